Context: an optimization exercise on an open-source flow, tuned for a short achievable clock period and few clock cycles. The choices shown serve that exercise and are no tape-out recipe.
In this exercise RTL edits were held to simulation tests only and were not proved equivalent to the original.
The runs stand in the order in which they began. Some may have run side by side, so a run need not build on the results above it, and the first need not be the original design.
Some runs may be left out. An edit can pass the tests and still lose a function that they never use.
Power figures rest on the tool's default switching activity, not on a simulated workload.

==> flow/config.mk <==
export PLATFORM = sky130hd
export DESIGN_NAME = cpu_top
export DESIGN_NICKNAME = cpu_top
export VERILOG_FILES = /design/flow/design.v
export SDC_FILE = /design/flow/constraint.sdc
export NUM_CORES = 4
export LEC_CHECK = 0
export CAP_MARGIN = 20
export CORE_MARGIN = 2
export CORE_UTILIZATION = 40
export PLACE_DENSITY = 0.6
export SLEW_MARGIN = 20
==> flow/constraint.sdc <==
create_clock -name core_clock -period 10.0 [get_ports {clk}]
set_input_delay 2.0000 -clock core_clock [delete_from_list [all_inputs] [get_ports {clk}]]
set_output_delay 2.0000 -clock core_clock [all_outputs]
set_load 0.01 [all_outputs]
==> flow/design.v <==
`timescale 1ns/1ps
module alu (
	input  logic [2:0]  op,
	input  logic [31:0] a,
	input  logic [31:0] b,
	output logic [31:0] result
);
	localparam int WORD_W   = 32;
	localparam logic [2:0] ALU_ADD = 3'd0;
	localparam logic [2:0] ALU_SUB = 3'd1;
	localparam logic [2:0] ALU_AND = 3'd2;
	localparam logic [2:0] ALU_OR  = 3'd3;
	localparam logic [2:0] ALU_SHR = 3'd4;
	localparam logic [2:0] ALU_SHL = 3'd5;
	localparam logic [2:0] ALU_NEG = 3'd6;
	localparam logic [2:0] ALU_NOT = 3'd7;
	localparam int SHAMT_W = $clog2(WORD_W);
	logic [SHAMT_W-1:0] shamt;
	assign shamt = b[SHAMT_W-1:0];  
	always_comb begin
		case (op)
			ALU_ADD: result = a + b;    
			ALU_SUB: result = a - b;
			ALU_AND: result = a & b;
			ALU_OR:  result = a | b;
			ALU_SHR: result = a >> shamt;  
			ALU_SHL: result = a << shamt;
			ALU_NEG: result = -b;
			ALU_NOT: result = ~b;
			default: result = '0;
		endcase
	end
endmodule
`timescale 1ns/1ps
module register_file (
	input  logic        clk,
	input  logic        reset_n,
	input  logic [3:0]  read_a_idx,
	input  logic [3:0]  read_b_idx,
	input  logic [3:0]  write_idx,
	input  logic        base_mode,
	input  logic        write_en,
	input  logic [31:0] write_data,
	output logic [31:0] read_a,
	output logic [31:0] read_b
);
	localparam int WORD_W   = 32;
	localparam int REG_CNT  = 16;
	logic [WORD_W-1:0] regs [REG_CNT];
	always_ff @(posedge clk) begin
		if (!reset_n) begin
			for (int i = 0; i < REG_CNT; i++) begin
				regs[i] <= '0;
			end
		end else if (write_en) begin
			regs[write_idx] <= write_data;
		end
	end
	assign read_a = regs[read_a_idx];
	assign read_b = (base_mode && read_b_idx == '0) ? '0 : regs[read_b_idx];
endmodule
`timescale 1ns/1ps
module program_counter (
	input  logic        clk,
	input  logic        reset_n,
	input  logic        pc_inc,
	input  logic        pc_load,
	input  logic [31:0] target,
	output logic [31:0] pc
);
	localparam int WORD_W   = 32;
	logic [WORD_W-1:0] pc_reg;
	always_ff @(posedge clk) begin
		if (!reset_n) begin
			pc_reg <= '0;
		end else if (pc_load) begin
			pc_reg <= target;  
		end else if (pc_inc) begin
			pc_reg <= pc_reg + 1'b1;  
		end
	end
	assign pc = pc_reg;
endmodule
`timescale 1ns/1ps
module cpu_control (
	input  logic        clk,
	input  logic        reset_n,
	input  logic [31:0] instr,
	input  logic        cond_true,
	input  logic        mem_ack,
	output logic        ir_load,
	output logic        mar_load,
	output logic        mdr_load_mem,
	output logic        mdr_load_reg,      
	output logic        y_load,
	output logic        z_load,
	output logic [1:0]  b_sel,
	output logic [2:0]  alu_op,
	output logic        reg_write,
	output logic        wr_sel,            
	output logic        base_mode,         
	output logic        mar_from_pc,       
	output logic        pc_inc,
	output logic        pc_load,
	output logic        mem_req_valid,
	output logic        mem_we,
	output logic        halted
);
	localparam logic [4:0] OP_LD   = 5'b00000;
	localparam logic [4:0] OP_LDI  = 5'b00001;
	localparam logic [4:0] OP_ST   = 5'b00010;
	localparam logic [4:0] OP_ADD  = 5'b00011;
	localparam logic [4:0] OP_SUB  = 5'b00100;
	localparam logic [4:0] OP_SHR  = 5'b00101;
	localparam logic [4:0] OP_SHL  = 5'b00110;
	localparam logic [4:0] OP_AND  = 5'b01001;
	localparam logic [4:0] OP_OR   = 5'b01010;
	localparam logic [4:0] OP_ANDI = 5'b01100;
	localparam logic [4:0] OP_ORI  = 5'b01101;
	localparam logic [4:0] OP_NEG  = 5'b10000;
	localparam logic [4:0] OP_NOT  = 5'b10001;
	localparam logic [4:0] OP_BR   = 5'b10010;
	localparam logic [4:0] OP_NOP  = 5'b11001;
	localparam logic [4:0] OP_HALT = 5'b11010;
	localparam logic [2:0] ALU_ADD = 3'd0;
	localparam logic [2:0] ALU_SUB = 3'd1;
	localparam logic [2:0] ALU_AND = 3'd2;
	localparam logic [2:0] ALU_OR  = 3'd3;
	localparam logic [2:0] ALU_SHR = 3'd4;
	localparam logic [2:0] ALU_SHL = 3'd5;
	localparam logic [2:0] ALU_NEG = 3'd6;
	localparam logic [2:0] ALU_NOT = 3'd7;
	localparam logic [1:0] B_CONST = 2'd0;
	localparam logic [1:0] B_RC    = 2'd1;
	localparam logic [1:0] B_RB    = 2'd2;
	localparam logic [3:0] S_RESET       = 4'd0;
	localparam logic [3:0] S_FETCH_ADDR  = 4'd1;
	localparam logic [3:0] S_FETCH_WAIT  = 4'd2;
	localparam logic [3:0] S_DECODE      = 4'd3;
	localparam logic [3:0] S_OPERAND     = 4'd4;
	localparam logic [3:0] S_RESULT      = 4'd5;
	localparam logic [3:0] S_WRITE       = 4'd6;
	localparam logic [3:0] S_MEM_ADDR    = 4'd7;
	localparam logic [3:0] S_MEM_WAIT    = 4'd8;
	localparam logic [3:0] S_MEM_RELEASE = 4'd9;
	localparam logic [3:0] S_HALTED      = 4'd10;
	logic [3:0] state;
	logic [3:0] state_next;
	logic [4:0] opcode;
	logic       take_branch;
	logic       is_alu_r;
	logic       is_unary;
	logic       is_imm;
	logic       is_ld;
	logic       is_st;
	logic       is_br;
	logic [2:0] alu_of;
	always_comb begin
		case (opcode)
			OP_SUB:          alu_of = ALU_SUB;
			OP_AND, OP_ANDI: alu_of = ALU_AND;
			OP_OR, OP_ORI:   alu_of = ALU_OR;
			OP_SHR:          alu_of = ALU_SHR;
			OP_SHL:          alu_of = ALU_SHL;
			OP_NEG:          alu_of = ALU_NEG;
			OP_NOT:          alu_of = ALU_NOT;
			default:         alu_of = ALU_ADD;  
		endcase
	end
	assign opcode   = instr[31:27];
	assign is_alu_r = (opcode == OP_ADD) || (opcode == OP_SUB) || (opcode == OP_AND) ||
	                  (opcode == OP_OR) || (opcode == OP_SHR) || (opcode == OP_SHL);
	assign is_unary = (opcode == OP_NEG) || (opcode == OP_NOT);
	assign is_imm   = (opcode == OP_LDI) || (opcode == OP_ANDI) || (opcode == OP_ORI);
	assign is_ld    = (opcode == OP_LD);
	assign is_st    = (opcode == OP_ST);
	assign is_br    = (opcode == OP_BR);
	always_ff @(posedge clk) begin
		if (!reset_n) begin
			state <= S_RESET;
			take_branch <= 1'b0;
		end else begin
			state <= state_next;
			if (state == S_OPERAND && is_br) begin
				take_branch <= cond_true;  
			end
		end
	end
	always_comb begin
		state_next = state;
		case (state)
			S_RESET:      state_next = S_FETCH_ADDR;
			S_FETCH_ADDR: state_next = S_FETCH_WAIT;
			S_FETCH_WAIT: if (mem_ack) state_next = S_DECODE;
			S_DECODE:     if (!mem_ack) state_next = S_OPERAND;  
			S_OPERAND: begin
				if (is_alu_r || is_unary || is_imm || is_ld || is_st || is_br) begin
					state_next = S_RESULT;
				end else if (opcode == OP_HALT) begin
					state_next = S_HALTED;
				end else begin
					state_next = S_FETCH_ADDR;  
				end
			end
			S_RESULT:      state_next = (is_ld || is_st) ? S_MEM_ADDR : S_WRITE;
			S_WRITE:       state_next = S_FETCH_ADDR;
			S_MEM_ADDR:    state_next = S_MEM_WAIT;
			S_MEM_WAIT:    if (mem_ack) state_next = S_MEM_RELEASE;
			S_MEM_RELEASE: if (!mem_ack) state_next = S_FETCH_ADDR;
			S_HALTED:      state_next = S_HALTED;  
			default:       state_next = S_RESET;
		endcase
	end
	always_comb begin
		ir_load = 1'b0;
		mar_load = 1'b0;
		mdr_load_mem = 1'b0;
		mdr_load_reg = 1'b0;
		y_load = 1'b0;
		z_load = 1'b0;
		b_sel = B_CONST;
		alu_op = ALU_ADD;
		reg_write = 1'b0;
		wr_sel = 1'b0;
		base_mode = 1'b0;
		mar_from_pc = 1'b0;
		pc_inc = 1'b0;
		pc_load = 1'b0;
		case (state)
			S_FETCH_ADDR: begin
				mar_load = 1'b1;
				mar_from_pc = 1'b1;
				pc_inc = 1'b1;
			end
			S_FETCH_WAIT: mdr_load_mem = mem_ack;
			S_DECODE:     ir_load = 1'b1;
			S_OPERAND: begin
				y_load = is_alu_r || is_unary || is_imm || is_ld || is_st || is_br;
				base_mode = is_imm || is_ld || is_st;
				mar_from_pc = is_br;
			end
			S_RESULT: begin
				z_load = 1'b1;
				alu_op = alu_of;
				if (is_alu_r) begin
					b_sel = B_RC;
				end else if (is_unary) begin
					b_sel = B_RB;
				end else begin
					b_sel = B_CONST;
				end
			end
			S_WRITE: begin
				reg_write = !is_br;
				pc_load = is_br && take_branch;
			end
			S_MEM_ADDR: begin
				mar_load = 1'b1;  
				mdr_load_reg = is_st;
			end
			S_MEM_WAIT:    mdr_load_mem = mem_ack && is_ld;
			S_MEM_RELEASE: begin
				reg_write = is_ld;
				wr_sel = 1'b1;
			end
			default: ;
		endcase
	end
	assign mem_req_valid = (state == S_FETCH_WAIT) || (state == S_MEM_WAIT);
	assign mem_we = (state == S_MEM_WAIT) && is_st;
	assign halted = (state == S_HALTED);
endmodule
`timescale 1ns/1ps
module cpu_datapath (
	input  logic        clk,
	input  logic        reset_n,
	input  logic        ir_load,
	input  logic        mar_load,
	input  logic        mdr_load_mem,
	input  logic        mdr_load_reg,
	input  logic        y_load,
	input  logic        z_load,
	input  logic [1:0]  b_sel,
	input  logic [2:0]  alu_op,
	input  logic        reg_write,
	input  logic        wr_sel,
	input  logic        base_mode,
	input  logic        mar_from_pc,
	input  logic [31:0] pc,
	input  logic [31:0] mem_rdata,
	output logic [31:0] instr,
	output logic        cond_true,
	output logic [31:0] target,
	output logic [31:0] mem_addr,
	output logic [31:0] mem_wdata
);
	localparam int WORD_W   = 32;
	localparam int REG_W    = 4;
	localparam int CONST_W  = 19;
	localparam logic [1:0] B_CONST = 2'd0;
	localparam logic [1:0] B_RC    = 2'd1;
	localparam logic [1:0] B_RB    = 2'd2;
	logic [WORD_W-1:0] ir;
	logic [WORD_W-1:0] mar;
	logic [WORD_W-1:0] mdr;
	logic [WORD_W-1:0] y_reg;
	logic [WORD_W-1:0] z_reg;
	logic [WORD_W-1:0] const_ext;
	logic [WORD_W-1:0] read_a;
	logic [WORD_W-1:0] read_b;
	logic [WORD_W-1:0] alu_b;
	logic [WORD_W-1:0] alu_result;
	logic [WORD_W-1:0] write_data;
	logic [REG_W-1:0]  read_a_idx;
	logic [REG_W-1:0]  ir_ra;
	logic [REG_W-1:0]  ir_rb;
	logic [REG_W-1:0]  ir_rc;
	logic [1:0]        ir_c2;
	assign ir_ra = ir[26:23];
	assign ir_rb = ir[22:19];
	assign ir_rc = ir[18:15];
	assign ir_c2 = ir[20:19];
	assign const_ext = {{(WORD_W-CONST_W){ir[CONST_W-1]}}, ir[CONST_W-1:0]};
	always_comb begin
		case (b_sel)
			B_RC:    read_a_idx = ir_rc;
			B_RB:    read_a_idx = ir_rb;
			default: read_a_idx = ir_ra;
		endcase
	end
	assign alu_b = (b_sel == B_CONST) ? const_ext : read_a;
	assign write_data = wr_sel ? mdr : z_reg;
	always_ff @(posedge clk) begin
		if (ir_load) begin
			ir <= mdr;  
		end
		if (mar_load) begin
			mar <= mar_from_pc ? pc : z_reg;
		end
		if (mdr_load_mem) begin
			mdr <= mem_rdata;
		end else if (mdr_load_reg) begin
			mdr <= read_a;
		end
		if (y_load) begin
			y_reg <= mar_from_pc ? pc : read_b;
		end
		if (z_load) begin
			z_reg <= alu_result;
		end
	end
	always_comb begin
		case (ir_c2)
			2'd0:    cond_true = (read_a == '0);
			2'd1:    cond_true = (read_a != '0);
			2'd2:    cond_true = !read_a[WORD_W-1] && (read_a != '0);
			default: cond_true = read_a[WORD_W-1];
		endcase
	end
	register_file u_register_file (
		.clk        (clk),
		.reset_n    (reset_n),
		.read_a_idx (read_a_idx),
		.read_b_idx (ir_rb),
		.write_idx  (ir_ra),
		.base_mode  (base_mode),
		.write_en   (reg_write),
		.write_data (write_data),
		.read_a     (read_a),
		.read_b     (read_b)
	);
	alu u_alu (
		.op     (alu_op),
		.a      (y_reg),
		.b      (alu_b),
		.result (alu_result)
	);
	assign instr = ir;
	assign target = z_reg;  
	assign mem_addr = mar;
	assign mem_wdata = mdr;
endmodule
`timescale 1ns/1ps
module cpu_top (
	input  logic        clk,
	input  logic        reset_n,
	input  logic        mem_ack,
	input  logic [31:0] mem_rdata,
	output logic        mem_req,
	output logic        mem_we,
	output logic [31:0] mem_addr,
	output logic [31:0] mem_wdata,
	output logic        halted
);
	logic        ir_load;
	logic        mar_load;
	logic        mdr_load_mem;
	logic        mdr_load_reg;
	logic        y_load;
	logic        z_load;
	logic [1:0]  b_sel;
	logic [2:0]  alu_op;
	logic        reg_write;
	logic        wr_sel;
	logic        base_mode;
	logic        mar_from_pc;
	logic [31:0] instr;
	logic        cond_true;
	logic        pc_inc;
	logic        pc_load;
	logic [31:0] pc;
	logic [31:0] target;
	cpu_control u_cpu_control (
		.clk           (clk),
		.reset_n       (reset_n),
		.instr         (instr),
		.cond_true     (cond_true),
		.mem_ack       (mem_ack),
		.ir_load       (ir_load),
		.mar_load      (mar_load),
		.mdr_load_mem  (mdr_load_mem),
		.mdr_load_reg  (mdr_load_reg),
		.y_load        (y_load),
		.z_load        (z_load),
		.b_sel         (b_sel),
		.alu_op        (alu_op),
		.reg_write     (reg_write),
		.wr_sel        (wr_sel),
		.base_mode     (base_mode),
		.mar_from_pc   (mar_from_pc),
		.pc_inc        (pc_inc),
		.pc_load       (pc_load),
		.mem_req_valid (mem_req),
		.mem_we        (mem_we),
		.halted        (halted)
	);
	program_counter u_program_counter (
		.clk     (clk),
		.reset_n (reset_n),
		.pc_inc  (pc_inc),
		.pc_load (pc_load),
		.target  (target),
		.pc      (pc)
	);
	cpu_datapath u_cpu_datapath (
		.clk          (clk),
		.reset_n      (reset_n),
		.ir_load      (ir_load),
		.mar_load     (mar_load),
		.mdr_load_mem (mdr_load_mem),
		.mdr_load_reg (mdr_load_reg),
		.y_load       (y_load),
		.z_load       (z_load),
		.b_sel        (b_sel),
		.alu_op       (alu_op),
		.reg_write    (reg_write),
		.wr_sel       (wr_sel),
		.base_mode    (base_mode),
		.mar_from_pc  (mar_from_pc),
		.pc           (pc),
		.mem_rdata    (mem_rdata),
		.instr        (instr),
		.cond_true    (cond_true),
		.target       (target),
		.mem_addr     (mem_addr),
		.mem_wdata    (mem_wdata)
	);
endmodule
==> flow/run.sh <==
#!/bin/bash
# synth_recipe.tcl (not shown) runs the flow's synth.tcl, then flattens the netlist and writes it again
# the make line also repeats each setting of config.mk as NAME=value (left out here)
make -C /OpenROAD-flow-scripts/flow DESIGN_CONFIG=/design/flow/config.mk WORK_HOME=/design/flow/orfs CLKGATE_MAP_FILE= SYNTH_SCRIPT=/design/flow/synth_recipe.tcl finish
==> results by group, run 1 <==
Status
  • Status: complete, no violations

STA
  • Final setup vio count: 0
  • Min Tclk post-route: 9040 ps
  • Pins Over Slew Limit: 0
  • RSZ-0062 raised after global routing: no
  • PnR worst setup slack: 961 ps
  • Setup TNS: 0 ps
  • Worst Skew: between 30 and 40 ps
  • Slew HR: 0.141
  • Achievable Freq: 0.111 GHz
  • Fin crit share: 0.904
  • Final-report hold violation count: 0
  • Slew @ Worst Pin: roughly 1300 ps

Setup path
  • Worst Setup End Kind: flip-flop
  • Req. time, crit path: ~10000 ps
  • Setup CP Type: reg2reg
  • R2r startpoint: u_cpu_control.state[0]
  • CP Launch Type: flip-flop
  • R2R setup slack: around 960 ps
  • Reg2Reg Depth: 26
  • Reg-to-Reg End: u_cpu_datapath.z_reg[28]
  • Worst EP arrival: roughly 9400 ps
  • Crit Path Max Fanout: 19

Placement
  • Placed Area: roughly 46000 um^2
  • Post-DP HPWL: approximately 110 mm
  • Gpl congestion: about 1
  • Place WS: ~1200 ps
  • IO buf count: 101

Run
  • Count of max-cap constraint violations: 0

CTS
  • Clock-pin slew on the worst setup and hold paths: 70 ps
  • Number of CTS-inserted buffers: 82
  • Clock sinks: ~720
  • Post-CTS setup buffers: 0
  • CTS tree: built
  • Resized cells post-CTS: 0
  • Latest clock arrival within the worst-skew pair: a little under 700 ps
  • Hold-fix buffers at CTS: 0
  • Root Driver: clkbuf_16
  • H-tree depth: 3
  • Bufs on Longest Clock Path: 3

Power
  • P per Cell Area: roughly 160 nW/um^2
  • Tot Pwr: about 8.0 mW
  • Leak: roughly 18 nW
  • Maximum VDD drop: between 0.1 and 0.15 mV

Synth
  • Flops & latches, synth: about 720
  • Syn Nets: 3955
  • Post-Syn Instances: ~3.8k
  • Post-synth EDFFs: about 670
  • Syn Area/Cell: about 11 um^2
  • Fraction of the yosys area taken by sequential cells: 0.487
  • Cell Area, Synth: 43300 um^2
  • Yosys cell types: a little over 90
  • Synth Flop Type: edfxtp_1
  • Async set-reset flop share out of synthesis: 0
  • Warnings from Yosys: 5

Global routing
  • Total congestion overflow: 0
  • Met3 GRT Util: 0.0610
  • First-pass GRT wire length: between 200 and 250 mm
  • Initial antenna violation count: 8
  • Grt met2 use: 0.484
  • Largest net degree at the start of global routing: 84
  • GRT Max-Usage Layer: met2
  • Grt met1 use: 0.387
  • Number of global-route vias before repair: 33.3k
  • Global-route usage over all layers: 0.302

Floorplanning
  • Core area: about 110000 um^2
  • Initial Utilization: 0.404
  • Die width: 333 um
  • # IOs: slightly above 100
  • Die Area: between 100000 and 150000 um^2
  • Row cnt: between 100 and 150
  • Die Ht: 333 um

Drt
  • DR pass1 iterations: 9
  • Initial DRC Count: 5161
  • Vias per cell: around 6.6
  • Total routed wirelength: roughly 170 mm
  • Vias: between 30k and 40k
  • WL/cell: roughly 32 um
  • Antenna Nets Post-Route: 0
  • DRC: 0

Final layout
  • P&R area growth vs syn: 12.5%
  • Most flops, register: u_cpu_datapath.u_register_file.regs
  • Final Core Density: 0.454
  • Final-stage net count: just under 4k
  • Most common cell after layout, fill and taps aside: edfxtp_1
  • Post-route design area: between 40000 and 50000 um^2
  • Commonest non-fill, non-tap cells in the layout: 672 x edfxtp_1, 650 x nor2_1, 316 x nand2_1
  • Share of cells above drive strength 1: 0.169
  • Max reg flops: 512

Hold path
  • Hold Path End: u_program_counter.pc_reg[31]
  • HP Class: reg2reg
  • Hold Path Depth: 2
  • Min-Delay Startpoint: u_program_counter.pc_reg[31]
cells in the mapped netlist (18+ instances only):
cell | number | area share
inv_1 | 121 | 0.010
nor4_1 | 19 | 0.0027
o21ai_0 | 154 | 0.018
a221oi_1 | 40 | 0.0081
o22ai_1 | 23 | 0.0033
nor3_1 | 44 | 0.0051
mux4_2 | 271 | 0.14
buf_1 | 27 | 0.0023
and3_1 | 61 | 0.0088
nand4_1 | 36 | 0.0052
nand2b_1 | 18 | 0.0026
a21oi_1 | 185 | 0.021
nand3_1 | 101 | 0.012
a21o_1 | 38 | 0.0066
ha_1 | 103 | 0.030
a211oi_1 | 34 | 0.0059
o211ai_1 | 30 | 0.0052
xnor2_1 | 28 | 0.0057
edfxtp_1 | 672 | 0.47
dfxtp_1 | 44 | 0.020
nand2_1 | 342 | 0.030
clkbuf_1 | 212 | 0.018
mux2_2 | 46 | 0.012
buf_2 | 36 | 0.0042
nor2_1 | 655 | 0.057
a22oi_1 | 24 | 0.0042
mux2i_1 | 135 | 0.031
a31oi_1 | 20 | 0.0029
xor2_1 | 31 | 0.0063
cell type report:
type	count	area (um^2)
clock buffers	100	2160
flip-flops and latches	716	21100
well taps	1403	1760
clock inverters	51	527
inverters	123	462
fillers	9842	58500
repair buffers	226	1970
multi-input cells	2685	20700
diodes	1	2.50
metal layers:
layer  wire (um)  vias to the layer above
met1       63100                    17400
met3       18900                      504
met4        9960                        4
li1            -                    14500
met2       79000                     2386
met5          32                        -
per-stage QoR:
| step | instances | hold slack, ps |
|---|---|---|
| floorplan | 3815 | 446 |
| global placement | 5153 | 457 |
| detailed placement | 5153 | 462 |
| CTS | 5304 | 474 |
| global route | 5304 | 505 |
| finish | 5305 | 486 |
worst max-delay path, stage by stage, from the launching register on:
cell       delay [ps]
dfxtp_1           600
nand2_1           270
or2_2             410
inv_1             110
nand4_1           180
ha_1              720
and2b_1           340
or2_1             750
a2111oi_0         310
or4_4             620
nand2_1           170
buf_4             290
nand3_2           100
inv_1             110
ha_1              180
fa_1              220
nor2b_1            80
o31ai_1           440
a2bb2oi_1         200
a221oi_1          720
o21ai_0           400
a41o_1            380
o211ai_1          340
nand3b_1          190
a41oi_1           280
xor2_1            180
o221ai_1          150
power by group:
group / internal, mW / switching (mW)
Clock: 1.74 / 1.32
Sequential: 3.43 / 0.121
Combinational: 0.544 / 0.855
Total: 5.71 / 2.29
worst max-delay path by stage:
stage                                 startpoint                       end  cells past startpoint
after floorplan           u_cpu_control.state[1]  u_cpu_datapath.z_reg[28]                     32
after global placement    u_cpu_control.state[0]  u_cpu_datapath.z_reg[28]                     26
after detailed placement  u_cpu_control.state[0]  u_cpu_datapath.z_reg[28]                     26
after CTS                 u_cpu_control.state[0]  u_cpu_datapath.z_reg[28]                     26
after global routing      u_cpu_control.state[0]  u_cpu_datapath.z_reg[28]                     26
final                     u_cpu_control.state[0]  u_cpu_datapath.z_reg[28]                     26
logic make-up (layout without fill, tap and decap cells):
kind of cell	Yosys count	in the layout	share of synthesized area
and+or+nand+nor	1341	1341	0.133
AOI/OAI and AO/OA	727	727	0.113
DFF	716	716	0.487
muxes	453	453	0.185
buffers and inverters	414	500	0.0392
adders and majority gates	105	105	0.0307
xor gates and xnor gates	59	59	0.0119
other	0	1	0
Testbench counts, summed over its fixed seeds: cycles 110,215.
==> run 2: changes to the inputs <==
==> flow/design.v (replaced) <==
`timescale 1ns/1ps
module alu (
	input  logic [2:0]  op,
	input  logic [31:0] a,
	input  logic [31:0] b,
	output logic [31:0] result
);
	localparam logic [2:0] ALU_ADD = 3'd0;
	localparam logic [2:0] ALU_SUB = 3'd1;
	localparam logic [2:0] ALU_AND = 3'd2;
	localparam logic [2:0] ALU_OR  = 3'd3;
	localparam logic [2:0] ALU_SHR = 3'd4;
	localparam logic [2:0] ALU_SHL = 3'd5;
	localparam logic [2:0] ALU_NEG = 3'd6;
	localparam logic [2:0] ALU_NOT = 3'd7;
	logic [4:0] shamt;
	assign shamt = b[4:0];
	always_comb begin
		case (op)
			ALU_ADD: result = a + b;
			ALU_SUB: result = a - b;
			ALU_AND: result = a & b;
			ALU_OR:  result = a | b;
			ALU_SHR: result = a >> shamt;
			ALU_SHL: result = a << shamt;
			ALU_NEG: result = -a;
			default: result = ~a;
		endcase
	end
endmodule
`timescale 1ns/1ps
module register_file (
	input  logic        clk,
	input  logic        reset_n,
	input  logic [3:0]  ra_idx,
	input  logic [3:0]  rb_idx,
	input  logic [3:0]  rc_idx,
	input  logic        write_en,
	input  logic [3:0]  write_idx,
	input  logic [31:0] write_data,
	output logic [31:0] ra_val,
	output logic [31:0] rb_val,
	output logic [31:0] rc_val
);
	logic [31:0] regs [16];
	always_ff @(posedge clk) begin
		if (!reset_n) begin
			for (int i = 0; i < 16; i++) begin
				regs[i] <= '0;
			end
		end else if (write_en) begin
			regs[write_idx] <= write_data;
		end
	end
	assign ra_val = regs[ra_idx];
	assign rb_val = regs[rb_idx];
	assign rc_val = regs[rc_idx];
endmodule
`timescale 1ns/1ps
module cpu_top (
	input  logic        clk,
	input  logic        reset_n,
	input  logic        mem_ack,
	input  logic [31:0] mem_rdata,
	output logic        mem_req,
	output logic        mem_we,
	output logic [31:0] mem_addr,
	output logic [31:0] mem_wdata,
	output logic        halted
);
	logic        boot;       
	logic        pend;       
	logic        issued;     
	logic        phase;      
	logic        ld_pend;    
	logic [3:0]  ld_idx;     
	logic [31:0] addr_q;
	logic        we_q;
	logic [31:0] wdata_q;
	logic [31:0] npc;        
	logic        halted_q;
	logic        our_ack;
	logic        fetch_ack;
	logic        data_ack;
	logic [31:0] w;
	logic [4:0]  op;
	logic [3:0]  ra, rb, rc;
	logic [1:0]  c2;
	logic [31:0] imm;
	logic [31:0] rav, rbv, rcv, base, ea, pc1, target;
	logic        cond;
	logic        is_ld, is_st, is_br, is_halt, is_ifm, is_alu;
	logic [2:0]  alu_sel;
	logic        ex;
	logic [3:0]  ex_idx;
	logic [2:0]  ex_op;
	logic [31:0] ex_a, ex_b;
	logic [31:0] ex_res;
	logic        rf_we;
	logic [3:0]  rf_widx;
	logic [31:0] rf_wdata;
	localparam logic [4:0] OP_LD   = 5'b00000;
	localparam logic [4:0] OP_LDI  = 5'b00001;
	localparam logic [4:0] OP_ST   = 5'b00010;
	localparam logic [4:0] OP_ADD  = 5'b00011;
	localparam logic [4:0] OP_SUB  = 5'b00100;
	localparam logic [4:0] OP_SHR  = 5'b00101;
	localparam logic [4:0] OP_SHL  = 5'b00110;
	localparam logic [4:0] OP_AND  = 5'b01001;
	localparam logic [4:0] OP_OR   = 5'b01010;
	localparam logic [4:0] OP_ANDI = 5'b01100;
	localparam logic [4:0] OP_ORI  = 5'b01101;
	localparam logic [4:0] OP_NEG  = 5'b10000;
	localparam logic [4:0] OP_NOT  = 5'b10001;
	localparam logic [4:0] OP_BR   = 5'b10010;
	localparam logic [4:0] OP_HALT = 5'b11010;
	localparam logic [2:0] ALU_ADD = 3'd0;
	localparam logic [2:0] ALU_SUB = 3'd1;
	localparam logic [2:0] ALU_AND = 3'd2;
	localparam logic [2:0] ALU_OR  = 3'd3;
	localparam logic [2:0] ALU_SHR = 3'd4;
	localparam logic [2:0] ALU_SHL = 3'd5;
	localparam logic [2:0] ALU_NEG = 3'd6;
	localparam logic [2:0] ALU_NOT = 3'd7;
	assign mem_req   = pend && !mem_ack;
	assign mem_we    = we_q;
	assign mem_addr  = addr_q;
	assign mem_wdata = wdata_q;
	assign halted    = halted_q;
	assign our_ack   = mem_ack && issued;
	assign fetch_ack = our_ack && !phase;
	assign data_ack  = our_ack && phase;
	assign w   = mem_rdata;
	assign op  = w[31:27];
	assign ra  = w[26:23];
	assign rb  = w[22:19];
	assign rc  = w[18:15];
	assign c2  = w[20:19];
	assign imm = {{13{w[18]}}, w[18:0]};
	assign is_ld   = (op == OP_LD);
	assign is_st   = (op == OP_ST);
	assign is_br   = (op == OP_BR);
	assign is_halt = (op == OP_HALT);
	assign is_ifm  = (op == OP_LDI) || (op == OP_ANDI) || (op == OP_ORI);
	always_comb begin
		is_alu  = 1'b1;
		alu_sel = ALU_ADD;
		case (op)
			OP_LDI, OP_ADD: alu_sel = ALU_ADD;
			OP_SUB:         alu_sel = ALU_SUB;
			OP_AND, OP_ANDI: alu_sel = ALU_AND;
			OP_OR, OP_ORI:  alu_sel = ALU_OR;
			OP_SHR:         alu_sel = ALU_SHR;
			OP_SHL:         alu_sel = ALU_SHL;
			OP_NEG:         alu_sel = ALU_NEG;
			OP_NOT:         alu_sel = ALU_NOT;
			default:        is_alu = 1'b0;
		endcase
	end
	register_file u_register_file (
		.clk        (clk),
		.reset_n    (reset_n),
		.ra_idx     (ra),
		.rb_idx     (rb),
		.rc_idx     (rc),
		.write_en   (rf_we),
		.write_idx  (rf_widx),
		.write_data (rf_wdata),
		.ra_val     (rav),
		.rb_val     (rbv),
		.rc_val     (rcv)
	);
	assign base   = (rb == 4'd0) ? 32'd0 : rbv;
	assign ea     = base + imm;
	assign pc1    = addr_q + 32'd1;
	assign target = pc1 + imm;
	always_comb begin
		case (c2)
			2'd0:    cond = (rav == 32'd0);
			2'd1:    cond = (rav != 32'd0);
			2'd2:    cond = !rav[31] && (rav != 32'd0);
			default: cond = rav[31];
		endcase
	end
	alu u_alu (
		.op     (ex_op),
		.a      (ex_a),
		.b      (ex_b),
		.result (ex_res)
	);
	always_comb begin
		rf_we    = 1'b0;
		rf_widx  = ex_idx;
		rf_wdata = ex_res;
		if (ex) begin
			rf_we = 1'b1;
		end else if (data_ack && ld_pend) begin
			rf_we    = 1'b1;
			rf_widx  = ld_idx;
			rf_wdata = mem_rdata;
		end
	end
	always_ff @(posedge clk) begin
		if (!reset_n) begin
			boot     <= 1'b1;
			pend     <= 1'b0;
			issued   <= 1'b0;
			phase    <= 1'b0;
			ld_pend  <= 1'b0;
			addr_q   <= 32'd0;
			we_q     <= 1'b0;
			halted_q <= 1'b0;
			ex       <= 1'b0;
		end else begin
			boot <= 1'b0;
			ex   <= 1'b0;
			if (boot) begin
				pend <= 1'b1;
			end
			if (mem_req) begin
				issued <= 1'b1;
			end
			if (fetch_ack) begin
				issued <= 1'b0;
				if (is_ld || is_st) begin
					addr_q  <= ea;
					we_q    <= is_st;
					phase   <= 1'b1;
					ld_pend <= is_ld;
					npc     <= pc1;
				end else if (is_halt) begin
					pend     <= 1'b0;
					halted_q <= 1'b1;
				end else begin
					addr_q <= (is_br && cond) ? target : pc1;
				end
				ex <= is_alu;
			end
			if (data_ack) begin
				issued <= 1'b0;
				addr_q <= npc;
				we_q   <= 1'b0;
				phase  <= 1'b0;
			end
		end
	end
	always_ff @(posedge clk) begin
		if (fetch_ack) begin
			ld_idx  <= ra;
			ex_idx  <= ra;
			ex_op   <= alu_sel;
			ex_a    <= is_ifm ? base : rbv;
			ex_b    <= is_ifm ? imm : rcv;
			wdata_q <= rav;
		end
	end
endmodule
==> run 2 against run 1 <==
Net effect:
- die area is 12% higher
- critical path type is now in2reg
- final area is 10% higher
- via count is 12% higher
- utilization is 0.75 points lower
==> results by group, run 2 <==
CTS
  • Root Driver: clkbuf_16 (unchanged)
  • Post-CTS setup buffers: 0 (unchanged)
  • Clock-pin slew on the worst setup and hold paths: 60 ps (was 70 ps)
  • Resized cells post-CTS: 0 (unchanged)
  • Hold-fix buffers at CTS: 0 (unchanged)
  • Clock sinks: 687 (was 716)
  • Latest clock arrival within the worst-skew pair: 670 ps (was 680 ps)
  • CTS tree: built (unchanged)
  • Number of CTS-inserted buffers: 80 (was 82)
  • Bufs on Longest Clock Path: 3 (unchanged)
  • H-tree depth: 3 (unchanged)

Setup path
  • R2R setup slack: 3740 ps (was 960 ps)
  • Worst Setup EP: addr_q[5] (was u_cpu_datapath.z_reg[28])
  • Crit Path Max Fanout: 75 (was 19)
  • Worst EP arrival: 7540 ps (was 9410 ps)
  • Req. time, crit path: 10530 ps (was 10370 ps)
  • Reg2Reg Depth: 17 (was 26)
  • Worst Setup End Kind: flip-flop (unchanged)
  • Setup CP Type: in2reg (was reg2reg)
  • Crit path from: mem_rdata[23] (was u_cpu_control.state[0])
  • R2r startpoint: ex_op[1] (was u_cpu_control.state[0])
  • CP Launch Type: primary input (was flip-flop)
  • Reg-to-Reg End: u_register_file.regs[4][26] (was u_cpu_datapath.z_reg[28])

Synth
  • Cell Area, Synth: 48300 um^2 (was 43300 um^2)
  • Syn Nets: 4302 (was 3955)
  • Flops & latches, synth: 687 (was 716)
  • Warnings from Yosys: 3 (was 5)
  • Yosys cell types: 95 (was 93)
  • Ranking of synthesized cells by area: edfxtp_1 40%, mux4_2 22%, nor2_1 5.6% (was edfxtp_1 47%, mux4_2 14%, nor2_1 5.7%)
  • Post-synth EDFFs: 647 (was 672)
  • Fraction of the yosys area taken by sequential cells: 0.418 (was 0.487)
  • Synth Flop Type: edfxtp_1 (unchanged)
  • Synth top area share: 0.402 (was 0.466)
  • Top cell type by total area after synthesis: edfxtp_1 (unchanged)
  • Syn Area/Cell: 11.6 um^2 (was 11.3 um^2)
  • Post-Syn Instances: 4161 (was 3815)
  • Post-synth top cells: 724 x nor2_1, 647 x edfxtp_1, 478 x mux4_2 (was 672 x edfxtp_1, 655 x nor2_1, 342 x nand2_1)
  • Top-count cell post-synth: nor2_1 (was edfxtp_1)
  • Async set-reset flop share out of synthesis: 0 (unchanged)

Drt
  • DRC: 0 (unchanged)
  • Total routed wirelength: 184 mm (was 171 mm)
  • Initial DRC Count: 6165 (was 5161)
  • Vias: 38.9k (was 34.9k)
  • Vias per cell: 6.74 (was 6.57)
  • DR pass1 iterations: 6 (was 9)
  • Antenna Nets Post-Route: 0 (unchanged)
  • WL/cell: 31.9 um (was 32.2 um)

STA
  • RSZ-0062 raised after global routing: no (unchanged)
  • Fin crit share: 0.701 (was 0.904)
  • Achievable Freq: 0.143 GHz (was 0.111 GHz)
  • Slew HR: 0.251 (was 0.141)
  • Worst Skew: 45.2 ps (was 34.8 ps)
  • Final-report hold violation count: 0 (unchanged)
  • Slew @ Worst Pin: 1120 ps (was 1280 ps)
  • Min Tclk post-route: 7010 ps (was 9040 ps)
  • Pins Over Slew Limit: 0 (unchanged)
  • Final setup vio count: 0 (unchanged)
  • Setup TNS: 0 ps (unchanged)

Global routing
  • Global-route usage over all layers: 0.295 (was 0.302)
  • Number of global-route vias before repair: 37.0k (was 33.3k)
  • Initial antenna violation count: 9 (was 8)
  • First-pass GRT wire length: 264 mm (was 241 mm)
  • Largest net degree at the start of global routing: 81 (was 84)
  • Total congestion overflow: 0 (unchanged)

Final layout
  • Register Area: 20200 um^2 (was 21100 um^2)
  • Final-stage net count: 4236 (was 3974)
  • Most common cell after layout, fill and taps aside: nor2_1 (was edfxtp_1)
  • Final Core Density: 0.446 (was 0.454)
  • Most flops, register: u_register_file.regs (was u_cpu_datapath.u_register_file.regs)
  • Area of the multi-input gates: 26700 um^2 (was 20700 um^2)
  • P&R area growth vs syn: 10.8% (was 12.5%)
  • Share of cells above drive strength 1: 0.202 (was 0.169)
  • Number of fill cells in the layout: 11.0k (was 9842)
  • Commonest non-fill, non-tap cells in the layout: 719 x nor2_1, 647 x edfxtp_1, 478 x mux4_2 (was 672 x edfxtp_1, 650 x nor2_1, 316 x nand2_1)
  • Max reg flops: 512 (unchanged)

Floorplanning
  • Initial Utilization: 0.403 (was 0.404)
  • # IOs: 102 (unchanged)
  • Row cnt: 127 (was 120)
  • Core area: 120000 um^2 (was 107000 um^2)
  • Die Area: 124000 um^2 (was 111000 um^2)
  • Die width: 352 um (was 333 um)
  • Die Ht: 352 um (was 333 um)

Run
  • Count of max-cap constraint violations: 0 (unchanged)

Placement
  • Post-DP HPWL: 118 mm (was 114 mm)
  • Gpl congestion: 0.987 (was 1.01)
  • IO buf count: 101 (unchanged)

Hold path
  • HP Class: reg2reg (unchanged)

Power
  • P per Cell Area: 140 nW/um^2 (was 165 nW/um^2)
  • Maximum VDD drop: 0.131 mV (was 0.139 mV)
  • Leak: 18.6 nW (was 17.6 nW)

Status
  • Status: complete, no violations (unchanged)
-- run 2: cell types whose count changed after synthesis, sizes merged, moves of 34 or more --
cell / change
and3: -43
nand3: -45
nor2b: +58
a22oi: +51
mux4: +207
nand2: -124
nor2: +68
xnor2: +50
inv: -79
clkbuf: +59
and2: +34
-- run 2: cells by family after synthesis --
logic type      after synthesis  share of synthesized area
compound gates              831                      0.113
buf+inv                     414                     0.0344
mux                         625                      0.254
xor+xnor                    136                     0.0248
simple gates               1347                      0.124
flops                       687                      0.418
fa+ha+maj                   121                     0.0310
-- run 2: worst min-delay path by stage --
stage | from | to | slack [ps] | cells after the start
floorplan | ld_pend | ld_pend | 430 | 2
global placement | ld_pend | ld_pend | 450 | 2
detailed placement | halted_q | halted_q | 470 | 2
CTS | pend | issued | 480 | 2
global route | boot | pend | 510 | 2
finish | halted_q | halted_q | 480 | 2
-- run 2: per-layer routing --
layer	part of all wire	GRT usage	up-vias	wire length, um
met4	0.046	0.125	10	8430
met3	0.13	0.0730	474	24400
met2	0.44	0.442	2877	81600
met1	0.38	0.408	19500	69600
li1	-	-	16100	-
met5	0.00037	0	-	69
-- run 2: cell type report --
cell class,instances,share of cell area
Multi-Input combinational cell,3060,0.498
Sequential cell,687,0.378
Clock buffer,97,0.0395
Tap cell,1612,0.0377
Timing Repair Buffer,221,0.0361
Clock inverter,49,0.00813
Inverter,45,0.00315
Antenna cell,3,0.000140
-- run 2: critical path, cell delays in order --
cell	delay [ps]
clkbuf_8	690
buf_4	550
mux4_2	570
a22oi_1	230
nand2_1	130
nor4_1	750
nand4_1	220
nor4_2	400
xor2_1	180
o211ai_4	720
buf_4	440
mux2i_1	220
a21oi_1	80
a21o_1	190
-- run 2: report_power, final --
group | internal (mW) | switching (mW)
Clock | 1.69 | 1.26
Sequential | 3.24 | 0.0796
Combinational | 0.499 | 0.748
Total | 5.42 | 2.09
-- run 2: stage by stage --
| step | setup slack (ps) | hold slack, ps | power (mW) | instance area (um^2) | instances |
|---|---|---|---|---|---|
| after floorplan | 1190 | 432 | 4.15 | 48300 | 4161 |
| after global placement | 2530 | 449 | 4.58 | 51000 | 5623 |
| after detailed placement | 2410 | 475 | 4.59 | 51000 | 5625 |
| after CTS | 3090 | 484 | 7.50 | 53600 | 5771 |
| after global routing | 2720 | 511 | 7.71 | 53600 | 5771 |
| final | 2990 | 484 | 7.51 | 53600 | 5774 |
Testbench counts for the RTL of run 2, summed over its fixed seeds: cycles 45,848.
==> run 3: changes to the inputs <==
--- a/flow/design.v
+++ b/flow/design.v
@@ -40,7 +40,9 @@
 	input  logic [31:0] write_data,
 	output logic [31:0] ra_val,
 	output logic [31:0] rb_val,
-	output logic [31:0] rc_val
+	output logic [31:0] rc_val,
+	output logic [15:0] zero,
+	output logic [15:0] neg
 );
 	logic [31:0] regs [16];
 	always_ff @(posedge clk) begin
@@ -50,6 +52,12 @@
 			end
 		end else if (write_en) begin
 			regs[write_idx] <= write_data;
+		end
+	end
+	always_comb begin
+		for (int i = 0; i < 16; i++) begin
+			zero[i] = (regs[i] == '0);
+			neg[i]  = regs[i][31];
 		end
 	end
 	assign ra_val = regs[ra_idx];
@@ -79,6 +87,8 @@
 	logic [31:0] wdata_q;
 	logic [31:0] npc;        
 	logic        halted_q;
+	logic        ea_step;    
+	logic        ea_st;
 	logic        our_ack;
 	logic        fetch_ack;
 	logic        data_ack;
@@ -89,6 +99,8 @@
 	logic [31:0] imm;
 	logic [31:0] rav, rbv, rcv, base, ea, pc1, target;
 	logic        cond;
+	logic [15:0] rz, rn;
+	logic        ra_z, ra_n;
 	logic        is_ld, is_st, is_br, is_halt, is_ifm, is_alu;
 	logic [2:0]  alu_sel;
 	logic        ex;
@@ -168,18 +180,22 @@
 		.write_data (rf_wdata),
 		.ra_val     (rav),
 		.rb_val     (rbv),
-		.rc_val     (rcv)
+		.rc_val     (rcv),
+		.zero       (rz),
+		.neg        (rn)
 	);
 	assign base   = (rb == 4'd0) ? 32'd0 : rbv;
-	assign ea     = base + imm;
+	assign ea     = ex_a + ex_b;  
 	assign pc1    = addr_q + 32'd1;
 	assign target = pc1 + imm;
+	assign ra_z = rz[ra];
+	assign ra_n = rn[ra];
 	always_comb begin
 		case (c2)
-			2'd0:    cond = (rav == 32'd0);
-			2'd1:    cond = (rav != 32'd0);
-			2'd2:    cond = !rav[31] && (rav != 32'd0);
-			default: cond = rav[31];
+			2'd0:    cond = ra_z;
+			2'd1:    cond = !ra_z;
+			2'd2:    cond = !ra_n && !ra_z;
+			default: cond = ra_n;
 		endcase
 	end
 	alu u_alu (
@@ -211,9 +227,11 @@
 			we_q     <= 1'b0;
 			halted_q <= 1'b0;
 			ex       <= 1'b0;
+			ea_step  <= 1'b0;
 		end else begin
 			boot <= 1'b0;
 			ex   <= 1'b0;
+			ea_step <= 1'b0;
 			if (boot) begin
 				pend <= 1'b1;
 			end
@@ -223,9 +241,9 @@
 			if (fetch_ack) begin
 				issued <= 1'b0;
 				if (is_ld || is_st) begin
-					addr_q  <= ea;
-					we_q    <= is_st;
-					phase   <= 1'b1;
+					pend    <= 1'b0;
+					ea_step <= 1'b1;
+					ea_st   <= is_st;
 					ld_pend <= is_ld;
 					npc     <= pc1;
 				end else if (is_halt) begin
@@ -236,6 +254,12 @@
 				end
 				ex <= is_alu;
 			end
+			if (ea_step) begin
+				addr_q <= ea;
+				we_q   <= ea_st;
+				phase  <= 1'b1;
+				pend   <= 1'b1;
+			end
 			if (data_ack) begin
 				issued <= 1'b0;
 				addr_q <= npc;
@@ -249,8 +273,8 @@
 			ld_idx  <= ra;
 			ex_idx  <= ra;
 			ex_op   <= alu_sel;
-			ex_a    <= is_ifm ? base : rbv;
-			ex_b    <= is_ifm ? imm : rcv;
+			ex_a    <= (is_ifm || is_ld || is_st) ? base : rbv;
+			ex_b    <= (is_ifm || is_ld || is_st) ? imm : rcv;
 			wdata_q <= rav;
 		end
 	end
--- a/flow/config.mk
+++ b/flow/config.mk
@@ -5,8 +5,11 @@
 export SDC_FILE = /design/flow/constraint.sdc
 export NUM_CORES = 4
 export LEC_CHECK = 0
+export ABC_CLOCK_PERIOD_IN_PS = 3000
 export CAP_MARGIN = 20
 export CORE_MARGIN = 2
 export CORE_UTILIZATION = 40
 export PLACE_DENSITY = 0.6
+export SETUP_SLACK_MARGIN = 5
 export SLEW_MARGIN = 20
+export TNS_END_PERCENT = 100
==> run 3 against run 2 <==
Net effect:
- global-route usage rose by 1.2 points
- sequential cell count rose by 2
- non-clock buffer count rose by 5
- fmax rose by 40%
- final area rose by 3.5%
- wire length rose by 7.6%
- utilization rose by 0.25 points
- critical endpoint is now addr_q[31]
- largest cell class unchanged
- highest routed layer unchanged
==> results by group, run 3 <==
Synth
  • Yosys cell types: 95 (unchanged)
  • Warnings from Yosys: 3 (unchanged)
  • Flops & latches, synth: 689 (was 687)
  • Post-synth top cells: 707 x nor2_1, 648 x edfxtp_1, 508 x mux4_2 (was 724 x nor2_1, 647 x edfxtp_1, 478 x mux4_2)
  • Async set-reset flop share out of synthesis: 0 (unchanged)
  • Synth Flop Type: edfxtp_1 (unchanged)
  • Synth top area share: 0.392 (was 0.402)
  • Cell Area, Synth: 49700 um^2 (was 48300 um^2)
  • Post-synth EDFFs: 648 (was 647)
  • Fraction of the yosys area taken by sequential cells: 0.408 (was 0.418)
  • Ranking of synthesized cells by area: edfxtp_1 39%, mux4_2 23%, nor2_1 5.3% (was edfxtp_1 40%, mux4_2 22%, nor2_1 5.6%)
  • Syn Area/Cell: 11.6 um^2 (about the same)
  • Post-Syn Instances: 4288 (was 4161)
  • Top cell type by total area after synthesis: edfxtp_1 (unchanged)
  • Top-count cell post-synth: nor2_1 (unchanged)
  • Syn Nets: 4482 (was 4302)

Drt
  • Vias: 40.8k (was 38.9k)
  • Vias per cell: 6.89 (was 6.74)
  • Total routed wirelength: 198 mm (was 184 mm)
  • DRC: 0 (unchanged)
  • Antenna Nets Post-Route: 0 (unchanged)
  • Initial DRC Count: 7089 (was 6165)
  • DR pass1 iterations: 6 (unchanged)
  • WL/cell: 33.4 um (was 31.9 um)

Power
  • Leak: 19.3 nW (was 18.6 nW)
  • Maximum VDD drop: 0.135 mV (was 0.131 mV)
  • P per Cell Area: 137 nW/um^2 (was 140 nW/um^2)

Global routing
  • Largest net degree at the start of global routing: 83 (was 81)
  • First-pass GRT wire length: 282 mm (was 264 mm)
  • Total congestion overflow: 0 (unchanged)
  • Global-route usage over all layers: 0.307 (was 0.295)
  • Number of global-route vias before repair: 37.5k (was 37.0k)
  • Initial antenna violation count: 8 (was 9)

Placement
  • Post-DP HPWL: 144 mm (was 118 mm)
  • Gpl congestion: 1.03 (was 0.987)
  • Place WS: 3230 ps (was 2410 ps)
  • Placed cells: 5753 (was 5625)
  • IO buf count: 101 (unchanged)

Final layout
  • Final-stage net count: 4415 (was 4236)
  • Finished Layout Cells: 5924 (was 5774)
  • Most common cell after layout, fill and taps aside: nor2_1 (unchanged)
  • P&R area growth vs syn: 11.6% (was 10.8%)
  • Share of cells above drive strength 1: 0.212 (was 0.202)
  • Most flops, register: u_register_file.regs (unchanged)
  • Max reg flops: 512 (unchanged)
  • Commonest non-fill, non-tap cells in the layout: 703 x nor2_1, 648 x edfxtp_1, 508 x mux4_2 (was 719 x nor2_1, 647 x edfxtp_1, 478 x mux4_2)

CTS
  • Root Driver: clkbuf_16 (unchanged)
  • Hold-fix buffers at CTS: 0 (unchanged)
  • Bufs on Longest Clock Path: 3 (unchanged)
  • CTS tree: built (unchanged)
  • Clock sinks: 689 (was 687)
  • Number of CTS-inserted buffers: 78 (was 80)
  • H-tree depth: 3 (unchanged)
  • Latest clock arrival within the worst-skew pair: 680 ps (was 670 ps)
  • Clock-pin slew on the worst setup and hold paths: 60 ps (about the same)

Run
  • Count of max-cap constraint violations: 0 (unchanged)

STA
  • Slew HR: 0.0585 (was 0.251)
  • PnR worst setup slack: 5000 ps (was 2990 ps)
  • Final-report hold violation count: 0 (unchanged)
  • Final setup vio count: 0 (unchanged)
  • Slew @ Worst Pin: 1410 ps (was 1120 ps)
  • Setup TNS: 0 ps (unchanged)
  • Min Tclk post-route: 5000 ps (was 7010 ps)
  • Worst Skew: 61.3 ps (was 45.2 ps)
  • Pins Over Slew Limit: 0 (unchanged)
  • RSZ-0062 raised after global routing: yes (was no)
  • Fin crit share: 0.500 (was 0.701)
  • Achievable Freq: 0.200 GHz (was 0.143 GHz)

Setup path
  • Setup CP Type: in2reg (unchanged)
  • Worst EP arrival: 5590 ps (was 7540 ps)
  • Worst Setup End Kind: flip-flop (unchanged)
  • CP Launch Type: primary input (unchanged)
  • Crit Path Max Fanout: 5 (was 75)
  • Req. time, crit path: 10590 ps (was 10530 ps)

Floorplanning
  • Core area: 123000 um^2 (was 120000 um^2)
  • Row cnt: 129 (was 127)
  • Die Ht: 356 um (was 352 um)
  • Initial Utilization: 0.402 (was 0.403)
  • # IOs: 102 (unchanged)
  • Die width: 356 um (was 352 um)
  • Die Area: 127000 um^2 (was 124000 um^2)

Hold path
  • HP Class: reg2reg (unchanged)

Status
  • Status: complete, no violations (unchanged)
-- run 3: cell count changes in the layout (fill, tap and decap cells not counted), sizes merged, moves of 29 or more --
cell / before / now
nor4: 21 / 127
inv: 45 / 121
a22oi: 75 / 21
ha: 103 / 156
mux2i: 109 / 70
and2: 43 / 9
xor2: 58 / 25
mux4: 478 / 508
nand2: 218 / 189
-- run 3: power breakdown --
group          internal (mW)  total, mW  switching [mW]  leakage [nW]
Combinational          0.477       1.20           0.719          11.1
Sequential              3.25       3.37           0.117          6.86
Clock                   1.73       3.01            1.28          1.27
-- run 3: per-stage QoR --
stage | hold WS, ps | utilization | cell area, um^2 | power, mW
detailed placement | 463 | 0.422 | 52100 | 4.55
global route | 490 | 0.449 | 55400 | 7.73
finish | 477 | 0.449 | 55400 | 7.57
global placement | 467 | 0.422 | 52100 | 4.55
floorplan | 437 | - | 49700 | 4.09
CTS | 477 | 0.446 | 55100 | 7.53
-- run 3: worst max-delay path, stage by stage --
cell and delay [ps]:
clkdlybuf4s50_1 560, ha_1 430, a211oi_1 250, o21ai_0 190, a211oi_1 230, o21ai_0 380
a21oi_2 390, o211ai_1 180, o41ai_1 420, xnor2_1 180, nand2_1 80, xor2_1 150
o21ai_0 160
-- run 3: what timing repair did --
| action | CTS | global route |
|---|---|---|
| setup buffers | 1 | 22 |
| cloned | 0 | 1 |
| pin swaps | 2 | 9 |
| resized for setup | 52 | 34 |
| setup endpoints to repair | 530 | 667 |
| endpoints found under the hold margin | 0 | 0 |
-- run 3: final timing paths --
path | startpoint | to | slack (ps) | cells after the start
worst max-delay path | mem_rdata[12] | addr_q[31] | 5000 | 13
worst min-delay path | halted_q | halted_q | 480 | 1
worst min register to register | halted_q | halted_q | 480 | 1
worst max register to register | addr_q[4] | addr_q[31] | 5080 | 17
-- run 3: logic make-up (layout without fill, tap and decap cells) --
logic type / Yosys count / after routing / synth area share
XOR/XNOR: 115 / 115 / 0.0203
AND/OR/NAND/NOR: 1408 / 1408 / 0.131
AO/OA/AOI/OAI: 806 / 806 / 0.107
other: 0 / 2 / 0
buffers and inverters: 491 / 488 / 0.0395
adder cells (fa/ha/maj): 159 / 159 / 0.0405
multiplexers: 620 / 620 / 0.254
flip-flops: 689 / 689 / 0.408
-- run 3: per-layer routing --
| metal | routed length [um] | global-route usage | vias up | part of all wire |
|---|---|---|---|---|
| met1 | 74900 | 0.425 | 20600 | 0.38 |
| li1 | - | - | 16700 | - |
| met2 | 87600 | 0.462 | 3145 | 0.44 |
| met4 | 9470 | 0.120 | 6 | 0.048 |
| met5 | 36 | 0 | - | 0.00018 |
| met3 | 26100 | 0.0769 | 418 | 0.13 |
-- run 3: cell type report --
class | instances | area (um^2)
fillers | 11300 | 68000
multi-input cells | 3108 | 27900
flip-flops and latches | 689 | 20300
repair buffers | 226 | 2110
well taps | 1637 | 2050
clock buffers | 93 | 2030
clock inverters | 51 | 623
inverters | 118 | 448
diodes | 2 | 5.00
Testbench counts for the RTL of run 3, summed over its fixed seeds: cycles 47,634.
==> run 4: changes to the inputs <==
==> flow/flow/run.sh (new file) <==
#!/bin/bash
# The standard layout, with timing repair aimed well below the clock period.
set -euo pipefail
bash standard.sh SETUP_SLACK_MARGIN=6 finish > make_finish.log 2>&1
==> flow/standard.sh (new file) <==
#!/bin/bash
# synth_recipe.tcl (not shown) runs the flow's synth.tcl, then flattens the netlist and writes it again
# the make line also repeats each setting of config.mk as NAME=value (left out here)
make -C /OpenROAD-flow-scripts/flow DESIGN_CONFIG=/design/flow/config.mk WORK_HOME=/design/flow/orfs CLKGATE_MAP_FILE= SYNTH_SCRIPT=/design/flow/synth_recipe.tcl "${@:-finish}"
--- a/flow/config.mk
+++ b/flow/config.mk
@@ -10,6 +10,5 @@
 export CORE_MARGIN = 2
 export CORE_UTILIZATION = 40
 export PLACE_DENSITY = 0.6
-export SETUP_SLACK_MARGIN = 5
 export SLEW_MARGIN = 20
 export TNS_END_PERCENT = 100
removed: flow/run.sh
==> run 4 against run 3 <==
Net effect:
- critical endpoint is now addr_q[18]
- first-iteration DRC count down 5.1%
- area after synthesis unchanged
- synthesized cell count unchanged
- sequential share of layout area down 3.2 points
- critical path type unchanged
- final area up 9.6%
- register-to-register slack better by 700 ps
==> results by group, run 4 <==
Synth
  • Simple-Gate Fraction of Synth Area: 0.131 (unchanged)
  • Complex-gate fraction of the synthesized area: 0.107 (unchanged)
  • Cell Area, Synth: 49700 um^2 (unchanged)
  • Post-synthesis mux area share: 0.254 (unchanged)
  • XOR/XNOR share of the synthesized area: 0.0203 (unchanged)
  • Flops & latches, synth: 689 (unchanged)
  • Post-synthesis adder-cell area fraction: 0.0405 (unchanged)
  • Top-count cell post-synth: nor2_1 (unchanged)
  • Ranking of synthesized cells by area: edfxtp_1 39%, mux4_2 23%, nor2_1 5.3% (unchanged)
  • Synth Flop Type: edfxtp_1 (unchanged)
  • Fraction of the yosys area taken by sequential cells: 0.408 (unchanged)
  • Syn Area/Cell: 11.6 um^2 (unchanged)
  • Synth top area share: 0.392 (unchanged)
  • Warnings from Yosys: 3 (unchanged)
  • Post-synth top cells: 707 x nor2_1, 648 x edfxtp_1, 508 x mux4_2 (unchanged)
  • Syn Nets: 4482 (unchanged)
  • Largest family of logic cells by synthesized area: multiplexers (unchanged)
  • Async set-reset flop share out of synthesis: 0 (unchanged)
  • Post-synth EDFFs: 648 (unchanged)
  • Post-Syn Instances: 4288 (unchanged)
  • Top cell type by total area after synthesis: edfxtp_1 (unchanged)
  • Yosys cell types: 95 (unchanged)

Floorplanning
  • Row cnt: 129 (unchanged)
  • Die width: 356 um (unchanged)
  • Core area: 123000 um^2 (unchanged)
  • Die Ht: 356 um (unchanged)
  • # IOs: 102 (unchanged)
  • Die Area: 127000 um^2 (unchanged)
  • Initial Utilization: 0.402 (unchanged)

CTS
  • Root Driver: clkbuf_16 (unchanged)
  • Bufs on Longest Clock Path: 3 (unchanged)
  • Clock sinks: 689 (unchanged)
  • H-tree depth: 3 (unchanged)
  • Clock-pin slew on the worst setup and hold paths: 60 ps (about the same)
  • Number of CTS-inserted buffers: 78 (unchanged)
  • Latest clock arrival within the worst-skew pair: 680 ps (about the same)
  • CTS tree: built (unchanged)

Setup path
  • Worst Setup End Kind: flip-flop (unchanged)
  • Setup CP Type: in2reg (unchanged)
  • Reg-to-Reg End: addr_q[18] (was addr_q[31])
  • Crit Path Max Fanout: 6 (was 5)
  • Req. time, crit path: 10540 ps (was 10590 ps)
  • Critical Path, Cell by Cell: buf_16 -> buf_16 -> buf_4 -> nand3_1 -> o31ai_1 -> o22ai_2 -> and3_4 -> or4_4 -> a31oi_4 -> buf_6 -> buf_12 -> buf_12 -> mux2i_1 -> nand2_1 -> a222oi_1 -> nor2_1 (was clkdlybuf4s50_1 -> ha_1 -> a211oi_1 -> o21ai_0 -> a211oi_1 -> o21ai_0 -> a21oi_2 -> o211ai_1 -> o41ai_1 -> xnor2_1 -> nand2_1 -> xor2_1 -> o21ai_0)
  • R2r startpoint: u_register_file.regs[5][31] (was addr_q[4])
  • CP peak stage delay: 500 ps (was 560 ps)
  • Worst EP arrival: 4880 ps (was 5590 ps)
  • R2R setup slack: 5780 ps (was 5080 ps)
  • CP max stage cell: or4_4 (was clkdlybuf4s50_1)
  • CP Launch Type: primary input (unchanged)
  • WP buf/inv: 6 (was 1)
  • Crit path from: mem_rdata[23] (was mem_rdata[12])
  • Reg2Reg Depth: 14 (was 17)
  • Delay-heaviest family, CP: simple AND/OR/NAND/NOR gates (was compound AO/OA/AOI/OAI gates)

Status
  • Status: complete, no violations (unchanged)

Final layout
  • Final-stage net count: 4601 (was 4415)
  • Final Core Density: 0.492 (was 0.449)
  • Max reg flops: 512 (unchanged)
  • Most flops, register: u_register_file.regs (unchanged)
  • Most common cell after layout, fill and taps aside: edfxtp_1 (was nor2_1)
  • Share of cells above drive strength 1: 0.323 (was 0.212)
  • P&R area growth vs syn: 22.3% (was 11.6%)
  • Commonest non-fill, non-tap cells in the layout: 648 x edfxtp_1, 641 x nor2_1, 508 x mux4_2 (was 703 x nor2_1, 648 x edfxtp_1, 508 x mux4_2)

Placement
  • Gpl congestion: 1.02 (was 1.03)
  • IO buf count: 101 (unchanged)
  • Post-DP HPWL: 140 mm (was 144 mm)

Power
  • Maximum VDD drop: 0.171 mV (was 0.135 mV)
  • P_int: 5.56 mW (was 5.46 mW)
  • Net Switching: 2.19 mW (was 2.12 mW)
  • Switching Share: 0.283 (was 0.279)
  • P per Cell Area: 128 nW/um^2 (was 137 nW/um^2)
  • Leak: 21.3 nW (was 19.3 nW)
  • Clock share of power: 0.389 (was 0.398)
  • Seq pwr share: 0.433 (was 0.444)
  • Gate power share: 0.178 (was 0.158)

Global routing
  • Number of global-route vias before repair: 39.1k (was 37.5k)
  • Largest net degree at the start of global routing: 76 (was 83)
  • Total congestion overflow: 0 (unchanged)
  • Global-route usage over all layers: 0.316 (was 0.307)
  • Initial antenna violation count: 13 (was 8)
  • First-pass GRT wire length: 292 mm (was 282 mm)

Drt
  • DRC: 0 (unchanged)
  • DR pass1 iterations: 9 (was 6)
  • Vias per cell: 7.01 (was 6.89)
  • Antenna Nets Post-Route: 0 (unchanged)
  • Initial DRC Count: 6728 (was 7089)
  • Vias: 42.8k (was 40.8k)
  • Total routed wirelength: 210 mm (was 198 mm)
  • WL/cell: 34.4 um (was 33.4 um)

STA
  • Fin crit share: 0.435 (was 0.500)
  • Slew HR: 0.110 (was 0.0585)
  • Achievable Freq: 0.230 GHz (was 0.200 GHz)
  • Slew @ Worst Pin: 1330 ps (was 1410 ps)
  • Pins Over Slew Limit: 0 (unchanged)
  • Final-report hold violation count: 0 (unchanged)
  • Min Tclk post-route: 4350 ps (was 5000 ps)
  • Worst Skew: 64.8 ps (was 61.3 ps)
  • Setup TNS: 0 ps (unchanged)
  • RSZ-0062 raised after global routing: yes (unchanged)
  • Final setup vio count: 0 (unchanged)

Hold path
  • Hold Path Depth: 1 (unchanged)
  • HP Class: reg2reg (unchanged)
  • Min-Delay Startpoint: halted_q (unchanged)
  • Hold Path End: halted_q (unchanged)

Run
  • Count of max-cap constraint violations: 0 (unchanged)
[run 4: cell types whose count changed in the layout (fill, tap and decap cells not counted), sizes merged, moves of 4 or more]
| cell | change |
|---|---|
| buf | +161 |
| bufbuf | +19 |
| clkbuf | +14 |
| clkdlybuf4s15 | +4 |
| clkdlybuf4s50 | -19 |
| clkinv | -5 |
| clkinvlp | +4 |
| nand2 | +5 |
[run 4: what timing repair did]
action	CTS	global route
gates resized for setup	380	322
pin swaps	104	115
cloned	33	14
hold buffers	0	0
setup endpoints to repair	1243	970
setup buffers	104	75
[run 4: routing by layer]
metal | up-vias | wire length, um | global-route usage
met5 | - | 175 | 0.00556
met4 | 16 | 11900 | 0.134
met3 | 593 | 30600 | 0.0920
met2 | 3603 | 91100 | 0.469
met1 | 21500 | 76000 | 0.433
li1 | 17100 | - | -
[run 4: layout make-up]
cell class / instances / area (um^2)
Inverter: 118 / 483
Clock buffer: 94 / 2040
Fill cell: 10700 / 62700
Sequential cell: 689 / 20300
Antenna cell: 1 / 2.50
Multi-Input combinational cell: 3115 / 30500
Timing Repair Buffer: 405 / 4850
Tap cell: 1637 / 2050
Clock inverter: 49 / 598
[run 4: metrics by stage]
stage	hold slack, ps	std cells	instance area, um^2	setup slack, ps	power [mW]
after floorplan	444	4288	50300	5160	4.11
after global placement	467	5738	52300	3650	4.54
after detailed placement	462	5738	52300	3520	4.55
after CTS	478	6018	58500	5690	7.63
after global routing	500	6107	60800	5560	7.90
final	479	6108	60800	5650	7.76
[run 4: kinds of logic (layout without fill, tap and decap cells)]
logic type | count (synthesis) | in the layout
AO/OA/AOI/OAI | 806 | 806
XOR/XNOR | 115 | 115
adder cells (fa/ha/maj) | 159 | 159
buffers and inverters | 491 | 666
flip-flops | 689 | 689
multiplexers | 620 | 620
other | 0 | 1
AND/OR/NAND/NOR | 1408 | 1415
[run 4: how the worst max path moves through the flow]
stage                            end  cells after the start
after floorplan                ea_st                      5
after global placement     addr_q[6]                     14
after detailed placement   addr_q[7]                     14
after CTS                    mem_req                      3
after global routing      addr_q[28]                     14
final                     addr_q[18]                     16
[run 4: power by group through the flow]
| stage | clock, mW | sequential (mW) | combinational [mW] |
|---|---|---|---|
| final | 3.02 | 3.36 | 1.38 |
| after global routing | 3.12 | 3.36 | 1.42 |
| after CTS | 3.01 | 3.35 | 1.26 |
| after detailed placement | 0 | 3.41 | 1.13 |
| after global placement | 0 | 3.41 | 1.13 |
| after floorplan | 0 | 3.36 | 0.743 |
==> run 5: changes to the inputs <==
==> flow/flow/run.sh (replaced) <==
#!/bin/bash
# The standard synthesis, then the standard layout steps with timing repair aimed well
# below the clock period, free cell swaps in repair, and plain buffers on the ports.
set -euo pipefail
here=$(pwd)
bash standard.sh synth > make_synth.log 2>&1
bash standard.sh MATCH_CELL_FOOTPRINT=0 SETUP_SLACK_MARGIN=6 \
	PRE_GLOBAL_PLACE_TCL=$here/flow/pre_global_place.tcl finish > make_finish.log 2>&1
==> flow/flow/pre_global_place.tcl (new file) <==
# Port buffers: keep buffer_ports off the delay cells, whose delay sits on every I/O path.
set_dont_use [get_lib_cells {sky130_fd_sc_hd__clkdlybuf4s* sky130_fd_sc_hd__dlygate4sd* sky130_fd_sc_hd__dlymetal6s*}]
==> run 5 against run 4 <==
Net effect:
- now fails the layout checks on max-capacitance violations, max-slew violations
- final cell count up 0.67%
- fmax down 0.83%
- hold slack about the same
- synthesized cell count unchanged
- utilization down 0.81 points
- sequential cell count unchanged
- global-route usage up 2.1 points
- clock skew down 25 ps
- combinational power down 4%
- die area unchanged
- total power down 1.9%
- non-clock buffer count up 38
- largest cell class unchanged
==> results by group, run 5 <==
Status
  • Status: failed layout checks (was complete, no violations)
  • Violated Checks: max-capacitance violations, max-slew violations

STA
  • Slew HR: -0.120 (was 0.110)
  • Hold slack: 479 ps (about the same)
  • Achievable Freq: 0.228 GHz (was 0.230 GHz)
  • Pins Over Slew Limit: 7 (was 0)
  • Worst Skew: 39.8 ps (was 64.8 ps)
  • Setup TNS: 0 ps (unchanged)
  • Fin crit share: 0.438 (was 0.435)
  • Final-report hold violation count: 0 (unchanged)
  • Slew @ Worst Pin: 1680 ps (was 1330 ps)
  • Final setup vio count: 0 (unchanged)
  • Min Tclk post-route: 4380 ps (was 4350 ps)
  • RSZ-0062 raised after global routing: yes (unchanged)

Synth
  • Top-count cell post-synth: nor2_1 (unchanged)
  • Warnings from Yosys: 3 (unchanged)
  • Synth Flop Type: edfxtp_1 (unchanged)
  • Cell Area, Synth: 49700 um^2 (unchanged)
  • Post-synth EDFFs: 648 (unchanged)
  • Post-synthesis adder-cell area fraction: 0.0405 (unchanged)
  • Syn Nets: 4482 (unchanged)
  • Async set-reset flop share out of synthesis: 0 (unchanged)
  • Complex-gate fraction of the synthesized area: 0.107 (unchanged)
  • Post-synthesis mux area share: 0.254 (unchanged)
  • Post-Syn Instances: 4288 (unchanged)
  • Post-synth top cells: 707 x nor2_1, 648 x edfxtp_1, 508 x mux4_2 (unchanged)
  • Flops & latches, synth: 689 (unchanged)
  • Top cell type by total area after synthesis: edfxtp_1 (unchanged)
  • Syn Area/Cell: 11.6 um^2 (unchanged)
  • Fraction of the yosys area taken by sequential cells: 0.408 (unchanged)
  • Largest family of logic cells by synthesized area: multiplexers (unchanged)
  • Synth top area share: 0.392 (unchanged)
  • XOR/XNOR share of the synthesized area: 0.0203 (unchanged)
  • Simple-Gate Fraction of Synth Area: 0.131 (unchanged)
  • Ranking of synthesized cells by area: edfxtp_1 39%, mux4_2 23%, nor2_1 5.3% (unchanged)
  • Yosys cell types: 95 (unchanged)

CTS
  • Clock-pin slew on the worst setup and hold paths: 60 ps (about the same)
  • H-tree depth: 3 (unchanged)
  • Clock sinks: 689 (unchanged)
  • Bufs on Longest Clock Path: 3 (unchanged)
  • Latest clock arrival within the worst-skew pair: 690 ps (was 680 ps)
  • CTS tree: built (unchanged)
  • Number of CTS-inserted buffers: 79 (was 78)
  • Root Driver: clkbuf_16 (unchanged)

Setup path
  • Worst EP arrival: 2380 ps (was 4880 ps)
  • Worst Setup End Kind: output port (was flip-flop)
  • Crit Path Max Fanout: 2 (was 6)
  • CP Launch Type: primary input (unchanged)
  • Req. time, crit path: 8000 ps (was 10540 ps)
  • Setup CP Type: in2out (was in2reg)

Global routing
  • Global-route usage over all layers: 0.337 (was 0.316)
  • First-pass GRT wire length: 307 mm (was 292 mm)
  • Number of global-route vias before repair: 40.6k (was 39.1k)
  • Initial antenna violation count: 11 (was 13)
  • Total congestion overflow: 0 (unchanged)
  • Largest net degree at the start of global routing: 65 (was 76)

Final layout
  • Final-stage net count: 4648 (was 4601)
  • Share of cells above drive strength 1: 0.319 (was 0.323)
  • Commonest non-fill, non-tap cells in the layout: 648 x edfxtp_1, 627 x nor2_1, 508 x mux4_2 (was 648 x edfxtp_1, 641 x nor2_1, 508 x mux4_2)
  • Number of fill cells in the layout: 10.9k (was 10.7k)
  • Max reg flops: 512 (unchanged)
  • Most common cell after layout, fill and taps aside: edfxtp_1 (unchanged)
  • Most flops, register: u_register_file.regs (unchanged)
  • P&R area growth vs syn: 20.3% (was 22.3%)

Floorplanning
  • Die Ht: 356 um (unchanged)
  • Initial Utilization: 0.402 (unchanged)
  • Core area: 123000 um^2 (unchanged)
  • # IOs: 102 (unchanged)
  • Die Area: 127000 um^2 (unchanged)
  • Die width: 356 um (unchanged)
  • Row cnt: 129 (unchanged)

Power
  • Maximum VDD drop: 0.146 mV (was 0.171 mV)
  • Leak: 20.9 nW (was 21.3 nW)
  • P per Cell Area: 127 nW/um^2 (was 128 nW/um^2)

Drt
  • DR pass1 iterations: 6 (was 9)
  • Vias per cell: 7.14 (was 7.01)
  • DRC: 0 (unchanged)
  • Total routed wirelength: 223 mm (was 210 mm)
  • Vias: 43.9k (was 42.8k)
  • Initial DRC Count: 7747 (was 6728)
  • Antenna Nets Post-Route: 0 (unchanged)
  • WL/cell: 36.3 um (was 34.4 um)

Placement
  • Gpl congestion: 1.04 (was 1.02)
  • Post-DP HPWL: 146 mm (was 140 mm)
  • IO buf count: 101 (unchanged)

Hold path
  • HP Class: reg2reg (unchanged)

Run
  • Count of max-cap constraint violations: 1 (was 0)
run 5: changes by cell type in the layout (fill, tap and decap cells not counted), sizes merged, moves of 2 or more:
cell           before  now
clkdlybuf4s50      67    0
clkinv             28   31
bufbuf             19    0
clkdlybuf4s15       4    0
buf               297  390
bufinv             11    6
clkinvlp            9    2
clkbuf            108  149
nand2             194  199
inv               119  121
dlygate4sd2         4    0
run 5: kinds of logic (layout without fill, tap and decap cells):
family | Yosys count | after routing
other | 0 | 1
muxes | 620 | 620
adders and majority gates | 159 | 159
and+or+nand+nor | 1408 | 1421
xor gates and xnor gates | 115 | 115
buffers and inverters | 491 | 699
AOI/OAI and AO/OA | 806 | 808
DFF | 689 | 689
run 5: report_power, final:
group,internal (mW),switching (mW)
logic,0.551,0.773
registers,3.25,0.125
clock network,1.64,1.27
run 5: worst paths after layout:
kind | startpoint | endpoint | slack [ps] | cells after the start
setup / recovery | mem_ack | mem_req | 5620 | 3
hold / removal | npc[10] | addr_q[10] | 480 | 2
setup reg to reg | u_register_file.regs[5][6] | addr_q[6] | 5690 | 13
hold reg to reg | npc[10] | addr_q[10] | 480 | 2
run 5: stage by stage:
| stage | instance area [um^2] | setup WS [ps] | utilization | power, mW | instances |
|---|---|---|---|---|---|
| 6_report | 59800 | 5620 | 0.484 | 7.61 | 6149 |
| 5_1_grt | 59800 | 5620 | 0.484 | 7.75 | 6148 |
| 4_1_cts | 57200 | 5630 | 0.464 | 7.47 | 6038 |
| 3_5_place_dp | 51600 | 3560 | 0.418 | 4.52 | 5750 |
| 3_3_place_gp | 51500 | 3630 | 0.417 | 4.50 | 5748 |
| 2_1_floorplan | 50300 | 5160 | - | 4.11 | 4288 |
run 5: what timing repair did:
action,4_1_cts,5_1_grt
setup endpoints to repair,1151,911
setup buffers,130,97
cloned,20,13
resized for setup,419,369
pin swaps,88,127
hold buffers,0,0
run 5: layout make-up:
class	count	area, um^2	share of cell area
timing repair buffer	443	4030	0.0675
sequential	689	20300	0.340
tap	1637	2050	0.0343
inverter	118	488	0.00816
antenna	1	2.50	0.0000419
multi-input combinational	3123	30400	0.509
clock inverter	42	417	0.00697
clock buffer	96	2080	0.0348
run 5: metal layers:
metal / vias up / part of all wire / track usage / routed length [um]
met2: 3985 / 0.43 / 0.496 / 95600
met1: 21900 / 0.34 / 0.435 / 76300
met4: 18 / 0.080 / 0.206 / 17900
met5: - / 0.00089 / 0 / 198
met3: 830 / 0.15 / 0.105 / 33000
li1: 17200 / - / - / -
run 5: worst max-delay path, stage by stage:
cell,delay (ps)
buf_12,100
nor2b_4,150
buf_6,120
==> run 6: changes to the inputs <==
--- a/flow/design.v
+++ b/flow/design.v
@@ -76,41 +76,6 @@
 	output logic [31:0] mem_wdata,
 	output logic        halted
 );
-	logic        boot;       
-	logic        pend;       
-	logic        issued;     
-	logic        phase;      
-	logic        ld_pend;    
-	logic [3:0]  ld_idx;     
-	logic [31:0] addr_q;
-	logic        we_q;
-	logic [31:0] wdata_q;
-	logic [31:0] npc;        
-	logic        halted_q;
-	logic        ea_step;    
-	logic        ea_st;
-	logic        our_ack;
-	logic        fetch_ack;
-	logic        data_ack;
-	logic [31:0] w;
-	logic [4:0]  op;
-	logic [3:0]  ra, rb, rc;
-	logic [1:0]  c2;
-	logic [31:0] imm;
-	logic [31:0] rav, rbv, rcv, base, ea, pc1, target;
-	logic        cond;
-	logic [15:0] rz, rn;
-	logic        ra_z, ra_n;
-	logic        is_ld, is_st, is_br, is_halt, is_ifm, is_alu;
-	logic [2:0]  alu_sel;
-	logic        ex;
-	logic [3:0]  ex_idx;
-	logic [2:0]  ex_op;
-	logic [31:0] ex_a, ex_b;
-	logic [31:0] ex_res;
-	logic        rf_we;
-	logic [3:0]  rf_widx;
-	logic [31:0] rf_wdata;
 	localparam logic [4:0] OP_LD   = 5'b00000;
 	localparam logic [4:0] OP_LDI  = 5'b00001;
 	localparam logic [4:0] OP_ST   = 5'b00010;
@@ -134,6 +99,41 @@
 	localparam logic [2:0] ALU_SHL = 3'd5;
 	localparam logic [2:0] ALU_NEG = 3'd6;
 	localparam logic [2:0] ALU_NOT = 3'd7;
+	logic        boot;       
+	logic        pend;       
+	logic        issued;     
+	logic        phase;      
+	logic        ea_step;    
+	logic        ea_st;
+	logic        ld_pend;    
+	logic [31:0] addr_q;
+	logic        we_q;
+	logic [31:0] wdata_q;
+	logic [31:0] npc;        
+	logic        halted_q;
+	logic        our_ack;
+	logic        fetch_ack;
+	logic        data_ack;
+	logic [4:0]  op;
+	logic [3:0]  ra, rb, rc;
+	logic [1:0]  c2;
+	logic [31:0] imm;
+	logic        is_ld, is_st, is_br, is_halt, is_ifm, is_alu;
+	logic [2:0]  alu_sel;
+	logic [31:0] rav, rbv, rcv, base;
+	logic [15:0] rz, rn;
+	logic        ra_z, ra_n, cond;
+	logic [31:0] pc1, target;
+	logic        ex;
+	logic [2:0]  ex_op;
+	logic [31:0] ex_a, ex_b;
+	logic [31:0] ex_res;
+	logic [31:0] ea;
+	logic [3:0]  wdst;       
+	logic        wb;         
+	logic [31:0] wb_data;
+	logic        rf_we;
+	logic [31:0] rf_wdata;
 	assign mem_req   = pend && !mem_ack;
 	assign mem_we    = we_q;
 	assign mem_addr  = addr_q;
@@ -142,31 +142,30 @@
 	assign our_ack   = mem_ack && issued;
 	assign fetch_ack = our_ack && !phase;
 	assign data_ack  = our_ack && phase;
-	assign w   = mem_rdata;
-	assign op  = w[31:27];
-	assign ra  = w[26:23];
-	assign rb  = w[22:19];
-	assign rc  = w[18:15];
-	assign c2  = w[20:19];
-	assign imm = {{13{w[18]}}, w[18:0]};
+	assign op  = mem_rdata[31:27];
+	assign ra  = mem_rdata[26:23];
+	assign rb  = mem_rdata[22:19];
+	assign rc  = mem_rdata[18:15];
+	assign c2  = mem_rdata[20:19];
+	assign imm = {{13{mem_rdata[18]}}, mem_rdata[18:0]};
 	assign is_ld   = (op == OP_LD);
 	assign is_st   = (op == OP_ST);
 	assign is_br   = (op == OP_BR);
 	assign is_halt = (op == OP_HALT);
-	assign is_ifm  = (op == OP_LDI) || (op == OP_ANDI) || (op == OP_ORI);
+	assign is_ifm  = (op == OP_LDI) || (op == OP_ANDI) || (op == OP_ORI) || is_ld || is_st;
 	always_comb begin
 		is_alu  = 1'b1;
 		alu_sel = ALU_ADD;
 		case (op)
-			OP_LDI, OP_ADD: alu_sel = ALU_ADD;
-			OP_SUB:         alu_sel = ALU_SUB;
+			OP_LDI, OP_ADD:  alu_sel = ALU_ADD;
+			OP_SUB:          alu_sel = ALU_SUB;
 			OP_AND, OP_ANDI: alu_sel = ALU_AND;
-			OP_OR, OP_ORI:  alu_sel = ALU_OR;
-			OP_SHR:         alu_sel = ALU_SHR;
-			OP_SHL:         alu_sel = ALU_SHL;
-			OP_NEG:         alu_sel = ALU_NEG;
-			OP_NOT:         alu_sel = ALU_NOT;
-			default:        is_alu = 1'b0;
+			OP_OR, OP_ORI:   alu_sel = ALU_OR;
+			OP_SHR:          alu_sel = ALU_SHR;
+			OP_SHL:          alu_sel = ALU_SHL;
+			OP_NEG:          alu_sel = ALU_NEG;
+			OP_NOT:          alu_sel = ALU_NOT;
+			default:         is_alu = 1'b0;
 		endcase
 	end
 	register_file u_register_file (
@@ -176,7 +175,7 @@
 		.rb_idx     (rb),
 		.rc_idx     (rc),
 		.write_en   (rf_we),
-		.write_idx  (rf_widx),
+		.write_idx  (wdst),
 		.write_data (rf_wdata),
 		.ra_val     (rav),
 		.rb_val     (rbv),
@@ -184,8 +183,7 @@
 		.zero       (rz),
 		.neg        (rn)
 	);
-	assign base   = (rb == 4'd0) ? 32'd0 : rbv;
-	assign ea     = ex_a + ex_b;  
+	assign base = (rb == 4'd0) ? 32'd0 : rbv;
 	assign pc1    = addr_q + 32'd1;
 	assign target = pc1 + imm;
 	assign ra_z = rz[ra];
@@ -204,34 +202,27 @@
 		.b      (ex_b),
 		.result (ex_res)
 	);
-	always_comb begin
-		rf_we    = 1'b0;
-		rf_widx  = ex_idx;
-		rf_wdata = ex_res;
-		if (ex) begin
-			rf_we = 1'b1;
-		end else if (data_ack && ld_pend) begin
-			rf_we    = 1'b1;
-			rf_widx  = ld_idx;
-			rf_wdata = mem_rdata;
-		end
-	end
+	assign ea = ex_a + ex_b;  
+	assign rf_we    = ex || wb;
+	assign rf_wdata = wb ? wb_data : ex_res;
 	always_ff @(posedge clk) begin
 		if (!reset_n) begin
 			boot     <= 1'b1;
 			pend     <= 1'b0;
 			issued   <= 1'b0;
 			phase    <= 1'b0;
+			ea_step  <= 1'b0;
 			ld_pend  <= 1'b0;
 			addr_q   <= 32'd0;
 			we_q     <= 1'b0;
 			halted_q <= 1'b0;
 			ex       <= 1'b0;
-			ea_step  <= 1'b0;
+			wb       <= 1'b0;
 		end else begin
-			boot <= 1'b0;
-			ex   <= 1'b0;
-			ea_step <= 1'b0;
+			boot    <= 1'b0;
+			ex      <= fetch_ack && is_alu;
+			wb      <= data_ack && ld_pend;
+			ea_step <= fetch_ack && (is_ld || is_st);
 			if (boot) begin
 				pend <= 1'b1;
 			end
@@ -242,7 +233,6 @@
 				issued <= 1'b0;
 				if (is_ld || is_st) begin
 					pend    <= 1'b0;
-					ea_step <= 1'b1;
 					ea_st   <= is_st;
 					ld_pend <= is_ld;
 					npc     <= pc1;
@@ -252,7 +242,6 @@
 				end else begin
 					addr_q <= (is_br && cond) ? target : pc1;
 				end
-				ex <= is_alu;
 			end
 			if (ea_step) begin
 				addr_q <= ea;
@@ -269,12 +258,14 @@
 		end
 	end
 	always_ff @(posedge clk) begin
+		ex_op   <= alu_sel;
+		ex_a    <= is_ifm ? base : rbv;
+		ex_b    <= is_ifm ? imm : rcv;
+		wb_data <= mem_rdata;
+	end
+	always_ff @(posedge clk) begin
 		if (fetch_ack) begin
-			ld_idx  <= ra;
-			ex_idx  <= ra;
-			ex_op   <= alu_sel;
-			ex_a    <= (is_ifm || is_ld || is_st) ? base : rbv;
-			ex_b    <= (is_ifm || is_ld || is_st) ? imm : rcv;
+			wdst    <= ra;
 			wdata_q <= rav;
 		end
 	end
==> flow/flow/run.sh (replaced) <==
#!/bin/bash
# The standard synthesis, then the standard layout steps with timing repair aimed well
# below the clock period, free cell swaps in repair, no gate cloning (its clones were
# left with slow slews), and plain buffers on the ports.
set -euo pipefail
here=$(pwd)
bash standard.sh synth > make_synth.log 2>&1
bash standard.sh MATCH_CELL_FOOTPRINT=0 SETUP_SLACK_MARGIN=6 SKIP_GATE_CLONING=1 \
	PRE_GLOBAL_PLACE_TCL=$here/flow/pre_global_place.tcl finish > make_finish.log 2>&1
==> run 6 against run 5 <==
Net effect:
- first-iteration DRC count down 13%
- total power up 27%
- sequential cell count up 33
- clock skew down 19 ps
- now clean on timing, DRC and antenna
- critical path depth unchanged
- clock-buffer cell count up 12
- global-route usage down 3.3 points
- utilization down 2.1 points
- wire length down 11%
==> results by group, run 6 <==
Hold path
  • Hold Path Depth: 2 (unchanged)
  • Min-Delay Startpoint: halted_q (was npc[10])
  • Hold Path End: halted_q (was addr_q[10])
  • HP Class: reg2reg (unchanged)

Final layout
  • Final Core Density: 0.463 (was 0.484)
  • Final-stage net count: 4524 (was 4648)
  • Most common cell after layout, fill and taps aside: nor2_1 (was edfxtp_1)
  • Share of cells above drive strength 1: 0.262 (was 0.319)
  • Commonest non-fill, non-tap cells in the layout: 609 x nor2_1, 581 x edfxtp_1, 521 x mux4_2 (was 648 x edfxtp_1, 627 x nor2_1, 508 x mux4_2)
  • Ant diodes: 0 (was 1)
  • P&R area growth vs syn: 14.6% (was 20.3%)
  • Number of fill cells in the layout: 11.2k (was 10.9k)
  • Most flops, register: u_register_file.regs (unchanged)
  • Max reg flops: 512 (unchanged)

Drt
  • Highest routed layer: met5 (unchanged)
  • Initial DRC Count: 6737 (was 7747)
  • DR pass1 iterations: 8 (was 6)
  • Vias: 41.5k (was 43.9k)
  • DRC: 0 (unchanged)
  • Met3 Wirelength: 26.8 mm (was 33.0 mm)
  • Total routed wirelength: 199 mm (was 223 mm)
  • WL/cell: 33.0 um (was 36.3 um)
  • Vias per cell: 6.87 (was 7.14)
  • Met2 wire length: 86.7 mm (was 95.6 mm)
  • WL met1: 74.7 mm (was 76.3 mm)
  • Antenna Nets Post-Route: 0 (unchanged)

STA
  • Slew @ Worst Pin: 1320 ps (was 1680 ps)
  • Min Tclk post-route: 4300 ps (was 4380 ps)
  • Final setup vio count: 0 (unchanged)
  • PnR worst setup slack: 5700 ps (was 5620 ps)
  • Setup TNS: 0 ps (unchanged)
  • Slew HR: 0.111 (was -0.120)
  • Final-report hold violation count: 0 (unchanged)
  • RSZ-0062 raised after global routing: yes (unchanged)
  • Achievable Freq: 0.233 GHz (was 0.228 GHz)
  • Worst Skew: 20.4 ps (was 39.8 ps)
  • Pins Over Slew Limit: 0 (was 7)
  • Fin crit share: 0.430 (was 0.438)

Synth
  • Top-count cell post-synth: nor2_1 (unchanged)
  • Simple-Gate Fraction of Synth Area: 0.133 (was 0.131)
  • Largest family of logic cells by synthesized area: multiplexers (unchanged)
  • Post-synthesis adder-cell area fraction: 0.0362 (was 0.0405)
  • Post-synthesis mux area share: 0.257 (was 0.254)
  • Post-Syn Instances: 4334 (was 4288)
  • Post-synth EDFFs: 581 (was 648)
  • Fraction of the yosys area taken by sequential cells: 0.405 (was 0.408)
  • Top cell type by total area after synthesis: edfxtp_1 (unchanged)
  • Flops & latches, synth: 722 (was 689)
  • Cell Area, Synth: 50000 um^2 (was 49700 um^2)
  • Synth Flop Type: edfxtp_1 (unchanged)
  • Synth top area share: 0.349 (was 0.392)
  • Post-synth top cells: 624 x nor2_1, 581 x edfxtp_1, 521 x mux4_2 (was 707 x nor2_1, 648 x edfxtp_1, 508 x mux4_2)
  • Syn Nets: 4512 (was 4482)
  • Warnings from Yosys: 3 (unchanged)
  • Ranking of synthesized cells by area: edfxtp_1 35%, mux4_2 23%, dfxtp_1 5.6% (was edfxtp_1 39%, mux4_2 23%, nor2_1 5.3%)
  • XOR/XNOR share of the synthesized area: 0.0203 (about the same)
  • Syn Area/Cell: 11.5 um^2 (was 11.6 um^2)
  • Async set-reset flop share out of synthesis: 0 (unchanged)
  • Complex-gate fraction of the synthesized area: 0.108 (was 0.107)
  • Yosys cell types: 98 (was 95)

CTS
  • Clock sinks: 722 (was 689)
  • Clock-pin slew on the worst setup and hold paths: 60 ps (about the same)
  • Root Driver: clkbuf_16 (unchanged)
  • Hold-fix buffers at CTS: 0 (unchanged)
  • Latest clock arrival within the worst-skew pair: 660 ps (was 690 ps)
  • CTS tree: built (unchanged)
  • Bufs on Longest Clock Path: 3 (unchanged)
  • H-tree depth: 3 (unchanged)
  • Number of CTS-inserted buffers: 83 (was 79)

Floorplanning
  • Die Area: 128000 um^2 (was 127000 um^2)
  • # IOs: 102 (unchanged)
  • Row cnt: 129 (unchanged)
  • Die width: 358 um (was 356 um)
  • Core area: 124000 um^2 (was 123000 um^2)
  • Die Ht: 358 um (was 356 um)
  • Initial Utilization: 0.404 (was 0.402)

Placement
  • IO buf count: 101 (unchanged)
  • Place WS: 3190 ps (was 3560 ps)
  • Post-DP HPWL: 142 mm (was 146 mm)
  • Gpl congestion: 0.996 (was 1.04)

Setup path
  • R2R setup slack: 6000 ps (was 5690 ps)
  • CP Launch Type: primary input (unchanged)
  • Worst Setup End Kind: output port (unchanged)
  • Reg2Reg Depth: 14 (was 13)
  • R2r startpoint: addr_q[11] (was u_register_file.regs[5][6])
  • Crit Path Max Fanout: 2 (unchanged)
  • Reg-to-Reg End: addr_q[31] (was addr_q[6])
  • Worst EP arrival: 2300 ps (was 2380 ps)
  • Setup CP Type: in2out (unchanged)
  • Req. time, crit path: 8000 ps (about the same)

Global routing
  • Total congestion overflow: 0 (unchanged)
  • First-pass GRT wire length: 283 mm (was 307 mm)
  • Global-route usage over all layers: 0.304 (was 0.337)
  • Number of global-route vias before repair: 39.3k (was 40.6k)
  • Largest net degree at the start of global routing: 64 (was 65)
  • Initial antenna violation count: 9 (was 11)

Run
  • Count of max-cap constraint violations: 0 (was 1)

Status
  • Status: complete, no violations (was failed layout checks)

Power
  • P per Cell Area: 168 nW/um^2 (was 127 nW/um^2)
  • Maximum VDD drop: 0.117 mV (was 0.146 mV)
  • Tot Pwr: 9.64 mW (was 7.61 mW)
  • Leak: 19.9 nW (was 20.9 nW)
[run 6: cell types whose count changed after synthesis, moves of 24 or more]
| cell | previous run | this run |
|---|---|---|
| dfxtp_1 | 41 | 141 |
| nor2_1 | 707 | 624 |
| edfxtp_1 | 648 | 581 |
| a21oi_1 | 227 | 284 |
| nand2_1 | 189 | 231 |
| o21ai_0 | 167 | 137 |
| a211oi_1 | 40 | 64 |
[run 6: worst max path at each step]
stage / from / end / cells after the start
floorplan: mem_rdata[23] / addr_q[26] / 10
global placement: mem_rdata[23] / addr_q[26] / 12
detailed placement: mem_rdata[23] / addr_q[26] / 12
CTS: mem_ack / mem_req / 3
global route: mem_rdata[23] / addr_q[26] / 15
finish: mem_ack / mem_req / 3
[run 6: layout make-up]
cell class / instances / area (um^2) / share of cell area
multi-input cells: 3116 / 29200 / 0.510
flip-flops and latches: 722 / 20400 / 0.355
repair buffers: 299 / 2490 / 0.0434
clock buffers: 108 / 2290 / 0.0401
well taps: 1637 / 2050 / 0.0358
inverters: 124 / 488 / 0.00852
clock inverters: 43 / 415 / 0.00725
[run 6: cells by family (layout without fill, tap and decap cells)]
logic type	Yosys count	after routing
xor+xnor	116	116
mux	628	628
compound gates	825	825
fa+ha+maj	143	143
simple gates	1404	1404
flops	722	722
buf+inv	496	574
[run 6: metal layers]
metal  global-route usage  vias to the layer above
met4                0.138                        8
met3               0.0802                      490
met2                0.454                     3230
met1                0.415                    20900
li1                     -                    16900
met5                    0                        -
[run 6: timing repair]
action,4_1_cts,5_1_grt
pin swaps,55,34
gates resized for setup,332,152
setup buffers,67,43
endpoints found under the setup margin,1167,760
hold endpoints to repair,0,0
[run 6: report_power, final]
group	switching [mW]	internal (mW)	leakage, nW
registers	0.214	3.37	7.12
logic	1.85	1.10	11.5
clock network	1.32	1.78	1.31
total	3.39	6.25	19.9
[run 6: critical path, stage by stage]
cell and delay, ps:
buf_8 100, nor2b_4 90, buf_6 100
[run 6: per-stage QoR]
step	hold slack, ps	cell area [um^2]	cells
finish	470	57300	6049
CTS	478	56200	6005
global route	491	57300	6049
global placement	452	51600	5787
detailed placement	464	51600	5787
floorplan	437	50200	4334
Testbench counts for the RTL of run 6, summed over its fixed seeds: cycles 47,634.
==> run 7: changes to the inputs <==
--- a/flow/design.v
+++ b/flow/design.v
@@ -186,6 +186,16 @@
 	assign base = (rb == 4'd0) ? 32'd0 : rbv;
 	assign pc1    = addr_q + 32'd1;
 	assign target = pc1 + imm;
+	logic        sel_ab, sel_tg, sel_pc, sel_ex, sel_np, addr_load;
+	logic [31:0] addr_next;
+	assign sel_ab    = fetch_ack && (is_ld || is_st) && (rb == 4'd0);
+	assign sel_tg    = fetch_ack && is_br && cond;
+	assign sel_pc    = fetch_ack && !is_ld && !is_st && !is_halt && !(is_br && cond);
+	assign sel_ex    = ea_step;
+	assign sel_np    = data_ack;
+	assign addr_load = sel_ab || sel_tg || sel_pc || sel_ex || sel_np;
+	assign addr_next = ({32{sel_ab}} & imm) | ({32{sel_tg}} & target) | ({32{sel_pc}} & pc1) |
+	                   ({32{sel_ex}} & ea) | ({32{sel_np}} & npc);
 	assign ra_z = rz[ra];
 	assign ra_n = rn[ra];
 	always_comb begin
@@ -219,10 +229,13 @@
 			ex       <= 1'b0;
 			wb       <= 1'b0;
 		end else begin
+			if (addr_load) begin
+				addr_q <= addr_next;
+			end
 			boot    <= 1'b0;
 			ex      <= fetch_ack && is_alu;
 			wb      <= data_ack && ld_pend;
-			ea_step <= fetch_ack && (is_ld || is_st);
+			ea_step <= fetch_ack && (is_ld || is_st) && (rb != 4'd0);
 			if (boot) begin
 				pend <= 1'b1;
 			end
@@ -232,26 +245,27 @@
 			if (fetch_ack) begin
 				issued <= 1'b0;
 				if (is_ld || is_st) begin
-					pend    <= 1'b0;
+					if (rb == 4'd0) begin
+						we_q   <= is_st;
+						phase  <= 1'b1;
+					end else begin
+						pend   <= 1'b0;
+					end
 					ea_st   <= is_st;
 					ld_pend <= is_ld;
 					npc     <= pc1;
 				end else if (is_halt) begin
 					pend     <= 1'b0;
 					halted_q <= 1'b1;
-				end else begin
-					addr_q <= (is_br && cond) ? target : pc1;
 				end
 			end
 			if (ea_step) begin
-				addr_q <= ea;
 				we_q   <= ea_st;
 				phase  <= 1'b1;
 				pend   <= 1'b1;
 			end
 			if (data_ack) begin
 				issued <= 1'b0;
-				addr_q <= npc;
 				we_q   <= 1'b0;
 				phase  <= 1'b0;
 			end
==> run 7 against run 6 <==
Net effect:
- still clean on timing, DRC and antenna
- wire length increased by 4.3%
- utilization increased by 0.58 points
- clock power is essentially flat
- global-route usage grew 1.5 points
- total power up 2.4%
- sequential power is essentially flat
- area after synthesis shrank 0.97%
- clock skew rose by 15 ps
- hold slack improved by 21 ps
- critical path depth unchanged
- synthesized cell count decreased by 1.5%
- critical endpoint unchanged
- largest power group unchanged
- highest routed layer unchanged
==> results by group, run 7 <==
Status
  • Status: complete, no violations (unchanged)

Setup path
  • R2R setup slack: 5900 ps (was 6000 ps)
  • Req. time, crit path: 8000 ps (about the same)
  • Crit Path Max Fanout: 2 (unchanged)
  • CP Launch Type: primary input (unchanged)
  • Setup CP Type: in2out (unchanged)
  • Reg-to-Reg End: addr_q[22] (was addr_q[31])
  • Worst EP arrival: 2290 ps (was 2300 ps)
  • Reg2Reg Depth: 13 (was 14)
  • R2r startpoint: u_register_file.regs[11][29] (was addr_q[11])
  • Worst Setup End Kind: output port (unchanged)

Synth
  • Warnings from Yosys: 3 (unchanged)
  • Ranking of synthesized cells by area: edfxtp_1 35%, mux4_2 23%, dfxtp_1 5.7% (was edfxtp_1 35%, mux4_2 23%, dfxtp_1 5.6%)
  • Flops & latches, synth: 722 (unchanged)
  • Fraction of the yosys area taken by sequential cells: 0.409 (was 0.405)
  • Post-Syn Instances: 4271 (was 4334)
  • Cell Area, Synth: 49500 um^2 (was 50000 um^2)
  • Post-synth top cells: 736 x nor2_1, 581 x edfxtp_1, 506 x mux4_2 (was 624 x nor2_1, 581 x edfxtp_1, 521 x mux4_2)
  • Async set-reset flop share out of synthesis: 0 (unchanged)
  • Top cell type by total area after synthesis: edfxtp_1 (unchanged)
  • Synth Flop Type: edfxtp_1 (unchanged)
  • Synth top area share: 0.352 (was 0.349)
  • Syn Nets: 4448 (was 4512)
  • Yosys cell types: 111 (was 98)
  • Top-count cell post-synth: nor2_1 (unchanged)
  • Syn Area/Cell: 11.6 um^2 (was 11.5 um^2)
  • Post-synth EDFFs: 581 (unchanged)

Final layout
  • Number of fill cells in the layout: 11.1k (was 11.2k)
  • P&R area growth vs syn: 16.7% (was 14.6%)
  • Final-stage net count: 4515 (was 4524)
  • Most common cell after layout, fill and taps aside: nor2_1 (unchanged)
  • Most flops, register: u_register_file.regs (unchanged)
  • Max reg flops: 512 (unchanged)
  • Share of cells above drive strength 1: 0.284 (was 0.262)
  • Area of the multi-input gates: 29100 um^2 (was 29200 um^2)
  • Commonest non-fill, non-tap cells in the layout: 720 x nor2_1, 581 x edfxtp_1, 506 x mux4_2 (was 609 x nor2_1, 581 x edfxtp_1, 521 x mux4_2)
  • Register Area: 20300 um^2 (was 20400 um^2)

Floorplanning
  • Die width: 356 um (was 358 um)
  • Die Ht: 356 um (was 358 um)
  • Die Area: 127000 um^2 (was 128000 um^2)
  • Initial Utilization: 0.401 (was 0.404)
  • Row cnt: 129 (unchanged)
  • # IOs: 102 (unchanged)
  • Core area: 123000 um^2 (was 124000 um^2)

Run
  • Count of max-cap constraint violations: 0 (unchanged)

CTS
  • H-tree depth: 3 (unchanged)
  • Clock-pin slew on the worst setup and hold paths: 60 ps (about the same)
  • Bufs on Longest Clock Path: 3 (unchanged)
  • Number of CTS-inserted buffers: 81 (was 83)
  • CTS tree: built (unchanged)
  • Hold-fix buffers at CTS: 0 (unchanged)
  • Latest clock arrival within the worst-skew pair: 690 ps (was 660 ps)
  • Root Driver: clkbuf_16 (unchanged)
  • Clock sinks: 722 (unchanged)

Placement
  • IO buf count: 101 (unchanged)
  • Gpl congestion: 1.00 (was 0.996)
  • Post-DP HPWL: 146 mm (was 142 mm)

STA
  • Slew HR: 0.0839 (was 0.111)
  • Worst Skew: 35.6 ps (was 20.4 ps)
  • Final-report hold violation count: 0 (unchanged)
  • Achievable Freq: 0.233 GHz (about the same)
  • Slew @ Worst Pin: 1360 ps (was 1320 ps)
  • Pins Over Slew Limit: 0 (unchanged)
  • Setup TNS: 0 ps (unchanged)
  • RSZ-0062 raised after global routing: yes (unchanged)
  • Fin crit share: 0.429 (was 0.430)
  • Final setup vio count: 0 (unchanged)
  • Min Tclk post-route: 4290 ps (was 4300 ps)

Power
  • Leak: 20.0 nW (was 19.9 nW)
  • Maximum VDD drop: 0.147 mV (was 0.117 mV)
  • P per Cell Area: 171 nW/um^2 (was 168 nW/um^2)
  • Tot Pwr: 9.87 mW (was 9.64 mW)

Drt
  • Vias per cell: 6.93 (was 6.87)
  • Vias: 41.9k (was 41.5k)
  • Antenna Nets Post-Route: 0 (unchanged)
  • WL/cell: 34.4 um (was 33.0 um)
  • DR pass1 iterations: 6 (was 8)
  • Initial DRC Count: 7701 (was 6737)
  • Total routed wirelength: 208 mm (was 199 mm)
  • DRC: 0 (unchanged)

Global routing
  • First-pass GRT wire length: 292 mm (was 283 mm)
  • Initial antenna violation count: 18 (was 9)
  • Global-route usage over all layers: 0.318 (was 0.304)
  • Number of global-route vias before repair: 38.8k (was 39.3k)
  • Largest net degree at the start of global routing: 91 (was 64)
  • Total congestion overflow: 0 (unchanged)

Hold path
  • HP Class: reg2reg (unchanged)
  • Hold Path Depth: 2 (unchanged)
  • Min-Delay Startpoint: halted_q (unchanged)
  • Hold Path End: halted_q (unchanged)
-- run 7: cell types whose count changed after synthesis, sizes merged, moves of 15 or more --
cell	previous run	this run
mux4	521	506
a222oi	2	21
nor3b	39	1
a221oi	28	43
mux2	27	47
a211oi	66	26
nor2	625	746
a221o	5	25
a21oi	285	232
o31ai	18	36
nor3	77	61
-- run 7: worst max path at each step --
stage | startpoint | to | slack (ps) | cells after the start
floorplan | mem_rdata[25] | addr_q[10] | 5460 | 12
global placement | mem_rdata[23] | addr_q[29] | 3230 | 15
detailed placement | mem_rdata[23] | addr_q[29] | 3330 | 15
CTS | reset_n | u_register_file.regs[6][13] | 5560 | 8
global route | mem_ack | mem_req | 5690 | 3
finish | mem_ack | mem_req | 5710 | 3
-- run 7: worst max-delay path, cell delays in order --
cell and delay [ps]:
buf_8 100, nor2b_4 100, buf_6 100
-- run 7: through the flow --
stage / utilization / cells / setup slack [ps] / hold slack (ps) / cell area (um^2)
4_1_cts: 0.458 / 5988 / 5560 / 508 / 56500
3_5_place_dp: 0.414 / 5743 / 3330 / 496 / 51100
5_1_grt: 0.469 / 6040 / 5690 / 518 / 57800
6_report: 0.469 / 6045 / 5710 / 491 / 57800
2_1_floorplan: - / 4271 / 5460 / 453 / 49700
3_3_place_gp: 0.414 / 5742 / 3230 / 485 / 51100
-- run 7: metal layers --
layer,wire length [um],global-route usage,vias to the layer above,share of wire
met4,12800,0.152,26,0.061
met5,182,0,-,0.00087
met1,76900,0.435,21000,0.37
li1,-,-,16800,-
met2,88200,0.461,3471,0.42
met3,29900,0.0994,585,0.14
-- run 7: cell families after synthesis --
logic type / after synthesis / share of synthesized area
xor+xnor: 121 / 0.0214
mux: 620 / 0.254
compound gates: 754 / 0.106
fa+ha+maj: 142 / 0.0363
simple gates: 1425 / 0.131
buf+inv: 487 / 0.0413
flops: 722 / 0.409
-- run 7: repair_timing --
item,CTS,global route
endpoints found under the setup margin,1140,890
setup buffers,97,51
pin swaps,75,63
resized for setup,425,158
-- run 7: cell type report --
cell class / count / area share
tap: 1637 / 0.0354
clock buffer: 104 / 0.0375
sequential: 722 / 0.352
multi-input combinational: 3062 / 0.503
antenna: 5 / 0.000217
inverter: 123 / 0.00831
clock inverter: 44 / 0.00899
timing repair buffer: 348 / 0.0540
-- run 7: report_power, final --
part,internal [mW],switching (mW)
Sequential,3.37,0.204
Clock,1.76,1.32
Combinational,1.18,2.04
Total,6.30,3.57
Testbench counts for the RTL of run 7, summed over its fixed seeds: cycles 47,440.
==> run 8: changes to the inputs <==
--- a/flow/design.v
+++ b/flow/design.v
@@ -41,6 +41,11 @@
 	output logic [31:0] ra_val,
 	output logic [31:0] rb_val,
 	output logic [31:0] rc_val,
+	input  logic [7:0]  disp,        
+	output logic [7:0]  rb_lo,       
+	output logic        rb_c,        
+	output logic [23:0] rb_hi_p,     
+	output logic [23:0] rb_hi_m,     
 	output logic [15:0] zero,
 	output logic [15:0] neg
 );
@@ -60,6 +65,20 @@
 			neg[i]  = regs[i][31];
 		end
 	end
+	logic [8:0] lo [16];
+	always_comb begin
+		rb_lo   = '0;
+		rb_c    = 1'b0;
+		rb_hi_p = '0;
+		rb_hi_m = '0;
+		for (int i = 0; i < 16; i++) begin
+			lo[i]   = {1'b0, regs[i][7:0]} + {1'b0, disp};
+			rb_lo   = rb_lo | (lo[i][7:0] & {8{rb_idx == 4'(i)}});
+			rb_c    = rb_c | (lo[i][8] & (rb_idx == 4'(i)));
+			rb_hi_p = rb_hi_p | ((regs[i][31:8] + 24'd1) & {24{rb_idx == 4'(i)}});
+			rb_hi_m = rb_hi_m | ((regs[i][31:8] - 24'd1) & {24{rb_idx == 4'(i)}});
+		end
+	end
 	assign ra_val = regs[ra_idx];
 	assign rb_val = regs[rb_idx];
 	assign rc_val = regs[rc_idx];
@@ -104,6 +123,7 @@
 	logic        issued;     
 	logic        phase;      
 	logic        ea_step;    
+	logic        cnear;      
 	logic        ea_st;
 	logic        ld_pend;    
 	logic [31:0] addr_q;
@@ -136,7 +156,7 @@
 	logic [31:0] rf_wdata;
 	assign mem_req   = pend && !mem_ack;
 	assign mem_we    = we_q;
-	assign mem_addr  = addr_q;
+	assign mem_addr  = {cnear ? near_hc : addr_q[31:8], addr_q[7:0]};
 	assign mem_wdata = wdata_q;
 	assign halted    = halted_q;
 	assign our_ack   = mem_ack && issued;
@@ -180,21 +200,37 @@
 		.ra_val     (rav),
 		.rb_val     (rbv),
 		.rc_val     (rcv),
+		.disp       (mem_rdata[7:0]),
+		.rb_lo      (rb_lo),
+		.rb_c       (rb_c),
+		.rb_hi_p    (rb_hi_p),
+		.rb_hi_m    (rb_hi_m),
 		.zero       (rz),
 		.neg        (rn)
 	);
 	assign base = (rb == 4'd0) ? 32'd0 : rbv;
 	assign pc1    = addr_q + 32'd1;
 	assign target = pc1 + imm;
-	logic        sel_ab, sel_tg, sel_pc, sel_ex, sel_np, addr_load;
+	logic        imm_small;
+	logic [7:0]  rb_lo;
+	logic        rb_c;
+	logic [23:0] rb_hi_p, rb_hi_m, near_hn;
+	logic [23:0] near_hc;
+	assign imm_small = (mem_rdata[18:8] == 11'd0) || (mem_rdata[18:8] == 11'h7ff);
+	assign near_hn   = mem_rdata[18] ? rb_hi_m : base[31:8];
+	logic        sel_ab, sel_nr, sel_hc, sel_tg, sel_pc, sel_ex, sel_np, addr_load;
 	logic [31:0] addr_next;
 	assign sel_ab    = fetch_ack && (is_ld || is_st) && (rb == 4'd0);
+	assign sel_nr    = fetch_ack && (is_ld || is_st) && (rb != 4'd0) && imm_small;
+	assign sel_hc    = cnear;
 	assign sel_tg    = fetch_ack && is_br && cond;
 	assign sel_pc    = fetch_ack && !is_ld && !is_st && !is_halt && !(is_br && cond);
 	assign sel_ex    = ea_step;
 	assign sel_np    = data_ack;
-	assign addr_load = sel_ab || sel_tg || sel_pc || sel_ex || sel_np;
-	assign addr_next = ({32{sel_ab}} & imm) | ({32{sel_tg}} & target) | ({32{sel_pc}} & pc1) |
+	assign addr_load = sel_ab || sel_nr || sel_hc || sel_tg || sel_pc || sel_ex || sel_np;
+	assign addr_next = ({32{sel_ab}} & imm) | ({32{sel_nr}} & {near_hn, rb_lo}) |
+	                   ({32{sel_hc}} & {near_hc, addr_q[7:0]}) |
+	                   ({32{sel_tg}} & target) | ({32{sel_pc}} & pc1) |
 	                   ({32{sel_ex}} & ea) | ({32{sel_np}} & npc);
 	assign ra_z = rz[ra];
 	assign ra_n = rn[ra];
@@ -222,6 +258,7 @@
 			issued   <= 1'b0;
 			phase    <= 1'b0;
 			ea_step  <= 1'b0;
+			cnear    <= 1'b0;
 			ld_pend  <= 1'b0;
 			addr_q   <= 32'd0;
 			we_q     <= 1'b0;
@@ -235,7 +272,8 @@
 			boot    <= 1'b0;
 			ex      <= fetch_ack && is_alu;
 			wb      <= data_ack && ld_pend;
-			ea_step <= fetch_ack && (is_ld || is_st) && (rb != 4'd0);
+			ea_step <= fetch_ack && (is_ld || is_st) && (rb != 4'd0) && !imm_small;
+			cnear   <= sel_nr && rb_c;
 			if (boot) begin
 				pend <= 1'b1;
 			end
@@ -245,7 +283,7 @@
 			if (fetch_ack) begin
 				issued <= 1'b0;
 				if (is_ld || is_st) begin
-					if (rb == 4'd0) begin
+					if (rb == 4'd0 || imm_small) begin
 						we_q   <= is_st;
 						phase  <= 1'b1;
 					end else begin
@@ -274,6 +312,7 @@
 	always_ff @(posedge clk) begin
 		ex_op   <= alu_sel;
 		ex_a    <= is_ifm ? base : rbv;
+		near_hc <= mem_rdata[18] ? base[31:8] : rb_hi_p;
 		ex_b    <= is_ifm ? imm : rcv;
 		wb_data <= mem_rdata;
 	end
==> run 8 against run 7 <==
Net effect:
- wire length grew to 2.7 times the previous value
- largest cell class unchanged
- sequential share of layout area is 12 points lower
- critical path depth rose by 6
- die area up 49%
- global-route usage up 25 points
- hold slack worse by 17 ps
- clock power rose by 16%
- register-to-register slack worse by 340 ps
- non-clock buffer count up 709
- combinational power is 52% higher
==> results by group, run 8 <==
Run
  • Count of max-cap constraint violations: 0 (unchanged)

STA
  • Slew HR: 0.103 (was 0.0839)
  • Slew @ Worst Pin: 1340 ps (was 1360 ps)
  • Pins Over Slew Limit: 0 (unchanged)
  • Worst Skew: 39.0 ps (was 35.6 ps)
  • Final-report hold violation count: 0 (unchanged)
  • Setup TNS: 0 ps (unchanged)
  • RSZ-0062 raised after global routing: yes (unchanged)
  • Fin crit share: 0.444 (was 0.429)
  • Achievable Freq: 0.225 GHz (was 0.233 GHz)
  • Final setup vio count: 0 (unchanged)
  • Min Tclk post-route: 4440 ps (was 4290 ps)

Floorplanning
  • # IOs: 102 (unchanged)
  • Row cnt: 158 (was 129)
  • Core area: 185000 um^2 (was 123000 um^2)
  • Die width: 435 um (was 356 um)
  • Die Area: 189000 um^2 (was 127000 um^2)
  • Die Ht: 435 um (was 356 um)
  • Initial Utilization: 0.401 (about the same)

Drt
  • Antenna Nets Post-Route: 0 (unchanged)
  • DRC: 0 (unchanged)
  • Total routed wirelength: 560 mm (was 208 mm)
  • Initial DRC Count: 16.4k (was 7701)
  • Vias per cell: 7.70 (was 6.93)
  • WL/cell: 50.7 um (was 34.4 um)
  • DR pass1 iterations: 10 (was 6)
  • Vias: 85.1k (was 41.9k)

CTS
  • Clock-pin slew on the worst setup and hold paths: 70 ps (was 60 ps)
  • Root Driver: clkbuf_16 (unchanged)
  • Clock sinks: 747 (was 722)
  • Number of CTS-inserted buffers: 86 (was 81)
  • Bufs on Longest Clock Path: 3 (unchanged)
  • Latest clock arrival within the worst-skew pair: 790 ps (was 690 ps)
  • H-tree depth: 3 (unchanged)
  • CTS tree: built (unchanged)

Power
  • P per Cell Area: 134 nW/um^2 (was 171 nW/um^2)
  • Leak: 31.8 nW (was 20.0 nW)
  • Tot Pwr: 12.3 mW (was 9.87 mW)
  • Maximum VDD drop: 0.144 mV (was 0.147 mV)

Synth
  • Complex-gate fraction of the synthesized area: 0.151 (was 0.106)
  • Async set-reset flop share out of synthesis: 0 (unchanged)
  • Largest family of logic cells by synthesized area: simple AND/OR/NAND/NOR gates (was multiplexers)
  • Cell Area, Synth: 74100 um^2 (was 49500 um^2)
  • Top cell type by total area after synthesis: edfxtp_1 (unchanged)
  • Top-count cell post-synth: nor2_1 (unchanged)
  • Syn Area/Cell: 9.14 um^2 (was 11.6 um^2)
  • Post-synth EDFFs: 581 (unchanged)
  • Post-Syn Instances: 8116 (was 4271)
  • Post-synthesis mux area share: 0.172 (was 0.254)
  • Warnings from Yosys: 4 (was 3)
  • XOR/XNOR share of the synthesized area: 0.0985 (was 0.0214)
  • Post-synth top cells: 975 x nor2_1, 640 x clkbuf_1, 581 x edfxtp_1 (was 736 x nor2_1, 581 x edfxtp_1, 506 x mux4_2)
  • Ranking of synthesized cells by area: edfxtp_1 24%, mux4_2 15%, xnor2_1 6.0% (was edfxtp_1 35%, mux4_2 23%, dfxtp_1 5.7%)
  • Syn Nets: 8467 (was 4448)
  • Synth Flop Type: edfxtp_1 (unchanged)
  • Fraction of the yosys area taken by sequential cells: 0.280 (was 0.409)
  • Synth top area share: 0.235 (was 0.352)
  • Flops & latches, synth: 747 (was 722)
  • Yosys cell types: 108 (was 111)
  • Post-synthesis adder-cell area fraction: 0.0552 (was 0.0363)
  • Simple-Gate Fraction of Synth Area: 0.188 (was 0.131)

Final layout
  • P&R area growth vs syn: 24.1% (was 16.7%)
  • Most flops, register: u_register_file.regs (unchanged)
  • Area of the multi-input gates: 54900 um^2 (was 29100 um^2)
  • Register Area: 20900 um^2 (was 20300 um^2)
  • Share of cells above drive strength 1: 0.274 (was 0.284)
  • Finished Layout Cells: 11.0k (was 6045)
  • Max reg flops: 512 (unchanged)
  • Most common cell after layout, fill and taps aside: nor2_1 (unchanged)
  • Post-route design area: 92000 um^2 (was 57800 um^2)
  • Commonest non-fill, non-tap cells in the layout: 922 x nor2_1, 581 x edfxtp_1, 489 x mux4_2 (was 720 x nor2_1, 581 x edfxtp_1, 506 x mux4_2)
  • Final-stage net count: 8787 (was 4515)
  • Number of fill cells in the layout: 17.1k (was 11.1k)

Global routing
  • Number of global-route vias before repair: 77.0k (was 38.8k)
  • Total congestion overflow: 0 (unchanged)
  • Global-route usage over all layers: 0.570 (was 0.318)
  • Largest net degree at the start of global routing: 65 (was 91)
  • Initial antenna violation count: 59 (was 18)
  • First-pass GRT wire length: 718 mm (was 292 mm)

Placement
  • Placed cells: 10.3k (was 5743)
  • Placed Area: 77500 um^2 (was 51100 um^2)
  • Gpl congestion: 1.15 (was 1.00)
  • IO buf count: 101 (unchanged)
  • Post-DP HPWL: 405 mm (was 146 mm)

Setup path
  • R2r startpoint: u_register_file.regs[4][12] (was u_register_file.regs[11][29])
  • Delay-heaviest family, CP: simple AND/OR/NAND/NOR gates (was buffers and inverters)
  • WP buf/inv: 2 (unchanged)
  • CP peak stage delay: 620 ps (was 100 ps)
  • CP Launch Type: flip-flop (was primary input)
  • Crit path from: u_register_file.regs[4][12] (was mem_ack)
  • Worst EP arrival: 5090 ps (was 2290 ps)
  • Crit Path Max Fanout: 4 (was 2)
  • Setup CP Type: reg2reg (was in2out)
  • Worst Setup End Kind: flip-flop (was output port)
  • Critical Path, Cell by Cell: buf_1 -> nand3_1 -> nor2_1 -> buf_1 -> nand2_1 -> nor3_1 -> mux2i_1 -> nor3_1 -> a32oi_1 (was buf_8 -> nor2b_4 -> buf_6)
  • CP max stage cell: nand3_1 (was buf_8)
  • Req. time, crit path: 10650 ps (was 8000 ps)

Hold path
  • Min-Delay Startpoint: ea_st (was halted_q)
  • HP Class: reg2reg (unchanged)

Status
  • Status: complete, no violations (unchanged)
==> run 8: cell types whose count changed in the layout (fill, tap and decap cells not counted), sizes merged, moves of 171 or more <==
| cell | delta |
|---|---|
| a21oi | +186 |
| nor3 | +177 |
| o22ai | +280 |
| xnor2 | +406 |
| nand3 | +171 |
| buf | +663 |
| nand2 | +283 |
| xor2 | +307 |
| nor2 | +229 |
==> run 8: layer usage <==
metal | GRT usage | part of all wire
met1 | 0.629 | 0.32
met5 | 0.0389 | 0.0030
met2 | 0.793 | 0.39
met3 | 0.282 | 0.16
met4 | 0.531 | 0.12
==> run 8: timing repair <==
action,CTS,global route
pin swaps,140,167
gates resized for setup,949,559
endpoints found under the hold margin,0,0
setup buffers,278,230
hold buffers,0,0
endpoints found under the setup margin,939,831
==> run 8: metrics by stage <==
stage	utilization	hold slack (ps)	setup WS [ps]
6_report	0.498	473	5560
5_1_grt	0.497	491	5610
4_1_cts	0.471	477	5630
3_5_place_dp	0.419	466	3690
3_3_place_gp	0.419	465	3630
2_1_floorplan	-	446	5800
==> run 8: area by class of cell <==
cell class,count,share of cell area
multi-input cells,6315,0.597
flip-flops and latches,747,0.227
repair buffers,1057,0.0977
well taps,2480,0.0337
clock buffers,102,0.0246
inverters,229,0.00962
clock inverters,60,0.00851
diodes,56,0.00152
==> run 8: power breakdown <==
| group | internal [mW] | total, mW | switching, mW | leakage, nW |
|---|---|---|---|---|
| Clock | 1.95 | 3.58 | 1.63 | 1.47 |
| Sequential | 3.48 | 3.87 | 0.393 | 7.33 |
| Combinational | 1.72 | 4.89 | 3.17 | 23.0 |
==> run 8: cells by family after synthesis <==
family,after synthesis
buffers and inverters,1054
AND/OR/NAND/NOR,2845
XOR/XNOR,834
AO/OA/AOI/OAI,1667
adder cells (fa/ha/maj),316
multiplexers,653
flip-flops,747
==> run 8: worst register-to-register path: cells and delay by family, from the launching register on <==
family          cells  cell delay [ps]
buf+inv             2              860
flops               1              600
compound gates      1              290
simple gates        5             2270
mux                 1              300
==> run 8: path summary, 6_finish.rpt <==
path                            cells past startpoint  slack [ps]           to
worst max-delay path                                9        5560  near_hc[23]
worst min register to register                      2         470         we_q
worst max register to register                      9        5560  near_hc[23]
worst min-delay path                                2         470         we_q
Testbench counts for the RTL of run 8, summed over its fixed seeds: cycles 45,848.

==> re-timing with driven ports <==
In the flow no input, the clock included, has a driving cell. The finished layouts below were timed again as built, in two steps. Step 1, drivers: a clkbuf_16 drives clk and a buf_2 each remaining input, both assumed. Step 2 also shifts input and output timing later by t, the mid clock arrival at the registers, as if the neighbouring blocks saw the same clock. Three values: ideal, step 1, step 2; two values: the first two.
| run | t, ns | setup slack, ns | hold WS [ns] | worst setup path after step 2 | worst data-port slew with drivers (ns) |
|---|---|---|---|---|---|
| run 1 | 0.736 | 0.961 / 0.961 / 0.961 | 0.486 / 0.486 / 0.486 | register to register | 0.04 |
| run 2 | 0.718 | 2.994 / 3.003 / 2.286 | 0.484 / 0.484 / 0.484 | input to register | 0.16 |
| run 3 | 0.722 | 5.001 / 5.041 / 4.320 | 0.477 / 0.477 / 0.477 | input to register | 0.09 |
| run 4 | 0.718 | 5.654 / 5.432 / 4.715 | 0.479 / 0.479 / 0.479 | input to register | 0.32 |
| run 5 | 0.749 | 5.618 / 5.479 / 4.730 | 0.479 / 0.479 / 0.479 | input to register | 0.43 |
| run 6 | 0.730 | 5.703 / 5.657 / 4.945 | 0.470 / 0.470 / 0.470 | input to register | 0.13 |
| run 7 | 0.746 | 5.705 / 5.593 / 4.847 | 0.491 / 0.491 / 0.491 | input to register | 0.25 |
| run 8 | 0.863 | 5.556 / 5.525 / 4.920 | 0.473 / 0.473 / 0.473 | input to register | 0.14 |
The setup slack of run 4, which loses most, moves by -0.222 ns with the drivers and by -0.939 ns with both steps.
